What follows belongs to an exercise in optimizing a design on an open flow for a short achievable clock period and few clock cycles; a production flow would make more cautious choices. Only simulation tests tie the RTL to the original design; equivalence was not proved. The runs stand in the order in which they began. Some may have run side by side, so a run need not build on the results above it, and the first need not be the original design. The series may have gaps, and a smaller design here may also do less where the tests do not look. The clock port is modelled as an ideal driver; clocking choices that lean on that would not hold on a real chip. Power is estimated from default activity; no workload was simulated.

### flow/design.v
`default_nettype none
package rattlesnake_pkg;
    localparam int XLEN          = 32;
    localparam int REG_ADDR_BITS = 5;
    localparam int MEM_ADDR_BITS = 14;
    localparam int NUM_REGS      = 1 << REG_ADDR_BITS;
    typedef logic [XLEN-1:0]          xlen_t;
    typedef logic [XLEN-1:0]          pc_t;
    typedef logic [31:0]              instr_t;
    typedef logic [REG_ADDR_BITS-1:0] reg_addr_t;
    typedef logic [MEM_ADDR_BITS-1:0] mem_addr_t;
    localparam pc_t PC_INC = 32'd4;
    localparam logic [6:0] OPC_OP     = 7'b0110011;
    localparam logic [6:0] OPC_OP_IMM = 7'b0010011;
    localparam logic [6:0] OPC_LUI    = 7'b0110111;
    localparam logic [6:0] OPC_JAL    = 7'b1101111;
    localparam logic [6:0] OPC_BRANCH = 7'b1100011;
    localparam logic [6:0] OPC_SYSTEM = 7'b1110011;
    localparam instr_t WFI_WORD = 32'h1050_0073;
    localparam logic [2:0] F3_BEQ  = 3'b000;
    localparam logic [2:0] F3_BNE  = 3'b001;
    localparam logic [2:0] F3_BLT  = 3'b100;
    localparam logic [2:0] F3_BGE  = 3'b101;
    localparam logic [2:0] F3_BLTU = 3'b110;
    localparam logic [2:0] F3_BGEU = 3'b111;
    typedef enum logic [3:0] {
        ALU_ADD, ALU_SUB, ALU_SLL, ALU_SLT, ALU_SLTU,
        ALU_XOR, ALU_SRL, ALU_SRA, ALU_OR, ALU_AND
    } alu_op_e;
    typedef enum logic [2:0] {
        IDLE, FETCH, DECODE, EXECUTE, PAUSED
    } seq_state_e;
    typedef struct packed {
        alu_op_e    alu_op;
        reg_addr_t  rd;
        reg_addr_t  rs1;
        reg_addr_t  rs2;
        xlen_t      imm;
        pc_t        pc;
        logic       use_imm;
        logic       save_to_rd;
        logic       is_lui;
        logic       is_jal;
        logic       is_branch;
        logic [2:0] br_funct3;
        logic       is_wfi;
        logic       valid;
    } decoded_t;
    typedef struct packed {
        logic      rd_we;
        reg_addr_t rd_addr;
        xlen_t     rd_data;
        logic      redirect;
        pc_t       target;
        logic      done;
    } result_t;
endpackage
`default_nettype wire
`timescale 1ns/100ps
`default_nettype none
module fast_cmp (
    input  logic [31:0] a_i,
    input  logic [31:0] b_i,
    output logic        eq_o,
    output logic        lt_o,
    output logic        ltu_o
);
    logic [30:0] l0, e0;
    assign l0 = ~a_i[30:0] & b_i[30:0];
    assign e0 = ~(a_i[30:0] ^ b_i[30:0]);
    logic [15:0] l1, e1;
    logic [7:0]  l2, e2;
    logic [3:0]  l3, e3;
    logic [1:0]  l4, e4;
    logic        l5, e5;
    always_comb begin
        for (int i = 0; i < 16; i++) begin
            if (2*i+1 <= 30) begin
                l1[i] = l0[2*i+1] | (e0[2*i+1] & l0[2*i]);
                e1[i] = e0[2*i+1] & e0[2*i];
            end else begin
                l1[i] = l0[2*i];
                e1[i] = e0[2*i];
            end
        end
        for (int i = 0; i < 8; i++) begin
            l2[i] = l1[2*i+1] | (e1[2*i+1] & l1[2*i]);
            e2[i] = e1[2*i+1] & e1[2*i];
        end
        for (int i = 0; i < 4; i++) begin
            l3[i] = l2[2*i+1] | (e2[2*i+1] & l2[2*i]);
            e3[i] = e2[2*i+1] & e2[2*i];
        end
        for (int i = 0; i < 2; i++) begin
            l4[i] = l3[2*i+1] | (e3[2*i+1] & l3[2*i]);
            e4[i] = e3[2*i+1] & e3[2*i];
        end
        l5 = l4[1] | (e4[1] & l4[0]);
        e5 = e4[1] & e4[0];
    end
    logic e31;
    assign e31   = ~(a_i[31] ^ b_i[31]);
    assign eq_o  = e31 & e5;
    assign ltu_o = (~a_i[31] & b_i[31]) | (e31 & l5);
    assign lt_o  = (a_i[31] & ~b_i[31]) | (e31 & l5);
endmodule
`default_nettype wire
`timescale 1ns/100ps
`default_nettype none
module rf_mux (
    input  logic [1023:0] regs_i,    
    input  logic [4:0]    addr_i,
    output logic [31:0]   data_o
);
    logic [31:0] grp [8];
    logic [7:0]  sel;
    always_comb begin
        for (int j = 0; j < 8; j++) begin
            case (addr_i[1:0])
                2'd0:    grp[j] = regs_i[(4*j+0)*32 +: 32];
                2'd1:    grp[j] = regs_i[(4*j+1)*32 +: 32];
                2'd2:    grp[j] = regs_i[(4*j+2)*32 +: 32];
                default: grp[j] = regs_i[(4*j+3)*32 +: 32];
            endcase
            sel[j] = (addr_i[4:2] == 3'(j));
        end
        data_o = '0;
        for (int j = 0; j < 8; j++) begin
            data_o = data_o | ({32{sel[j]}} & grp[j]);
        end
    end
endmodule
`default_nettype wire
`timescale 1ns/100ps
`default_nettype none
module rattlesnake_core (
    input  logic        clk,
    input  logic        arst_n_i,
    input  logic        start_i,
    input  logic [31:0] start_address_i,
    input  logic [31:0] mem_read_data_i,
    input  logic        mem_read_ack_i,
    output logic        mem_read_en_o,
    output logic [13:0] mem_addr_o,
    output logic        processor_paused_o,
    output logic [31:0] peek_pc_o,
    output logic [31:0] peek_ir_o,
    input  logic [4:0]  dbg_reg_addr_i,
    output logic [31:0] dbg_reg_data_o
);
    localparam logic [31:0] WFI_WORD = 32'h1050_0073;
    logic        running;    
    logic [31:0] wfi_pc_q;   
    logic        wfi_q;      
    logic        e_valid;    
    logic        e_we;       
    logic [4:0]  e_rd;
    logic [31:0] e_a, e_b;   
    logic        e_sub, e_sra;
    logic [2:0]  e_f3;       
    logic        e_jal;
    logic        c_eq, c_ne, c_lt, c_ge, c_ltu, c_geu;   
    logic [31:0] e_pc;       
    logic [31:0] e_imm;      
    logic [31:0] regs [32];
    logic [31:0] sum, alu_res, wdata;
    logic        wen;
    logic [4:0]  shamt;
    logic        eq, lt, ltu, redirect;
    assign shamt = e_b[4:0];
    assign sum   = e_sub ? e_a - e_b : e_a + e_b;
    fast_cmp u_cmp (
        .a_i   (e_a),
        .b_i   (e_b),
        .eq_o  (eq),
        .lt_o  (lt),
        .ltu_o (ltu)
    );
    always_comb begin
        case (e_f3)
            3'b000:  alu_res = sum;
            3'b001:  alu_res = e_a << shamt;
            3'b010:  alu_res = {31'b0, lt};
            3'b011:  alu_res = {31'b0, ltu};
            3'b100:  alu_res = e_a ^ e_b;
            3'b101:  alu_res = e_sra ? 32'($signed(e_a) >>> shamt) : e_a >> shamt;
            3'b110:  alu_res = e_a | e_b;
            default: alu_res = e_a & e_b;
        endcase
    end
    assign wdata = alu_res;
    assign wen   = e_valid && e_we;
    logic [1023:0] regs_flat;
    assign regs[0] = '0;
    for (genvar i = 0; i < 32; i++) begin : g_flat
        assign regs_flat[32*i +: 32] = regs[i];
    end
    for (genvar i = 1; i < 32; i++) begin : g_reg
        always_ff @(posedge clk or negedge arst_n_i) begin
            if (!arst_n_i) begin
                regs[i] <= '0;
            end else if (wen && e_rd == 5'(i)) begin
                regs[i] <= wdata;
            end
        end
    end
    logic [31:0] fpc, e_seq, e_tgt;
    assign e_seq         = e_pc + 32'd4;
    assign e_tgt         = e_pc + e_imm;
    assign redirect      = e_jal || (c_eq && eq) || (c_ne && !eq) || (c_lt && lt) ||
                           (c_ge && !lt) || (c_ltu && ltu) || (c_geu && !ltu);
    assign fpc           = redirect ? e_tgt : e_seq;
    assign mem_read_en_o = running;
    assign mem_addr_o    = fpc[15:2];
    logic [31:0] d;
    logic [6:0]  d_opc;
    logic [2:0]  d_f3;
    logic [4:0]  d_rd, d_rs1a, d_rs2a;
    logic        d_op, d_opimm, d_lui, d_jal, d_br, d_wfi;
    logic [31:0] d_imm_i, d_imm_u, d_imm_j, d_imm_b;
    logic [31:0] d_rs1, d_rs2;
    assign d       = mem_read_data_i;
    assign d_opc   = d[6:0];
    assign d_f3    = d[14:12];
    assign d_rd    = d[11:7];
    assign d_rs1a  = d[19:15];
    assign d_rs2a  = d[24:20];
    assign d_op    = (d_opc == 7'b0110011);
    assign d_opimm = (d_opc == 7'b0010011);
    assign d_lui   = (d_opc == 7'b0110111);
    assign d_jal   = (d_opc == 7'b1101111);
    assign d_br    = (d_opc == 7'b1100011);
    assign d_wfi   = (d == WFI_WORD);
    assign d_imm_i = {{20{d[31]}}, d[31:20]};
    assign d_imm_u = {d[31:12], 12'b0};
    assign d_imm_j = {{12{d[31]}}, d[19:12], d[20], d[30:21], 1'b0};
    assign d_imm_b = {{20{d[31]}}, d[7], d[30:25], d[11:8], 1'b0};
    logic [31:0] rf_rs1, rf_rs2;
    rf_mux u_rd_rs1 (.regs_i(regs_flat), .addr_i(d_rs1a), .data_o(rf_rs1));
    rf_mux u_rd_rs2 (.regs_i(regs_flat), .addr_i(d_rs2a), .data_o(rf_rs2));
    assign d_rs1 = (wen && e_rd == d_rs1a) ? wdata : rf_rs1;
    assign d_rs2 = (wen && e_rd == d_rs2a) ? wdata : rf_rs2;
    always_ff @(posedge clk or negedge arst_n_i) begin
        if (!arst_n_i) begin
            running  <= 1'b0;
            wfi_pc_q <= '0;
            wfi_q    <= 1'b0;
            e_valid  <= 1'b0;
            e_we     <= 1'b0;
            e_rd     <= '0;
            e_a      <= '0;
            e_b      <= '0;
            e_sub    <= 1'b0;
            e_sra    <= 1'b0;
            e_f3     <= '0;
            e_jal    <= 1'b0;
            c_eq     <= 1'b0;
            c_ne     <= 1'b0;
            c_lt     <= 1'b0;
            c_ge     <= 1'b0;
            c_ltu    <= 1'b0;
            c_geu    <= 1'b0;
            e_pc     <= '0;
            e_imm    <= '0;
        end else if (!running) begin
            e_valid <= 1'b0;
            if (start_i) begin
                running <= 1'b1;
                e_jal   <= 1'b1;
                c_eq    <= 1'b0;
                c_ne    <= 1'b0;
                c_lt    <= 1'b0;
                c_ge    <= 1'b0;
                c_ltu   <= 1'b0;
                c_geu   <= 1'b0;
                e_pc    <= start_address_i;
                e_imm   <= '0;
            end
        end else begin
            e_valid <= mem_read_ack_i;
            if (mem_read_ack_i) begin
                e_we  <= (d_op || d_opimm || d_lui || d_jal) && (d_rd != 5'd0);
                e_rd  <= d_rd;
                e_a   <= d_lui ? 32'd0 : d_jal ? fpc : d_rs1;
                e_b   <= (d_op || d_br) ? d_rs2 : d_opimm ? d_imm_i : d_lui ? d_imm_u : 32'd4;
                e_sub <= d_op && d[30] && d_f3 == 3'b000;
                e_sra <= d[30];
                e_f3  <= (d_op || d_opimm) ? d_f3 : 3'b000;
                e_jal <= d_jal;
                c_eq  <= d_br && d_f3 == 3'b000;
                c_ne  <= d_br && d_f3 == 3'b001;
                c_lt  <= d_br && d_f3 == 3'b100;
                c_ge  <= d_br && d_f3 == 3'b101;
                c_ltu <= d_br && d_f3 == 3'b110;
                c_geu <= d_br && d_f3 == 3'b111;
                e_pc  <= fpc;
                e_imm <= d_jal ? d_imm_j : d_imm_b;
                if (d_wfi) begin
                    running  <= 1'b0;
                    wfi_q    <= 1'b1;
                    wfi_pc_q <= fpc;
                end
            end
        end
    end
    assign processor_paused_o = !running;
    assign peek_pc_o          = wfi_pc_q;
    assign peek_ir_o          = wfi_q ? WFI_WORD : 32'd0;
    rf_mux u_rd_dbg (.regs_i(regs_flat), .addr_i(dbg_reg_addr_i), .data_o(dbg_reg_data_o));
endmodule
`default_nettype wire
### flow/run.sh
#!/bin/bash
# synth_recipe.tcl (not shown) runs the flow's synth.tcl, then flattens the netlist and writes it again
# the make line also repeats each setting of config.mk as NAME=value (left out here)
make -C /OpenROAD-flow-scripts/flow DESIGN_CONFIG=/design/flow/config.mk WORK_HOME=/design/flow/orfs CLKGATE_MAP_FILE= SYNTH_SCRIPT=/design/flow/synth_recipe.tcl finish
### flow/config.mk
export PLATFORM = sky130hd
export DESIGN_NAME = rattlesnake_core
export DESIGN_NICKNAME = rattlesnake_core
export VERILOG_FILES = /design/flow/design.v
export SDC_FILE = /design/flow/constraint.sdc
export NUM_CORES = 4
export LEC_CHECK = 0
export ABC_CLOCK_PERIOD_IN_PS = 3000
export CAP_MARGIN = 20
export CORE_MARGIN = 2
export CORE_UTILIZATION = 30
export PLACE_DENSITY = 0.5
export SETUP_SLACK_MARGIN = 5
export SLEW_MARGIN = 20
### flow/constraint.sdc
create_clock -name core_clock -period 11.0 [get_ports {clk}]
set_input_delay 2.2000 -clock core_clock [delete_from_list [all_inputs] [get_ports {clk}]]
set_output_delay 2.2000 -clock core_clock [all_outputs]
set_load 0.01 [all_outputs]
==> summary.md, run 1 <==
## Outcome
- outcome: no timing/DRC/antenna violations

## Place
- Buffers on Ports: 160
- Final HPWL DP: 267 mm
- weighted congestion reported at the end of routability-driven placement: 0.969

## Setup path
- startpoint class of the critical path: input pin
- crit path max fanout: 6
- critical path's most frequent cell: buf_16
- data required time of the critical path: 8.80 ns
- crit path buf inv count: 5
- Slowest cell on crit path: mux4_2
- delay-heaviest family, CP: buffers and inverters
- Worst Reg-to-Reg Cells: 20
- arrival time of data at the critical path endpoint: 4.21 ns
- worst stage delay on the critical path: 0.50 ns
- critical setup path kind: in2out
- Stages on worst setup path: 8
- cell chain of the critical path: buf_16 -> buf_8 -> buf_12 -> buf_16 -> mux4_2 -> a21oi_2 -> nand4_1 -> buf_2
- element type at the critical path end: output port

## GRT
- wire length of the first global-routing pass: 605 mm
- via count of the first global-routing pass: 72900
- antenna violations before repair: 39
- largest net degree at the start of global routing: 159
- total routing resource utilization after global routing: 31.6%
- grt total ovfl: 0

## Drt
- Post-Route WL: 440 mm
- residual DRC count: 0
- number of optimization iterations in the first detailed-route pass: 7
- initial DRC count: 12000
- DR WL/cell: 36.2 um
- number of vias per cell: 6.43
- via count: 78100
- number of antenna-violating nets in the routed design: 0

## Yosys
- area share of the leading cell type in the synthesized netlist: 36.7%
- number of synthesized flops with an enable pin: 0
- Yosys reg bits: 1161
- netlist area before placement: 79200 um^2
- number of instances in the synthesized netlist: 8547
- largest cells by area after synthesis: dfrtp_1, mux4_2, o21ai_0, nand2_1, mux2i_1
- top_reg_cell synth: dfrtp_1
- share of synthesized flip-flops with an asynchronous set or reset: 100%
- Yosys warning count: 5
- Post-Synthesis Mean Instance Area: 9.27 um^2
- register area share after synthesis: 36.7%
- post-synthesis cell type with the largest combined area: dfrtp_1
- number of distinct library cells after synthesis: 97

## Final layout
- commonest non-fill, non-tap cells in the layout: nand2_1, o21ai_0, dfrtp_1
- share of post-route cells with drive strength above 1: 21.9%
- core utilization of the finished layout: 35.9%
- Final nets: 8747
- commonest non-fill, non-tap cell in the layout: nand2_1
- register area: 29100 um^2
- Fill cells: 26500
- multi-input logic area: 47800 um^2
- Layout area overhead: 18.9%

## STA
- Worst Max-Slew Pin Slew: 1.26 ns
- post-route minimum period: 6.41 ns
- final hold violation count: 0
- final number of max-transition violations: 0
- worst clock skew on the final layout: 0.0623 ns
- highest clock rate: 0.156 GHz
- portion of the clock cycle consumed by the worst path in the final layout: 58.3%
- total setup violations reported at the end of the flow: 0
- worst-case headroom to the max-slew limit: 15.8%
- worst hold slack: 0.469 ns
- sum of negative setup slack: 0 ns
- RSZ-0062 raised after global routing: true

## Clock tree
- Num CTS Buffers: 142
- H-tree depth: 4
- CTS Buffer Depth: 3
- buffer type at the clock tree root: clkbuf_16
- sinks on the clock net: 1161
- TritonCTS clock tree: done
- Worst-Skew Late Latency: 0.84 ns
- CTS clock-pin slew for the worst setup and hold paths: 0.06 ns

## Pwr
- ratio of total power to cell area: 172 nW/um^2
- Leak Pwr: 38.5 nW
- VDD IR-drop max: 0.217 mV

## Floorplan
- # IOs: 185
- Core Footprint: 263000 um^2
- starting density of the core: 30.2%
- total number of placement rows: 188
- Die Ht: 518 um
- Die Outline Area: 268000 um^2
- Die W: 518 um

## Min path
- cell count of the worst hold path: 2
- type of the most critical hold path: reg2reg

## Run
- # Max-Cap Violations: 0

## metal layers
layer | GRT usage, % | vias to the layer above | wire (um)
li1 | - | 31500 | -
met4 | 19.3 | 46 | 31700
met5 | 0 | - | 310
met3 | 11.9 | 1491 | 59200
met2 | 44.7 | 5934 | 181000
met1 | 40.6 | 39200 | 168000
## registers in the layout (all words and copies together) (netlist names), 3 cells and up
register	flops
e_b	32
e_a	32
e_pc	32
e_f3	3
wfi_pc_q	32
regs	992
e_rd	5
e_imm	20
## cell usage after synthesis (14+ instances only)
library cell,number
a2111oi_0,18
a211o_1,22
a211oi_1,98
a21o_1,31
a21oi_1,573
a221o_1,23
a221oi_1,78
a22o_1,21
a22oi_1,257
a31oi_1,57
a32oi_1,31
and2_1,21
and3_1,27
buf_1,82
buf_2,109
buf_4,54
clkbuf_1,624
dfrtp_1,1161
ha_1,161
inv_1,123
mux2_2,279
mux2i_1,406
mux4_2,419
nand2_1,1316
nand2b_1,15
nand3_1,79
nand4_1,50
nor2_1,457
nor2b_1,62
nor3_1,60
nor4_1,29
o211ai_1,87
o21a_1,15
o21ai_0,1177
o21ai_1,37
o21bai_1,14
o221ai_1,75
o22ai_1,90
xnor2_1,72
xor2_1,45
## worst paths after layout
path	start	end	slack [ns]
max reg2reg	e_b[3]	e_a[25]	5.22
min reg2reg	wfi_pc_q[6]	wfi_pc_q[6]	0.47
max	dbg_reg_addr_i[0]	dbg_reg_data_o[13]	4.59
min in group asynchronous	arst_n_i	regs[7][2]	1.35
min	wfi_pc_q[6]	wfi_pc_q[6]	0.47
max in group asynchronous	arst_n_i	regs[31][24]	7.30
## metrics by stage
step           setup slack [ns]  power [W]  cell area, um^2  std cells
4_1_cts                    4.68     0.0159            92600      12100
3_3_place_gp               3.12     0.0104            84500      11600
6_report                   4.59     0.0162            94200      12200
3_5_place_dp               3.08     0.0105            84500      11600
2_1_floorplan              5.01    0.00853            79300       8570
5_1_grt                    4.59     0.0168            94100      12100
## tightest hold or removal path, cell delays in order, from the launching register on
cell	delay, ns
dfrtp_1	0.34
nand2_1	0.05
nand2_1	0.05
## power breakdown
group	switching, W	total (W)	internal, W	leakage, nW
logic	0.00321	0.00524	0.00203	20.4
registers	0.000882	0.00586	0.00497	15.6
clock network	0.00214	0.00509	0.00295	2.43
## repair_timing
| item | in CTS | in global routing |
|---|---|---|
| pin swaps | 64 | 68 |
| hold buffers | 0 | 0 |
| setup endpoints to repair | 279 | 56 |
| resized for setup | 473 | 162 |
| setup buffers | 110 | 78 |
| gates cloned | 44 | 7 |
## kinds of logic (layout without fill, tap and decap cells)
logic type	Yosys count	in the layout	synth area share [%]
AOI/OAI and AO/OA	2824	2824	21.6
and+or+nand+nor	2169	2170	11.4
DFF	1161	1161	36.7
muxes	1105	1105	21.0
buffers and inverters	1007	1058	5.33
adders and majority gates	163	163	2.59
xor gates and xnor gates	117	117	1.29
other	1	45	0.00473
## area by class of cell
cell class / count / area share (%)
Clock inverter: 58 / 0.888
Inverter: 128 / 0.547
Tap cell: 3515 / 4.67
Multi-Input combinational cell: 6403 / 50.8
Timing Repair Buffer: 675 / 7.74
Sequential cell: 1161 / 30.9
Clock buffer: 197 / 4.38
Antenna cell: 21 / 0.0558
Testbench counts, summed over its fixed seeds: cycles 21,810.
==> run 2: changes to the inputs <==
--- a/flow/design.v
+++ b/flow/design.v
@@ -150,17 +150,18 @@
 );
     localparam logic [31:0] WFI_WORD = 32'h1050_0073;
     logic        running;    
-    logic [31:0] wfi_pc_q;   
     logic        wfi_q;      
     logic        e_valid;    
     logic        e_we;       
     logic [4:0]  e_rd;
     logic [31:0] e_a, e_b;   
+    logic [31:0] c_a, c_b;   
     logic        e_sub, e_sra;
     logic [2:0]  e_f3;       
     logic        e_jal;
     logic        c_eq, c_ne, c_lt, c_ge, c_ltu, c_geu;   
-    logic [31:0] e_pc;       
+    logic [31:0] p_seq, p_tgt;
+    logic        p_sel;
     logic [31:0] e_imm;      
     logic [31:0] regs [32];
     logic [31:0] sum, alu_res, wdata;
@@ -169,9 +170,17 @@
     logic        eq, lt, ltu, redirect;
     assign shamt = e_b[4:0];
     assign sum   = e_sub ? e_a - e_b : e_a + e_b;
-    fast_cmp u_cmp (
+    logic a_eq, a_lt, a_ltu;
+    fast_cmp u_alu_cmp (
         .a_i   (e_a),
         .b_i   (e_b),
+        .eq_o  (a_eq),
+        .lt_o  (a_lt),
+        .ltu_o (a_ltu)
+    );
+    fast_cmp u_cmp (
+        .a_i   (c_a),
+        .b_i   (c_b),
         .eq_o  (eq),
         .lt_o  (lt),
         .ltu_o (ltu)
@@ -180,15 +189,15 @@
         case (e_f3)
             3'b000:  alu_res = sum;
             3'b001:  alu_res = e_a << shamt;
-            3'b010:  alu_res = {31'b0, lt};
-            3'b011:  alu_res = {31'b0, ltu};
+            3'b010:  alu_res = {31'b0, a_lt};
+            3'b011:  alu_res = {31'b0, a_ltu};
             3'b100:  alu_res = e_a ^ e_b;
             3'b101:  alu_res = e_sra ? 32'($signed(e_a) >>> shamt) : e_a >> shamt;
             3'b110:  alu_res = e_a | e_b;
             default: alu_res = e_a & e_b;
         endcase
     end
-    assign wdata = alu_res;
+    assign wdata = e_jal ? e_seq : alu_res;
     assign wen   = e_valid && e_we;
     logic [1023:0] regs_flat;
     assign regs[0] = '0;
@@ -204,14 +213,14 @@
             end
         end
     end
-    logic [31:0] fpc, e_seq, e_tgt;
+    logic [31:0] e_pc, e_seq, e_tgt;
+    assign e_pc          = p_sel ? p_tgt : p_seq;
     assign e_seq         = e_pc + 32'd4;
     assign e_tgt         = e_pc + e_imm;
     assign redirect      = e_jal || (c_eq && eq) || (c_ne && !eq) || (c_lt && lt) ||
                            (c_ge && !lt) || (c_ltu && ltu) || (c_geu && !ltu);
-    assign fpc           = redirect ? e_tgt : e_seq;
     assign mem_read_en_o = running;
-    assign mem_addr_o    = fpc[15:2];
+    assign mem_addr_o    = redirect ? e_tgt[15:2] : e_seq[15:2];
     logic [31:0] d;
     logic [6:0]  d_opc;
     logic [2:0]  d_f3;
@@ -243,13 +252,14 @@
     always_ff @(posedge clk or negedge arst_n_i) begin
         if (!arst_n_i) begin
             running  <= 1'b0;
-            wfi_pc_q <= '0;
             wfi_q    <= 1'b0;
             e_valid  <= 1'b0;
             e_we     <= 1'b0;
             e_rd     <= '0;
             e_a      <= '0;
             e_b      <= '0;
+            c_a      <= '0;
+            c_b      <= '0;
             e_sub    <= 1'b0;
             e_sra    <= 1'b0;
             e_f3     <= '0;
@@ -260,7 +270,9 @@
             c_ge     <= 1'b0;
             c_ltu    <= 1'b0;
             c_geu    <= 1'b0;
-            e_pc     <= '0;
+            p_seq    <= '0;
+            p_tgt    <= '0;
+            p_sel    <= 1'b0;
             e_imm    <= '0;
         end else if (!running) begin
             e_valid <= 1'b0;
@@ -273,7 +285,8 @@
                 c_ge    <= 1'b0;
                 c_ltu   <= 1'b0;
                 c_geu   <= 1'b0;
-                e_pc    <= start_address_i;
+                p_seq   <= start_address_i;
+                p_sel   <= 1'b0;
                 e_imm   <= '0;
             end
         end else begin
@@ -281,8 +294,12 @@
             if (mem_read_ack_i) begin
                 e_we  <= (d_op || d_opimm || d_lui || d_jal) && (d_rd != 5'd0);
                 e_rd  <= d_rd;
-                e_a   <= d_lui ? 32'd0 : d_jal ? fpc : d_rs1;
-                e_b   <= (d_op || d_br) ? d_rs2 : d_opimm ? d_imm_i : d_lui ? d_imm_u : 32'd4;
+                e_a   <= d_lui ? 32'd0 : d_rs1;
+                e_b   <= d_op ? d_rs2 : d_opimm ? d_imm_i : d_imm_u;
+                if (d_br) begin
+                    c_a <= d_rs1;
+                    c_b <= d_rs2;
+                end
                 e_sub <= d_op && d[30] && d_f3 == 3'b000;
                 e_sra <= d[30];
                 e_f3  <= (d_op || d_opimm) ? d_f3 : 3'b000;
@@ -293,18 +310,19 @@
                 c_ge  <= d_br && d_f3 == 3'b101;
                 c_ltu <= d_br && d_f3 == 3'b110;
                 c_geu <= d_br && d_f3 == 3'b111;
-                e_pc  <= fpc;
+                p_seq <= e_seq;
+                p_tgt <= e_tgt;
+                p_sel <= redirect;
                 e_imm <= d_jal ? d_imm_j : d_imm_b;
                 if (d_wfi) begin
                     running  <= 1'b0;
                     wfi_q    <= 1'b1;
-                    wfi_pc_q <= fpc;
                 end
             end
         end
     end
     assign processor_paused_o = !running;
-    assign peek_pc_o          = wfi_pc_q;
+    assign peek_pc_o          = e_pc;
     assign peek_ir_o          = wfi_q ? WFI_WORD : 32'd0;
     rf_mux u_rd_dbg (.regs_i(regs_flat), .addr_i(dbg_reg_addr_i), .data_o(dbg_reg_data_o));
 endmodule
==> summary.md, run 2 <==
## Yosys
- number of distinct library cells after synthesis: 101, +4.1%
- portion of netlist area occupied by mux cells: 19.4%, -1.6 points
- area share of the leading cell type in the synthesized netlist: 36.8%, +0.15 points
- most common cell in the synthesized netlist: nand2_1
- xor/xnor share of the synthesized area: 1.08%, -0.21 points
- Yosys warning count: 5, unchanged
- share of synthesized flip-flops with an asynchronous set or reset: 100%, unchanged
- Compound-Gate Fraction of Synth Area: 20.4%, -1.2 points
- register area share after synthesis: 36.8%, +0.15 points
- number of synthesized flops with an enable pin: 0, unchanged
- number of instances in the synthesized netlist: 9217, +7.8%
- largest cells by area after synthesis: dfrtp_1, mux4_2, nand2_1, o21ai_0, mux2i_1
- top_reg_cell synth: dfrtp_1
- Post-Synthesis Mean Instance Area: 9.04 um^2, -2.5%
- synthesized-area fraction occupied by and/or/nand/nor cells: 14.1%, +2.7 points
- main combinational cell family by area after synthesis: compound AO/OA/AOI/OAI gates
- most numerous cell types in the synthesized netlist: nand2_1, dfrtp_1, o21ai_0
- post-synthesis cell type with the largest combined area: dfrtp_1
- post-synthesis share of cell area spent on full adders, half adders and majority gates: 2.96%, +0.37 points
- netlist area before placement: 83300 um^2, +5.2%
- Yosys reg bits: 1226, +5.6%

## GRT
- wire length of the first global-routing pass: 611 mm, +1.0%
- met1 global-route usage: 39.5%, -1.1 points
- busiest metal layer after global routing: met2
- grt total ovfl: 0, unchanged
- global routing usage on met3: 9.92%, -1.9 points
- largest net degree at the start of global routing: 151, -5.0%
- antenna violations before repair: 33, -15%
- total routing resource utilization after global routing: 30.4%, -1.2 points
- met2 GRT Util: 44.2%, -0.50 points
- via count of the first global-routing pass: 76700, +5.2%

## Setup path
- startpoint class of the critical path: input pin
- capture point of the worst reg-to-reg path: e_b[23]
- crit path max fanout: 8, +2
- crit path buf inv count: 4, -1
- register-to-register setup slack: 5.08 ns, -0.14 ns
- cell chain of the critical path: buf_16 -> buf_12 -> buf_16 -> mux2_2 -> a22oi_1 -> nor2_1 -> a21oi_1 -> nand4_1 -> buf_2
- critical path's most frequent cell: buf_16
- data required time of the critical path: 8.80 ns, about the same
- Slowest cell on crit path: nand4_1
- startpoint of the worst-slack reg-to-reg timing path: e_b[4]
- delay-heaviest family, CP: buffers and inverters
- element type at the critical path end: output port
- worst stage delay on the critical path: 0.59 ns, +0.09 ns
- critical setup path kind: in2out
- arrival time of data at the critical path endpoint: 4.37 ns, +0.16 ns
- Stages on worst setup path: 9, +1
- Worst Reg-to-Reg Cells: 19, -5.0%

## Drt
- number of vias per cell: 6.35, -1.2%
- number of optimization iterations in the first detailed-route pass: 8, +1
- initial DRC count: 12300, +2.3%
- residual DRC count: 0, unchanged
- via count: 82000, +4.9%
- DR WL/cell: 34.4 um, -5.2%
- Post-Route WL: 444 mm, +0.73%
- number of antenna-violating nets in the routed design: 0, unchanged

## Pwr
- VDD IR-drop max: 0.170 mV, -22%
- Leak Pwr: 40.9 nW, +6.2%
- fraction of power consumed by the clock network: 38.6%, +7.2 points
- ratio of total power to cell area: 143 nW/um^2, -17%
- internal power of the cells: 0.00894 W, -10%
- combinational cell fraction of total power: 25.2%, -7.2 points
- Seq pwr share: 36.1%, about the same
- Switching Fraction: 35.4%, -3.1 points
- P_sw: 0.00490 W, -21%

## Outcome
- outcome: finished with violations
- list of failed layout checks: max-capacitance violations, max-slew violations

## STA
- worst hold slack: 0.478 ns, +0.00841 ns
- final hold violation count: 0, unchanged
- final number of max-transition violations: 7, +7
- worst clock skew on the final layout: 0.0708 ns, +0.00859 ns
- post-route minimum period: 6.57 ns, +0.157 ns
- worst-case headroom to the max-slew limit: -42.7%, -59 points
- highest clock rate: 0.152 GHz, -2.4%
- sum of negative setup slack: 0 ns, unchanged
- RSZ-0062 raised after global routing: true
- total setup violations reported at the end of the flow: 0, unchanged
- Worst Max-Slew Pin Slew: 2.13 ns, +0.863 ns
- portion of the clock cycle consumed by the worst path in the final layout: 59.7%, +1.4 points

## Clock tree
- Worst-Skew Late Latency: 0.84 ns, about the same
- CTS clock-pin slew for the worst setup and hold paths: 0.05 ns, about the same
- sinks on the clock net: 1226, +5.6%
- Num CTS Buffers: 151, +6.3%
- buffer type at the clock tree root: clkbuf_16
- CTS Buffer Depth: 3, unchanged
- TritonCTS clock tree: done
- H-tree depth: 4, unchanged

## Floorplan
- Die Ht: 531 um, +2.5%
- Die Outline Area: 282000 um^2, +5.1%
- total number of placement rows: 193, +2.7%
- Die W: 531 um, +2.5%
- # IOs: 185, unchanged
- Core Footprint: 276000 um^2, +5.2%
- starting density of the core: 30.2%, about the same

## Run
- # Max-Cap Violations: 2, +2

## Final layout
- number of flip-flops in the largest register: 992, unchanged
- Layout area overhead: 16.5%
- core utilization of the finished layout: 35.1%, -0.75 points
- share of post-route cells with drive strength above 1: 17.9%, -4.0 points
- filler-free cell count of the finished design: 12900, +6.2%
- Final nets: 9329, +6.7%
- commonest non-fill, non-tap cells in the layout: nand2_1, dfrtp_1, o21ai_0
- commonest non-fill, non-tap cell in the layout: nand2_1
- register with the most flip-flops: regs

## Min path
- endpoint of the worst hold-timing path: p_seq[29]
- launch instance of the worst min-delay path: p_seq[29]
- type of the most critical hold path: reg2reg
- cell count of the worst hold path: 2, unchanged

## Place
- total placed cells including tap cells: 12500, +7.2%
- Buffers on Ports: 160, unchanged
- weighted congestion reported at the end of routability-driven placement: 0.977, +0.87%
- Final HPWL DP: 273 mm, +2.4%

## run 2: changes by cell type after synthesis, moves of 48 or more
cell     previous run  this run
nand2_1          1316      1857
inv_1             123       171
o21ai_0          1177       967
o22ai_1            90       150
a22oi_1           257       319
mux2i_1           406       336
dfrtp_1          1161      1226
a21oi_1           573       622
## run 2: layout make-up
| type | instances | area [um^2] |
|---|---|---|
| inverters | 179 | 682 |
| flip-flops and latches | 1226 | 30700 |
| multi-input cells | 6946 | 49600 |
| well taps | 3705 | 4640 |
| clock buffers | 214 | 4340 |
| diodes | 27 | 67.6 |
| repair buffers | 556 | 6180 |
| fillers | 28100 | 179000 |
| clock inverters | 62 | 873 |
## run 2: worst register-to-register path, stage by stage (launching register included)
cell and delay, ns:
dfrtp_1 0.36, buf_4 0.30, or2_2 0.48, nor2_1 0.32
and3_1 0.34, and3_1 0.35, and2_1 0.20, a31oi_1 0.12
xnor2_1 0.18, ha_1 0.42, and2_1 0.26, nand3_1 0.14
nor3_1 0.38, o41ai_1 0.23, buf_4 0.21, a211o_1 0.29
a31o_2 0.51, mux2_2 0.49, o21a_1 0.19, a21oi_1 0.10
## run 2: power by group through the flow
stage / Combinational (W) / Sequential (W) / Clock [W]
CTS: 0.00331 / 0.00499 / 0.00538
finish: 0.00349 / 0.00500 / 0.00534
global placement: 0.00313 / 0.00506 / 0
detailed placement: 0.00315 / 0.00507 / 0
floorplan: 0.00180 / 0.00495 / 0
global route: 0.00365 / 0.00502 / 0.00556
## run 2: worst max-delay path by stage
stage	startpoint	endpoint	slack [ns]
3_3_place_gp	dbg_reg_addr_i[3]	dbg_reg_data_o[26]	3.14
2_1_floorplan	dbg_reg_addr_i[0]	dbg_reg_data_o[11]	5.01
4_1_cts	dbg_reg_addr_i[0]	dbg_reg_data_o[20]	4.57
3_5_place_dp	dbg_reg_addr_i[2]	dbg_reg_data_o[26]	3.17
5_1_grt	dbg_reg_addr_i[0]	dbg_reg_data_o[20]	4.48
6_report	dbg_reg_addr_i[0]	dbg_reg_data_o[20]	4.43
## run 2: stage by stage
stage                     instance area [um^2]  worst slack, ns  power, W
after floorplan                          83400             5.01   0.00675
after global placement                   88700             3.14   0.00819
after detailed placement                 88700             3.17   0.00822
after CTS                                95900             4.57    0.0137
after global routing                     97000             4.48    0.0142
final                                    97000             4.43    0.0138
## run 2: cells by family after synthesis
| logic type | Yosys count |
|---|---|
| AO/OA/AOI/OAI | 2751 |
| XOR/XNOR | 103 |
| adder cells (fa/ha/maj) | 196 |
| buffers and inverters | 1070 |
| flip-flops | 1226 |
| multiplexers | 1037 |
| other | 1 |
| AND/OR/NAND/NOR | 2833 |
## run 2: repair_timing
item | CTS | global route
gates cloned | 37 | 6
hold buffers | 0 | 0
resized for setup | 355 | 102
endpoints found under the hold margin | 0 | 0
endpoints found under the setup margin | 123 | 199
setup buffers | 48 | 40
pin swaps | 48 | 46
## run 2: layer usage
| metal | vias up | share of wire [%] |
|---|---|---|
| li1 | 33300 | - |
| met3 | 1516 | 13 |
| met2 | 6273 | 42 |
| met5 | - | 0.099 |
| met1 | 40900 | 39 |
| met4 | 24 | 6.6 |
Testbench counts for the RTL of run 2, summed over its fixed seeds: cycles 21,810.
==> run 3: changes to the inputs <==
==> flow/design.v: back to that of run 1 <==
==> flow/flow/run.sh (new file) <==
#!/bin/bash
# standard flow up to clock tree synthesis, then extra gate sizing on the
# worst paths (flow/size.tcl), then the standard flow to the end.
# Each tool's output goes to a log file of its own in this folder.
set -euo pipefail
RESULTS=$PWD/orfs/results/$FLOW_PLATFORM/rattlesnake_core/base
bash standard.sh cts > log_1_standard_to_cts.log 2>&1
RESULTS=$RESULTS SIZE_ITERS=200 SIZE_SECONDS=780 \
  openroad -no_init -exit flow/size_step.tcl > log_2_sizing.log 2>&1
bash standard.sh finish > log_3_standard_finish.log 2>&1
ls -l out/final.def
==> flow/flow/size.tcl (new file) <==
# greedy gate sizing on the worst paths: for each cell on the current worst
# path, try every drive strength of the same function and keep the best
proc cell_family {name} {
  if {[regexp {^sky130_fd_sc_hd__(buf|clkdlybuf4s[0-9]+|dlygate4sd[0-9]|dlymetal6s[0-9]s|bufbuf)_[0-9]+$} $name]} { return "BUF" }
  regsub {_[0-9]+$} $name "" f
  return $f
}
proc candidates {name} {
  set f [cell_family $name]
  if {$f eq "BUF"} {
    set pat sky130_fd_sc_hd__buf_*
  } else {
    set pat ${f}_*
  }
  set out {}
  foreach c [get_lib_cells $pat] {
    set n [get_name $c]
    if {[regexp {lpflow|probe} $n]} continue
    if {$f ne "BUF" && [cell_family $n] ne $f} continue
    lappend out $n
  }
  return $out
}
proc skip_cell {name} {
  return [regexp {df|dl[xr]|sdf|edf|clkbuf|clkinv|tap|fill|decap|conb|ebuf|einv} $name]
}
proc ep_slack {pe} { return [$pe slack] }

set t0 [clock seconds]
set maxit $::env(SIZE_ITERS)
set stuck 0
for {set it 0} {$it < $maxit} {incr it} {
  if {[clock seconds] - $t0 > $::env(SIZE_SECONDS)} break
  set pes [find_timing_paths -path_delay max -sort_by_slack -group_path_count 1]
  set worst ""; set ws 1e9
  foreach pe $pes { if {[$pe slack] < $ws} { set ws [$pe slack]; set worst $pe } }
  set ep [[$worst path] pin]
  set insts {}
  foreach pin [[$worst path] pins] {
    if {[catch {set inst [$pin instance]; get_full_name $inst}]} continue
    if {[lsearch -exact $insts $inst] < 0} { lappend insts $inst }
  }
  set gain 0
  foreach inst $insts {
    if {[catch {set orig [get_name [$inst liberty_cell]]}]} continue
    if {[skip_cell $orig]} continue
    set best $orig
    set gw [sta::worst_slack_cmd max]
    set pe0 [lindex [find_timing_paths -to $ep -path_delay max -group_path_count 1] 0]
    set bs [$pe0 slack]
    foreach c [candidates $orig] {
      if {$c eq $orig} continue
      replace_cell [get_full_name $inst] $c
      estimate_parasitics -placement
      set pe1 [lindex [find_timing_paths -to $ep -path_delay max -group_path_count 1] 0]
      set s [$pe1 slack]
      set w [sta::worst_slack_cmd max]
      if {$s > $bs + 1e-12 && $w >= $gw - 1e-12} { set bs $s; set best $c }
    }
    if {$best ne [get_name [$inst liberty_cell]]} { replace_cell [get_full_name $inst] $best; estimate_parasitics -placement }
    if {$best ne $orig} { set gain 1 }
  }
  puts "size iter $it ws [format %.4f [expr {$ws*1e9}]] -> [format %.4f [expr {[sta::worst_slack_cmd max]*1e9}]] gain $gain"
  if {!$gain} { incr stuck; if {$stuck > 3} break } else { set stuck 0 }
}
==> flow/flow/size_step.tcl (new file) <==
# extra gate sizing between clock tree synthesis and global routing:
# reads the standard flow's CTS result, sizes gates on the worst paths and
# writes it back for the standard flow to route
set results $::env(RESULTS)
read_liberty $::env(FLOW_HOME)/platforms/sky130hd/lib/sky130_fd_sc_hd__tt_025C_1v80.lib
read_db $results/4_cts.odb
read_sdc $results/4_cts.sdc
source $::env(FLOW_HOME)/platforms/sky130hd/setRC.tcl
set_propagated_clock [all_clocks]
estimate_parasitics -placement
report_worst_slack
source [file join [file dirname [info script]] size.tcl]
report_worst_slack
detailed_placement
check_placement -verbose
estimate_parasitics -placement
report_worst_slack
report_checks -group_path_count 10 -format end -path_group core_clock
write_db $results/4_cts.odb
==> flow/standard.sh (new file) <==
#!/bin/bash
# synth_recipe.tcl (not shown) runs the flow's synth.tcl, then flattens the netlist and writes it again
# the make line also repeats each setting of config.mk as NAME=value (left out here)
make -C /OpenROAD-flow-scripts/flow DESIGN_CONFIG=/design/flow/config.mk WORK_HOME=/design/flow/orfs CLKGATE_MAP_FILE= SYNTH_SCRIPT=/design/flow/synth_recipe.tcl "${@:-finish}"
removed: flow/run.sh
==> summary.md, run 3 <==
## Outcome
- outcome: no timing/DRC/antenna violations

## Setup path
- data required time of the critical path: 11.73 ns, +2.93 ns
- crit path buf inv count: 3, -1
- crit path max fanout: 34, +26
- delay-heaviest family, CP: compound AO/OA/AOI/OAI gates
- critical setup path kind: in2reg
- startpoint of the worst-slack reg-to-reg timing path: e_b[3]
- startpoint class of the critical path: input pin
- worst stage delay on the critical path: 0.88 ns, +0.29 ns
- arrival time of data at the critical path endpoint: 6.95 ns, +2.58 ns
- element type at the critical path end: flip-flop
- Slowest cell on crit path: a31oi_1
- critical path's most frequent cell: buf_4
- cell chain of the critical path: buf_4 -> buf_4 -> and2_2 -> buf_4 -> a21oi_1 -> nand3_1 -> o21ai_0 -> a31oi_1 -> o21ai_0 -> a31oi_1
- critical path launch point: mem_read_data_i[17]

## Place
- Final HPWL DP: 267 mm, -2.3%
- total placed cells including tap cells: 11600, -6.7%
- weighted congestion reported at the end of routability-driven placement: 0.969, -0.86%
- worst setup slack before clock tree synthesis: 3.08 ns, -0.0959 ns
- Buffers on Ports: 160, unchanged

## Pwr
- fraction of power consumed by the clock network: 31.4%, -7.2 points
- P_sw: 0.00624 W, +27%
- Seq pwr share: 36.2%, about the same
- Leak Pwr: 38.4 nW, -6.1%
- VDD IR-drop max: 0.214 mV, +26%
- ratio of total power to cell area: 172 nW/um^2, +21%
- combinational cell fraction of total power: 32.4%, +7.2 points
- internal power of the cells: 0.00996 W, +11%
- Switching Fraction: 38.5%, +3.1 points

## Drt
- Post-Route WL: 441 mm, -0.53%
- number of optimization iterations in the first detailed-route pass: 6, -2
- number of antenna-violating nets in the routed design: 0, unchanged
- residual DRC count: 0, unchanged
- initial DRC count: 11800, -4.1%
- via count: 78200, -4.6%
- number of vias per cell: 6.45, +1.6%
- DR WL/cell: 36.4 um, +5.9%

## Yosys
- most numerous cell types in the synthesized netlist: nand2_1, o21ai_0, dfrtp_1
- xor/xnor share of the synthesized area: 1.29%, +0.21 points
- largest cells by area after synthesis: dfrtp_1, mux4_2, o21ai_0, nand2_1, mux2i_1
- Yosys reg bits: 1161, -5.3%
- post-synthesis cell type with the largest combined area: dfrtp_1
- number of instances in the synthesized netlist: 8547, -7.3%
- main combinational cell family by area after synthesis: compound AO/OA/AOI/OAI gates
- number of synthesized flops with an enable pin: 0, unchanged
- portion of netlist area occupied by mux cells: 21.0%, +1.6 points
- area share of the leading cell type in the synthesized netlist: 36.7%, -0.15 points
- synthesized-area fraction occupied by and/or/nand/nor cells: 11.4%, -2.7 points
- share of synthesized flip-flops with an asynchronous set or reset: 100%, unchanged
- most common cell in the synthesized netlist: nand2_1
- netlist area before placement: 79200 um^2, -4.9%
- Yosys warning count: 5, unchanged
- number of distinct library cells after synthesis: 97, -4.0%
- Post-Synthesis Mean Instance Area: 9.27 um^2, +2.5%
- top_reg_cell synth: dfrtp_1
- register area share after synthesis: 36.7%, -0.15 points
- Compound-Gate Fraction of Synth Area: 21.6%, +1.2 points
- post-synthesis share of cell area spent on full adders, half adders and majority gates: 2.59%, -0.37 points

## Clock tree
- CTS clock-pin slew for the worst setup and hold paths: 0.06 ns, about the same
- Num CTS Buffers: 142, -6.0%
- TritonCTS clock tree: done
- Worst-Skew Late Latency: 0.84 ns, about the same
- buffer type at the clock tree root: clkbuf_16
- H-tree depth: 4, unchanged
- CTS hold repair buffers: 0, unchanged
- sinks on the clock net: 1161, -5.3%
- CTS Buffer Depth: 3, unchanged

## Final layout
- commonest non-fill, non-tap cells in the layout: nand2_1, o21ai_0, dfrtp_1
- Layout area overhead: 18.9%
- number of flip-flops in the largest register: 992, unchanged
- share of post-route cells with drive strength above 1: 22.0%, +4.1 points
- filler-free cell count of the finished design: 12100, -6.1%
- register with the most flip-flops: regs
- Final nets: 8720, -6.5%
- commonest non-fill, non-tap cell in the layout: nand2_1

## Floorplan
- Die Outline Area: 268000 um^2, -4.9%
- Die W: 518 um, -2.5%
- starting density of the core: 30.2%, about the same
- total number of placement rows: 188, -2.6%
- Core Footprint: 263000 um^2, -5.0%
- # IOs: 185, unchanged
- Die Ht: 518 um, -2.5%

## STA
- worst hold slack: 0.469 ns, -0.00846 ns
- sum of negative setup slack: 0 ns, unchanged
- total setup violations reported at the end of the flow: 0, unchanged
- highest clock rate: 0.161 GHz, +5.6%
- setup slack after layout: 4.78 ns, +0.349 ns
- RSZ-0062 raised after global routing: true
- portion of the clock cycle consumed by the worst path in the final layout: 56.5%, -3.2 points
- final number of max-transition violations: 0, -7
- final hold violation count: 0, unchanged
- worst-case headroom to the max-slew limit: 15.0%, +58 points
- post-route minimum period: 6.22 ns, -0.349 ns
- Worst Max-Slew Pin Slew: 1.27 ns, -0.853 ns
- worst clock skew on the final layout: 0.0674 ns, -0.00348 ns

## GRT
- antenna violations before repair: 37, +12%
- wire length of the first global-routing pass: 605 mm, -0.95%
- largest net degree at the start of global routing: 159, +5.3%
- total routing resource utilization after global routing: 31.6%, +1.3 points
- grt total ovfl: 0, unchanged
- via count of the first global-routing pass: 72900, -5.0%

## Min path
- launch instance of the worst min-delay path: wfi_pc_q[6]
- type of the most critical hold path: reg2reg

## Run
- # Max-Cap Violations: 0, -2

==> run 3: cell count changes after synthesis, moves of 34 or more <==
cell and change:
a211oi_1 +44, a21oi_1 -49, a22oi_1 -62, buf_2 +37, clkbuf_1 -46, dfrtp_1 -65
inv_1 -48, mux2i_1 +70, nand2_1 -541, nand3_1 -34, o21ai_0 +210, o22ai_1 -60
==> run 3: metrics by stage <==
stage	instance area [um^2]	util [%]	total power, W
global route	94200	35.9	0.0168
global placement	84500	32.2	0.0104
floorplan	79300	-	0.00853
finish	94200	35.9	0.0162
CTS	92600	35.3	0.0159
detailed placement	84500	32.2	0.0105
==> run 3: path summary, 6_finish.rpt <==
kind	end	slack, ns	depth (start not counted)
max in group asynchronous	regs[31][24]	7.24	3
setup / recovery	e_a[2]	4.78	10
hold reg to reg	wfi_pc_q[6]	0.47	2
hold / removal	wfi_pc_q[6]	0.47	2
min in group asynchronous	regs[7][2]	1.36	1
setup reg to reg	e_b[18]	5.18	17
==> run 3: worst reg2reg max path, delay by kind of cell, from the launching register on <==
kind                       cells  cell delay (ns)
buffers and inverters          2             0.61
DFF                            1             0.47
and+or+nand+nor                4             1.43
AOI/OAI and AO/OA              8             2.32
xor gates and xnor gates       2             0.40
adders and majority gates      1             0.39
==> run 3: layout make-up <==
type | instances | area (um^2)
Antenna cell | 20 | 50.0
Clock buffer | 197 | 4130
Fill cell | 26500 | 168000
Multi-Input combinational cell | 6403 | 48100
Timing Repair Buffer | 648 | 7030
Inverter | 128 | 513
Sequential cell | 1161 | 29100
Tap cell | 3515 | 4400
Clock inverter | 58 | 836
==> run 3: cell families after synthesis <==
kind of cell    count (synthesis)
compound gates               2824
simple gates                 2169
flops                        1161
mux                          1105
buf+inv                      1007
fa+ha+maj                     163
xor+xnor                      117
other cells                     1
==> run 3: timing repair <==
item / in CTS / in global routing
setup buffers: 110 / 49
pin swaps: 64 / 67
gates resized for setup: 473 / 165
endpoints found under the setup margin: 279 / 57
cloned: 44 / 9
==> run 3: routing by layer <==
layer / track usage [%] / vias to the layer above / routed length [um]
met5: 0 / - / 274
met4: 19.1 / 42 / 31300
met3: 11.9 / 1435 / 59900
met2: 44.9 / 6148 / 182000
met1: 40.7 / 39100 / 167000
li1: - / 31500 / -
==> run 3: power by group through the flow <==
stage,logic (W),registers [W],clock network [W]
2_1_floorplan,0.00296,0.00557,0
3_3_place_gp,0.00456,0.00588,0
3_5_place_dp,0.00461,0.00591,0
4_1_cts,0.00497,0.00580,0.00512
5_1_grt,0.00555,0.00592,0.00530
6_report,0.00525,0.00586,0.00509
Testbench counts for the RTL of run 3, summed over its fixed seeds: cycles 21,810.
==> run 4: changes to the inputs <==
--- a/flow/flow/size.tcl
+++ b/flow/flow/size.tcl
@@ -48,8 +48,10 @@
     set gw [sta::worst_slack_cmd max]
     set pe0 [lindex [find_timing_paths -to $ep -path_delay max -group_path_count 1] 0]
     set bs [$pe0 slack]
+    regexp {_([0-9]+)$} $orig -> odrive
     foreach c [candidates $orig] {
       if {$c eq $orig} continue
+      if {[cell_family $orig] ne "BUF" && [regexp {_([0-9]+)$} $c -> cdrive] && $cdrive < $odrive} continue
       replace_cell [get_full_name $inst] $c
       estimate_parasitics -placement
       set pe1 [lindex [find_timing_paths -to $ep -path_delay max -group_path_count 1] 0]
==> flow/config.mk (replaced) <==
export PLATFORM = sky130hd
export DESIGN_NAME = rattlesnake_core
export DESIGN_NICKNAME = rattlesnake_core
export VERILOG_FILES = /design/flow/design.v
export SDC_FILE = /design/flow/constraint.sdc
export NUM_CORES = 4
export LEC_CHECK = 0
export CAP_MARGIN = 20
export CORE_MARGIN = 2
export CORE_UTILIZATION = 40
export PLACE_DENSITY = 0.6
export SETUP_SLACK_MARGIN = 5
export SLEW_MARGIN = 20
==> summary.md, run 4 <==
## Outcome
- outcome: no timing/DRC/antenna violations

## Setup path
- capture point of the worst reg-to-reg path: e_b[31]
- startpoint class of the critical path: input pin
- arrival time of data at the critical path endpoint: 7.02 ns, +0.07 ns
- critical path launch point: mem_read_data_i[19]
- startpoint of the worst-slack reg-to-reg timing path: e_b[3]
- crit path max fanout: 18, -47%
- Worst Reg-to-Reg Cells: 20, +3
- data required time of the critical path: 11.65 ns, -0.08 ns
- critical setup path kind: in2reg
- element type at the critical path end: flip-flop
- register-to-register setup slack: 4.96 ns, -0.22 ns

## Yosys
- netlist area before placement: 79200 um^2, unchanged
- post-synthesis cell type with the largest combined area: dfrtp_1
- most common cell in the synthesized netlist: nand2_1
- Yosys warning count: 5, unchanged
- area share of the leading cell type in the synthesized netlist: 36.7%, unchanged
- number of instances in the synthesized netlist: 8547, unchanged
- Yosys reg bits: 1161, unchanged
- most numerous cell types in the synthesized netlist: nand2_1, o21ai_0, dfrtp_1
- register area share after synthesis: 36.7%, unchanged
- number of synthesized flops with an enable pin: 0, unchanged
- largest cells by area after synthesis: dfrtp_1, mux4_2, o21ai_0, nand2_1, mux2i_1
- number of distinct library cells after synthesis: 97, unchanged
- share of synthesized flip-flops with an asynchronous set or reset: 100%, unchanged
- Post-Synthesis Mean Instance Area: 9.27 um^2, unchanged
- top_reg_cell synth: dfrtp_1

## Floorplan
- Core Footprint: 197000 um^2, -25%
- total number of placement rows: 163, -13%
- # IOs: 185, unchanged
- Die W: 449 um, -13%
- Die Ht: 449 um, -13%
- starting density of the core: 40.2%, +10 points
- Die Outline Area: 202000 um^2, -25%

## Final layout
- commonest non-fill, non-tap cells in the layout: nand2_1, o21ai_0, dfrtp_1
- filler-free cell count of the finished design: 11300, -7.2%
- share of post-route cells with drive strength above 1: 21.4%, -0.54 points
- Layout area overhead: 16.8%
- commonest non-fill, non-tap cell in the layout: nand2_1
- core utilization of the finished layout: 47.0%, +11 points
- number of flip-flops in the largest register: 992, unchanged
- Final nets: 8699, -0.24%
- Fill cells: 18400, -30%
- register with the most flip-flops: regs

## Pwr
- Seq pwr share: 37.0%, +0.8 points
- P_sw: 0.00606 W, -2.9%
- Switching Fraction: 38.3%, -0.24 points
- VDD IR-drop max: 0.200 mV, -6.4%
- fraction of power consumed by the clock network: 30.7%, -0.7 points
- combinational cell fraction of total power: 32.4%, about the same
- internal power of the cells: 0.00977 W, -1.9%
- Leak Pwr: 38.1 nW, -0.84%
- ratio of total power to cell area: 171 nW/um^2, -0.47%

## Clock tree
- H-tree depth: 4, unchanged
- CTS clock-pin slew for the worst setup and hold paths: 0.06 ns, about the same
- Num CTS Buffers: 138, -2.8%
- TritonCTS clock tree: done
- sinks on the clock net: 1161, unchanged
- buffer type at the clock tree root: clkbuf_16
- CTS Buffer Depth: 3, unchanged
- Worst-Skew Late Latency: 0.87 ns, +0.03 ns
- CTS hold repair buffers: 0, unchanged

## STA
- portion of the clock cycle consumed by the worst path in the final layout: 57.9%, +1.4 points
- highest clock rate: 0.157 GHz, -2.3%
- RSZ-0062 raised after global routing: true
- worst hold slack: 0.474 ns, +0.00432 ns
- worst-case headroom to the max-slew limit: 10.4%, -4.6 points
- final hold violation count: 0, unchanged
- final number of max-transition violations: 0, unchanged
- Worst Max-Slew Pin Slew: 1.34 ns, +0.0668 ns
- sum of negative setup slack: 0 ns, unchanged
- post-route minimum period: 6.37 ns, +0.149 ns
- total setup violations reported at the end of the flow: 0, unchanged
- setup slack after layout: 4.63 ns, -0.149 ns
- worst clock skew on the final layout: 0.0525 ns, -0.0149 ns

## GRT
- wire length of the first global-routing pass: 570 mm, -5.8%
- antenna violations before repair: 39, +5.4%
- grt total ovfl: 0, unchanged
- total routing resource utilization after global routing: 39.3%, +7.7 points
- via count of the first global-routing pass: 73300, +0.65%
- largest net degree at the start of global routing: 186, +17%

## Min path
- type of the most critical hold path: reg2reg
- cell count of the worst hold path: 2, unchanged
- endpoint of the worst hold-timing path: wfi_pc_q[30]
- launch instance of the worst min-delay path: wfi_pc_q[30]

## Drt
- number of antenna-violating nets in the routed design: 0, unchanged
- number of optimization iterations in the first detailed-route pass: 9, +3
- via count: 79300, +1.3%
- DR WL/cell: 36.5 um, +0.46%
- number of vias per cell: 7.04, +9.2%
- residual DRC count: 0, unchanged
- Post-Route WL: 411 mm, -6.8%
- initial DRC count: 12500, +6.3%

## Place
- Final HPWL DP: 241 mm, -9.6%
- worst setup slack before clock tree synthesis: 3.00 ns, -0.0808 ns
- weighted congestion reported at the end of routability-driven placement: 0.979, +1.1%
- Buffers on Ports: 160, unchanged
- total placed cells including tap cells: 10700, -7.9%

## Run
- # Max-Cap Violations: 0, unchanged

-- run 4: repair_timing --
item | CTS | global route
cloned | 37 | 8
setup buffers | 129 | 64
endpoints found under the setup margin | 446 | 137
pin swaps | 60 | 57
gates resized for setup | 449 | 166
-- run 4: worst max-delay path: stages --
cell	delay [ns]
buf_2	0.37
buf_4	0.41
inv_1	0.27
buf_4	0.49
nor2_1	0.25
buf_4	0.31
nand2_1	0.65
o22ai_1	0.19
a2111oi_0	0.52
o221ai_1	0.20
o21ai_0	0.53
a21o_1	0.30
o221ai_1	0.18
-- run 4: how the worst max path moves through the flow --
stage	endpoint	slack (ns)	cells past startpoint
3_5_place_dp	dbg_reg_data_o[25]	3.00	8
2_1_floorplan	dbg_reg_data_o[14]	5.01	5
3_3_place_gp	dbg_reg_data_o[25]	3.01	8
4_1_cts	dbg_reg_data_o[25]	4.62	7
5_1_grt	dbg_reg_data_o[10]	4.72	10
6_report	e_a[28]	4.63	13
-- run 4: cells by family (layout without fill, tap and decap cells) --
kind of cell	after synthesis	after routing	synth area share (%)
multiplexers	1105	1105	21.0
AND/OR/NAND/NOR	2169	2171	11.4
other	1	64	0.00473
adder cells (fa/ha/maj)	163	163	2.59
flip-flops	1161	1161	36.7
AO/OA/AOI/OAI	2824	2825	21.6
buffers and inverters	1007	1006	5.33
XOR/XNOR	117	117	1.29
-- run 4: cell type report --
type	count	area, um^2	area share, %
multi-input cells	6405	48000	51.9
flip-flops and latches	1161	29100	31.5
repair buffers	629	6820	7.37
clock buffers	200	3960	4.28
well taps	2640	3300	3.57
clock inverters	49	704	0.761
inverters	128	509	0.550
diodes	40	100	0.108
-- run 4: power groups by stage --
stage	Clock [W]	Sequential, W	Combinational, W
final	0.00485	0.00585	0.00513
after detailed placement	0	0.00589	0.00446
after floorplan	0	0.00557	0.00296
after global routing	0.00504	0.00592	0.00537
after global placement	0	0.00586	0.00440
after CTS	0.00485	0.00579	0.00481
-- run 4: routing by layer --
layer / GRT usage, % / vias to the layer above / routed length [um]
met3: 17.1 / 2246 / 60200
li1: - / 31500 / -
met4: 32.1 / 46 / 42800
met2: 54.6 / 7111 / 166000
met5: 0.781 / - / 666
met1: 47.0 / 38400 / 142000
-- run 4: stage by stage --
stage	area, um^2	total power [W]
after global placement	83000	0.0103
final	92500	0.0158
after CTS	90800	0.0155
after detailed placement	83000	0.0104
after global routing	92400	0.0163
after floorplan	79300	0.00853
==> run 5: changes to the inputs <==
--- a/flow/design.v
+++ b/flow/design.v
@@ -156,6 +156,7 @@
     logic        e_we;       
     logic [4:0]  e_rd;
     logic [31:0] e_a, e_b;   
+    logic [31:0] c_a, c_b;   
     logic        e_sub, e_sra;
     logic [2:0]  e_f3;       
     logic        e_jal;
@@ -169,9 +170,17 @@
     logic        eq, lt, ltu, redirect;
     assign shamt = e_b[4:0];
     assign sum   = e_sub ? e_a - e_b : e_a + e_b;
-    fast_cmp u_cmp (
+    logic a_eq, a_lt, a_ltu;
+    fast_cmp u_alu_cmp (
         .a_i   (e_a),
         .b_i   (e_b),
+        .eq_o  (a_eq),
+        .lt_o  (a_lt),
+        .ltu_o (a_ltu)
+    );
+    fast_cmp u_cmp (
+        .a_i   (c_a),
+        .b_i   (c_b),
         .eq_o  (eq),
         .lt_o  (lt),
         .ltu_o (ltu)
@@ -180,8 +189,8 @@
         case (e_f3)
             3'b000:  alu_res = sum;
             3'b001:  alu_res = e_a << shamt;
-            3'b010:  alu_res = {31'b0, lt};
-            3'b011:  alu_res = {31'b0, ltu};
+            3'b010:  alu_res = {31'b0, a_lt};
+            3'b011:  alu_res = {31'b0, a_ltu};
             3'b100:  alu_res = e_a ^ e_b;
             3'b101:  alu_res = e_sra ? 32'($signed(e_a) >>> shamt) : e_a >> shamt;
             3'b110:  alu_res = e_a | e_b;
@@ -250,6 +259,8 @@
             e_rd     <= '0;
             e_a      <= '0;
             e_b      <= '0;
+            c_a      <= '0;
+            c_b      <= '0;
             e_sub    <= 1'b0;
             e_sra    <= 1'b0;
             e_f3     <= '0;
@@ -282,7 +293,11 @@
                 e_we  <= (d_op || d_opimm || d_lui || d_jal) && (d_rd != 5'd0);
                 e_rd  <= d_rd;
                 e_a   <= d_lui ? 32'd0 : d_jal ? fpc : d_rs1;
-                e_b   <= (d_op || d_br) ? d_rs2 : d_opimm ? d_imm_i : d_lui ? d_imm_u : 32'd4;
+                e_b   <= d_op ? d_rs2 : d_opimm ? d_imm_i : d_lui ? d_imm_u : 32'd4;
+                if (d_br) begin
+                    c_a <= d_rs1;
+                    c_b <= d_rs2;
+                end
                 e_sub <= d_op && d[30] && d_f3 == 3'b000;
                 e_sra <= d[30];
                 e_f3  <= (d_op || d_opimm) ? d_f3 : 3'b000;
--- a/flow/flow/run.sh
+++ b/flow/flow/run.sh
@@ -5,7 +5,7 @@
 set -euo pipefail
 RESULTS=$PWD/orfs/results/$FLOW_PLATFORM/rattlesnake_core/base
 bash standard.sh cts > log_1_standard_to_cts.log 2>&1
-RESULTS=$RESULTS SIZE_ITERS=200 SIZE_SECONDS=780 \
+RESULTS=$RESULTS SIZE_ITERS=200 SIZE_SECONDS=600 \
   openroad -no_init -exit flow/size_step.tcl > log_2_sizing.log 2>&1
 bash standard.sh finish > log_3_standard_finish.log 2>&1
 ls -l out/final.def
==> flow/flow/size.tcl (replaced) <==
# greedy gate sizing on the worst paths: for each cell on the current worst
# path, try every drive strength of the same function and keep the best
proc cell_family {name} {
  if {[regexp {^sky130_fd_sc_hd__(buf|clkdlybuf4s[0-9]+|dlygate4sd[0-9]|dlymetal6s[0-9]s|bufbuf)_[0-9]+$} $name]} { return "BUF" }
  regsub {_[0-9]+$} $name "" f
  return $f
}
proc candidates {name} {
  set f [cell_family $name]
  if {$f eq "BUF"} {
    set pat sky130_fd_sc_hd__buf_*
  } else {
    set pat ${f}_*
  }
  set out {}
  foreach c [get_lib_cells $pat] {
    set n [get_name $c]
    if {[regexp {lpflow|probe} $n]} continue
    if {$f ne "BUF" && [cell_family $n] ne $f} continue
    lappend out $n
  }
  return $out
}
proc skip_cell {name} {
  return [regexp {df|dl[xr]|sdf|edf|clkbuf|clkinv|tap|fill|decap|conb|ebuf|einv} $name]
}
proc ep_slack {pe} { return [$pe slack] }
# re-estimate the wire parasitics of the nets on an instance's pins, which
# replace_cell leaves without parasitics
proc reest {inst} {
  set iter [$inst pin_iterator]
  while {[$iter has_next]} {
    set pin [$iter next]
    set net [$pin net]
    if {$net ne "NULL" && $net ne ""} { catch {est::estimate_parasitic_net $net} }
  }
  $iter finish
}


# try every other drive strength of each instance; keep what improves the
# endpoint's slack without lowering the worst slack. down: only smaller cells
proc try_insts {insts ep down} {
  set gain 0
  foreach inst $insts {
    if {[catch {set orig [get_name [$inst liberty_cell]]}]} continue
    if {[skip_cell $orig]} continue
    set best $orig
    set gw [sta::worst_slack_cmd max]
    set pe0 [lindex [find_timing_paths -to $ep -path_delay max -group_path_count 1] 0]
    set bs [$pe0 slack]
    set odrive 0
    regexp {_([0-9]+)$} $orig -> odrive
    foreach c [candidates $orig] {
      if {$c eq $orig} continue
      set cdrive 0
      regexp {_([0-9]+)$} $c -> cdrive
      if {$down && ([cell_family $orig] eq "BUF" || $cdrive >= $odrive)} continue
      if {!$down && [cell_family $orig] ne "BUF" && $cdrive < $odrive} continue
      replace_cell [get_full_name $inst] $c
      reest $inst
      set pe1 [lindex [find_timing_paths -to $ep -path_delay max -group_path_count 1] 0]
      set s [$pe1 slack]
      set w [sta::worst_slack_cmd max]
      if {$s > $bs + 1e-12 && $w >= $gw - 1e-12} { set bs $s; set best $c }
    }
    if {$best ne [get_name [$inst liberty_cell]]} { replace_cell [get_full_name $inst] $best; reest $inst }
    if {$best ne $orig} { set gain 1 }
  }
  return $gain
}

set t0 [clock seconds]
set maxit $::env(SIZE_ITERS)
set stuck 0
for {set it 0} {$it < $maxit} {incr it} {
  if {[clock seconds] - $t0 > $::env(SIZE_SECONDS)} break
  set pes [find_timing_paths -path_delay max -sort_by_slack -group_path_count 1]
  set worst ""; set ws 1e9
  foreach pe $pes { if {[$pe slack] < $ws} { set ws [$pe slack]; set worst $pe } }
  set ep [[$worst path] pin]
  set insts {}
  foreach pin [[$worst path] pins] {
    if {[catch {set inst [$pin instance]; get_full_name $inst}]} continue
    if {[lsearch -exact $insts $inst] < 0} { lappend insts $inst }
  }
  # side loads of the path's nets (collected now: the path object goes stale
  # once cells change): smaller cells there take load off the path
  set side {}
  foreach pin [[$worst path] pins] {
      if {[catch {set net [$pin net]}] || $net eq "NULL" || $net eq ""} continue
      set it2 [$net pin_iterator]
      while {[$it2 has_next]} {
        set lp [$it2 next]
        if {[catch {set li [$lp instance]; get_full_name $li}]} continue
        if {[lsearch -exact $insts $li] < 0 && [lsearch -exact $side $li] < 0} { lappend side $li }
      }
      $it2 finish
  }
  set gain [try_insts $insts $ep 0]
  if {!$gain} { set gain [try_insts $side $ep 1] }
  puts "size iter $it ws [format %.4f [expr {$ws*1e9}]] -> [format %.4f [expr {[sta::worst_slack_cmd max]*1e9}]] gain $gain"
  if {!$gain} { incr stuck; if {$stuck > 3} break } else { set stuck 0 }
}
--- a/flow/config.mk
+++ b/flow/config.mk
@@ -5,9 +5,10 @@
 export SDC_FILE = /design/flow/constraint.sdc
 export NUM_CORES = 4
 export LEC_CHECK = 0
+export ABC_CLOCK_PERIOD_IN_PS = 3000
 export CAP_MARGIN = 20
 export CORE_MARGIN = 2
-export CORE_UTILIZATION = 40
-export PLACE_DENSITY = 0.6
+export CORE_UTILIZATION = 30
+export PLACE_DENSITY = 0.5
 export SETUP_SLACK_MARGIN = 5
 export SLEW_MARGIN = 20
==> summary.md, run 5 <==
## Yosys
- Post-Synthesis Mean Instance Area: 9.00 um^2, -2.9%
- number of instances in the synthesized netlist: 9191, +7.5%
- most numerous cell types in the synthesized netlist: nand2_1, dfrtp_1, o21ai_0
- number of synthesized flops with an enable pin: 0, unchanged
- Yosys warning count: 5, unchanged
- most common cell in the synthesized netlist: nand2_1
- top_reg_cell synth: dfrtp_1
- largest cells by area after synthesis: dfrtp_1, mux4_2, nand2_1, o21ai_0, mux2i_1
- netlist area before placement: 82700 um^2, +4.4%
- share of synthesized flip-flops with an asynchronous set or reset: 100%, unchanged
- register area share after synthesis: 37.1%, +0.39 points
- post-synthesis cell type with the largest combined area: dfrtp_1
- number of distinct library cells after synthesis: 97, unchanged
- Yosys reg bits: 1225, +5.5%
- area share of the leading cell type in the synthesized netlist: 37.1%, +0.39 points

## STA
- worst clock skew on the final layout: 0.111 ns, +0.0584 ns
- sum of negative setup slack: 0 ns, unchanged
- final number of max-transition violations: 0, unchanged
- portion of the clock cycle consumed by the worst path in the final layout: 57.1%, -0.74 points
- post-route minimum period: 6.28 ns, -0.0817 ns
- Worst Max-Slew Pin Slew: 1.29 ns, -0.0509 ns
- worst-case headroom to the max-slew limit: 13.5%, +3.1 points
- total setup violations reported at the end of the flow: 0, unchanged
- highest clock rate: 0.159 GHz, +1.3%
- final hold violation count: 0, unchanged
- RSZ-0062 raised after global routing: true

## Pwr
- ratio of total power to cell area: 136 nW/um^2, -20%
- Leak Pwr: 40.7 nW, +7.0%
- VDD IR-drop max: 0.129 mV, -35%
- Design Power: 0.0133 W, -16%

## Floorplan
- # IOs: 185, unchanged
- total number of placement rows: 192, +18%
- Die Outline Area: 280000 um^2, +39%
- Die Ht: 529 um, +18%
- starting density of the core: 30.2%, -10 points
- Core Footprint: 274000 um^2, +39%
- Die W: 529 um, +18%

## Setup path
- register-to-register setup slack: 5.19 ns, +0.23 ns
- arrival time of data at the critical path endpoint: 6.99 ns, -0.03 ns
- critical setup path kind: in2reg
- startpoint class of the critical path: input pin
- Slowest cell on crit path: a221oi_1
- worst stage delay on the critical path: 0.99 ns, +0.34 ns
- crit path max fanout: 38, +20
- critical path's most frequent cell: buf_4
- cell chain of the critical path: buf_4 -> buf_4 -> nor2_1 -> nand2_1 -> buf_4 -> o221ai_1 -> a221oi_1 -> mux2i_1 -> a221oi_1 -> a21oi_1
- element type at the critical path end: flip-flop
- data required time of the critical path: 11.70 ns, +0.05 ns

## Final layout
- core utilization of the finished layout: 35.6%, -11 points
- Fill cells: 27600, +50%
- multi-input logic area: 49800 um^2, +3.8%
- Layout area overhead: 17.8%
- share of post-route cells with drive strength above 1: 18.7%, -2.7 points
- register with the most flip-flops: regs
- number of flip-flops in the largest register: 992, unchanged
- commonest non-fill, non-tap cells in the layout: nand2_1, dfrtp_1, o21ai_0
- register area: 30700 um^2, +5.3%
- commonest non-fill, non-tap cell in the layout: nand2_1
- Final nets: 9329, +7.2%

## Clock tree
- TritonCTS clock tree: done
- Num CTS Buffers: 154, +12%
- buffer type at the clock tree root: clkbuf_16
- H-tree depth: 4, unchanged
- sinks on the clock net: 1225, +5.5%
- CTS hold repair buffers: 0, unchanged
- CTS Buffer Depth: 4, +1
- CTS clock-pin slew for the worst setup and hold paths: 0.07 ns, about the same
- Worst-Skew Late Latency: 0.89 ns, +0.02 ns

## Drt
- number of vias per cell: 6.40, -9.1%
- number of optimization iterations in the first detailed-route pass: 8, -1
- number of antenna-violating nets in the routed design: 0, unchanged
- residual DRC count: 0, unchanged
- initial DRC count: 12500, -0.26%
- via count: 81800, +3.2%
- Post-Route WL: 439 mm, +6.6%
- DR WL/cell: 34.3 um, -6.1%

## Place
- Final HPWL DP: 267 mm, +11%
- weighted congestion reported at the end of routability-driven placement: 0.975, -0.39%
- Buffers on Ports: 160, unchanged

## GRT
- largest net degree at the start of global routing: 163, -12%
- grt total ovfl: 0, unchanged
- total routing resource utilization after global routing: 30.4%, -8.9 points
- via count of the first global-routing pass: 77400, +5.6%
- antenna violations before repair: 35, -10%
- wire length of the first global-routing pass: 611 mm, +7.0%

## Run
- # Max-Cap Violations: 0, unchanged

## Outcome
- outcome: no timing/DRC/antenna violations

## Min path
- type of the most critical hold path: reg2reg

run 5: report_power, final:
group	internal, W	total (W)	switching [W]
Clock	0.00307	0.00529	0.00222
Sequential	0.00466	0.00492	0.000261
Combinational	0.00100	0.00309	0.00209
run 5: final timing paths:
path                                startpoint           end  cells past startpoint
setup reg to reg                        e_b[1]       c_a[21]                     21
max in group asynchronous             arst_n_i  wfi_pc_q[12]                      3
hold reg to reg                        c_a[26]       c_a[26]                      2
min in group asynchronous             arst_n_i  regs[11][28]                      1
hold / removal                         c_a[26]       c_a[26]                      2
setup / recovery           mem_read_data_i[23]       e_b[16]                     10
run 5: layout make-up:
class / count / area share [%]
Multi-Input combinational cell: 6921 / 51.2
Sequential cell: 1225 / 31.5
Timing Repair Buffer: 593 / 6.89
Tap cell: 3589 / 4.61
Clock buffer: 212 / 4.54
Inverter: 165 / 0.650
Clock inverter: 57 / 0.643
Antenna cell: 14 / 0.0360
run 5: repair_timing:
action / in CTS / in global routing
endpoints found under the hold margin: 0 / 0
gates resized for setup: 440 / 130
pin swaps: 79 / 60
setup endpoints to repair: 249 / 75
setup buffers: 80 / 28
cloned: 44 / 5
run 5: cells by family after synthesis:
kind of cell,count (synthesis),synth area share [%]
xor gates and xnor gates,105,1.11
adders and majority gates,196,2.98
muxes,1006,19.0
DFF,1225,37.1
and+or+nand+nor,2722,13.6
AOI/OAI and AO/OA,2868,21.0
other,1,0.00453
buffers and inverters,1068,5.29
run 5: worst max-delay path: cells and delay by family:
family / cells / cell delay [ns]
and+or+nand+nor: 2 / 0.78
AOI/OAI and AO/OA: 4 / 1.65
buffers and inverters: 3 / 1.84
muxes: 1 / 0.40
run 5: per-stage QoR:
stage	cell area [um^2]	setup WS, ns	cells	hold slack (ns)
3_3_place_gp	88100	2.86	12300	0.459
6_report	97400	4.72	12800	0.482
3_5_place_dp	88200	3.03	12300	0.467
2_1_floorplan	82800	5.01	9214	0.443
4_1_cts	96300	4.68	12700	0.482
5_1_grt	97400	4.76	12800	0.503
run 5: per-layer routing:
| layer | vias to the layer above | track usage, % | part of all wire (%) |
|---|---|---|---|
| met5 | - | 0 | 0.033 |
| met4 | 24 | 19.1 | 7.2 |
| met3 | 1528 | 10.2 | 13 |
| met2 | 6360 | 42.9 | 41 |
| met1 | 40700 | 39.7 | 39 |
| li1 | 33200 | - | - |
Testbench counts for the RTL of run 5, summed over its fixed seeds: cycles 21,810.
==> run 6: changes to the inputs <==
--- a/flow/design.v
+++ b/flow/design.v
@@ -156,7 +156,6 @@
     logic        e_we;       
     logic [4:0]  e_rd;
     logic [31:0] e_a, e_b;   
-    logic [31:0] c_a, c_b;   
     logic        e_sub, e_sra;
     logic [2:0]  e_f3;       
     logic        e_jal;
@@ -170,17 +169,9 @@
     logic        eq, lt, ltu, redirect;
     assign shamt = e_b[4:0];
     assign sum   = e_sub ? e_a - e_b : e_a + e_b;
-    logic a_eq, a_lt, a_ltu;
-    fast_cmp u_alu_cmp (
+    fast_cmp u_cmp (
         .a_i   (e_a),
         .b_i   (e_b),
-        .eq_o  (a_eq),
-        .lt_o  (a_lt),
-        .ltu_o (a_ltu)
-    );
-    fast_cmp u_cmp (
-        .a_i   (c_a),
-        .b_i   (c_b),
         .eq_o  (eq),
         .lt_o  (lt),
         .ltu_o (ltu)
@@ -189,8 +180,8 @@
         case (e_f3)
             3'b000:  alu_res = sum;
             3'b001:  alu_res = e_a << shamt;
-            3'b010:  alu_res = {31'b0, a_lt};
-            3'b011:  alu_res = {31'b0, a_ltu};
+            3'b010:  alu_res = {31'b0, lt};
+            3'b011:  alu_res = {31'b0, ltu};
             3'b100:  alu_res = e_a ^ e_b;
             3'b101:  alu_res = e_sra ? 32'($signed(e_a) >>> shamt) : e_a >> shamt;
             3'b110:  alu_res = e_a | e_b;
@@ -259,8 +250,6 @@
             e_rd     <= '0;
             e_a      <= '0;
             e_b      <= '0;
-            c_a      <= '0;
-            c_b      <= '0;
             e_sub    <= 1'b0;
             e_sra    <= 1'b0;
             e_f3     <= '0;
@@ -293,11 +282,7 @@
                 e_we  <= (d_op || d_opimm || d_lui || d_jal) && (d_rd != 5'd0);
                 e_rd  <= d_rd;
                 e_a   <= d_lui ? 32'd0 : d_jal ? fpc : d_rs1;
-                e_b   <= d_op ? d_rs2 : d_opimm ? d_imm_i : d_lui ? d_imm_u : 32'd4;
-                if (d_br) begin
-                    c_a <= d_rs1;
-                    c_b <= d_rs2;
-                end
+                e_b   <= (d_op || d_br) ? d_rs2 : d_opimm ? d_imm_i : d_lui ? d_imm_u : 32'd4;
                 e_sub <= d_op && d[30] && d_f3 == 3'b000;
                 e_sra <= d[30];
                 e_f3  <= (d_op || d_opimm) ? d_f3 : 3'b000;
==> summary.md, run 6 <==
## Drt
- DR WL/cell: 36.3 um, +5.8%
- residual DRC count: 0, unchanged
- number of antenna-violating nets in the routed design: 0, unchanged
- via count: 78200, -4.4%
- number of vias per cell: 6.44, +0.63%
- Post-Route WL: 441 mm, +0.51%
- initial DRC count: 11700, -6.1%
- number of optimization iterations in the first detailed-route pass: 9, +1

## Final layout
- commonest non-fill, non-tap cells in the layout: nand2_1, o21ai_0, dfrtp_1
- share of post-route cells with drive strength above 1: 22.1%, +3.4 points
- number of flip-flops in the largest register: 992, unchanged
- register with the most flip-flops: regs
- commonest non-fill, non-tap cell in the layout: nand2_1
- Layout area overhead: 19.0%
- Final nets: 8727, -6.5%
- Fill cells: 26500, -3.9%

## Yosys
- largest cells by area after synthesis: dfrtp_1, mux4_2, o21ai_0, nand2_1, mux2i_1
- Post-Synthesis Mean Instance Area: 9.27 um^2, +3.0%
- area share of the leading cell type in the synthesized netlist: 36.7%, -0.39 points
- register area share after synthesis: 36.7%, -0.39 points
- most common cell in the synthesized netlist: nand2_1
- number of synthesized flops with an enable pin: 0, unchanged
- top_reg_cell synth: dfrtp_1
- Yosys reg bits: 1161, -5.2%
- number of distinct library cells after synthesis: 97, unchanged
- share of synthesized flip-flops with an asynchronous set or reset: 100%, unchanged
- netlist area before placement: 79200 um^2, -4.2%
- most numerous cell types in the synthesized netlist: nand2_1, o21ai_0, dfrtp_1
- number of instances in the synthesized netlist: 8547, -7.0%
- Yosys warning count: 5, unchanged
- post-synthesis cell type with the largest combined area: dfrtp_1

## Clock tree
- Num CTS Buffers: 142, -7.8%
- TritonCTS clock tree: done
- buffer type at the clock tree root: clkbuf_16
- sinks on the clock net: 1161, -5.2%
- CTS hold repair buffers: 0, unchanged
- CTS clock-pin slew for the worst setup and hold paths: 0.07 ns, about the same
- CTS Buffer Depth: 3, -1
- H-tree depth: 4, unchanged
- Worst-Skew Late Latency: 0.83 ns, -0.06 ns

## Floorplan
- starting density of the core: 30.2%, about the same
- Die W: 518 um, -2.1%
- total number of placement rows: 188, -2.1%
- Core Footprint: 263000 um^2, -4.1%
- Die Outline Area: 268000 um^2, -4.2%
- Die Ht: 518 um, -2.1%
- # IOs: 185, unchanged

## GRT
- grt total ovfl: 0, unchanged
- via count of the first global-routing pass: 72900, -5.8%
- antenna violations before repair: 36, +2.9%
- wire length of the first global-routing pass: 606 mm, -0.81%
- largest net degree at the start of global routing: 159, -2.5%
- total routing resource utilization after global routing: 31.7%, +1.2 points

## Min path
- launch instance of the worst min-delay path: wfi_pc_q[6]
- cell count of the worst hold path: 2, unchanged
- endpoint of the worst hold-timing path: wfi_pc_q[6]
- type of the most critical hold path: reg2reg

## Setup path
- critical setup path kind: in2reg
- startpoint class of the critical path: input pin
- element type at the critical path end: flip-flop
- data required time of the critical path: 11.73 ns, +0.03 ns
- register-to-register setup slack: 5.20 ns, about the same
- capture point of the worst reg-to-reg path: e_b[28]
- crit path max fanout: 34, -11%
- arrival time of data at the critical path endpoint: 6.94 ns, -0.05 ns
- startpoint of the worst-slack reg-to-reg timing path: e_b[3]
- Worst Reg-to-Reg Cells: 21, unchanged

## STA
- worst clock skew on the final layout: 0.0655 ns, -0.0454 ns
- Worst Max-Slew Pin Slew: 1.30 ns, +0.0129 ns
- sum of negative setup slack: 0 ns, unchanged
- worst-case headroom to the max-slew limit: 13.1%, -0.40 points
- highest clock rate: 0.161 GHz, +1.3%
- final hold violation count: 0, unchanged
- post-route minimum period: 6.21 ns, -0.0790 ns
- portion of the clock cycle consumed by the worst path in the final layout: 56.4%, -0.72 points
- final number of max-transition violations: 0, unchanged
- total setup violations reported at the end of the flow: 0, unchanged
- RSZ-0062 raised after global routing: true
- setup slack after layout: 4.80 ns, +0.0790 ns

## Outcome
- outcome: no timing/DRC/antenna violations

## Pwr
- fraction of power consumed by the clock network: 31.4%, -8.4 points
- Seq pwr share: 36.1%, -0.9 points
- combinational cell fraction of total power: 32.4%, +9.2 points
- VDD IR-drop max: 0.214 mV, +65%
- Switching Fraction: 38.5%, +4.2 points
- P_sw: 0.00624 W, +37%
- internal power of the cells: 0.00996 W, +14%
- ratio of total power to cell area: 172 nW/um^2, +26%
- Leak Pwr: 38.4 nW, -5.6%

## Run
- # Max-Cap Violations: 0, unchanged

## Place
- weighted congestion reported at the end of routability-driven placement: 0.969, -0.68%
- Final HPWL DP: 267 mm, -0.10%
- worst setup slack before clock tree synthesis: 3.08 ns, +0.0428 ns
- Buffers on Ports: 160, unchanged

run 6: changes by cell type after synthesis, sizes merged, moves of 55 or more:
cell / before / now
a211oi: 37 / 100
a21oi: 648 / 575
a22oi: 312 / 257
clkbuf: 685 / 624
dfrtp: 1225 / 1161
mux2: 192 / 279
nand2: 1788 / 1316
run 6: worst max path at each step:
stage,start,cells after the start,endpoint
floorplan,dbg_reg_addr_i[0],5,dbg_reg_data_o[14]
global placement,dbg_reg_addr_i[2],6,dbg_reg_data_o[9]
detailed placement,dbg_reg_addr_i[2],6,dbg_reg_data_o[9]
CTS,dbg_reg_addr_i[0],7,dbg_reg_data_o[12]
global route,e_a[13],15,mem_addr_o[13]
finish,mem_read_data_i[17],10,e_a[2]
run 6: kinds of logic after synthesis:
family / Yosys count / share of synthesized area (%)
xor gates and xnor gates: 117 / 1.29
AOI/OAI and AO/OA: 2824 / 21.6
muxes: 1105 / 21.0
DFF: 1161 / 36.7
buffers and inverters: 1007 / 5.33
and+or+nand+nor: 2169 / 11.4
other: 1 / 0.00473
adders and majority gates: 163 / 2.59
run 6: critical path, stage by stage:
cell and delay [ns]:
buf_4 0.39, buf_4 0.71, and2_2 0.76, buf_4 0.54, a21oi_1 0.12, nand3_1 0.10, o21ai_0 0.13, a31oi_1 0.90
o21ai_0 0.68, a31oi_1 0.33
run 6: area by class of cell:
cell class                 count  area, um^2  area share, %
sequential                  1161       29100           30.9
multi-input combinational   6403       48200           51.1
tap                         3515        4400           4.67
antenna                       21        52.6         0.0557
timing repair buffer         655        7060           7.49
clock buffer                 197        4130           4.38
clock inverter                58         836          0.887
inverter                     128         515          0.547
run 6: repair_timing:
action | 4_1_cts | 5_1_grt
cloned | 44 | 7
endpoints found under the setup margin | 279 | 55
resized for setup | 473 | 177
setup buffers | 110 | 58
pin swaps | 64 | 69
endpoints found under the hold margin | 0 | 0
run 6: metal layers:
layer / up-vias / track usage (%) / part of all wire [%]
met3: 1456 / 11.9 / 14
met5: - / 0 / 0.11
met2: 6062 / 44.8 / 41
met1: 39200 / 40.6 / 38
met4: 40 / 19.3 / 7.2
li1: 31500 / - / -
run 6: power by group through the flow:
| stage | registers [W] | clock network, W | logic [W] |
|---|---|---|---|
| 2_1_floorplan | 0.00557 | 0 | 0.00296 |
| 3_3_place_gp | 0.00588 | 0 | 0.00456 |
| 3_5_place_dp | 0.00591 | 0 | 0.00461 |
| 4_1_cts | 0.00580 | 0.00512 | 0.00497 |
| 5_1_grt | 0.00592 | 0.00530 | 0.00556 |
| 6_report | 0.00585 | 0.00509 | 0.00525 |
run 6: through the flow:
stage                     std cells  hold slack [ns]  area, um^2  total power (W)  util, %
final                         12100            0.470       94300           0.0162     35.9
after global routing          12100            0.503       94200           0.0168     35.9
after global placement        11600            0.456       84500           0.0104     32.2
after CTS                     12100            0.475       92600           0.0159     35.3
after detailed placement      11600            0.462       84500           0.0105     32.2
after floorplan                8570            0.449       79300          0.00853        -
Testbench counts for the RTL of run 6, summed over its fixed seeds: cycles 21,810.

port drivers added, routing unchanged:
Ports are ideal in the flow. The routed layouts listed here were re-timed in OpenROAD.
Step 1, drivers: a clkbuf_16 drives clk and a buf_2 each remaining input, both assumed.
Step 2 adds t to the input delays and takes it off the output delays; t is the mean of the earliest and latest rising clock arrival at the registers after step 1. Input paths then give back, and output paths get back, about the clock's delay inside the block.
a / b / c = ideal / step 1 / step 2; a / b = the first two.
| run | shift t [ns] | setup slack, ns | worst hold slack (ns) |
|---|---|---|---|
| run 1 | 0.901 | 4.592 / 4.042 / 4.042 | 0.469 / 0.469 / 0.469 |
| run 2 | 0.896 | 4.434 / 3.874 / 3.874 | 0.478 / 0.478 / 0.478 |
| run 3 | 0.897 | 4.783 / 4.217 / 3.949 | 0.469 / 0.469 / 0.469 |
| run 4 | 0.931 | 4.634 / 4.153 / 3.773 | 0.474 / 0.474 / 0.474 |
| run 5 | 0.933 | 4.716 / 4.146 / 3.822 | 0.482 / 0.482 / 0.482 |
| run 6 | 0.895 | 4.795 / 4.258 / 3.962 | 0.470 / 0.470 / 0.470 |
The setup slack of run 5, which loses most, moves by -0.570 ns with the drivers and by -0.894 ns with both steps.
